From an optimization exercise on the open Yosys and OpenROAD flow, aimed at small area; shortcuts taken in it are not production practice. At most, simulation tests tie the RTL to the original design; equivalence was not proved. Runs are listed by start time; runs that overlapped did not see each other's results, and the first one shown may already differ from the original design. The series may have gaps, and a smaller design here may also do less where the tests do not look. The RTL of runs 2, 3 and 7 was laid out without a check of its function.

$ cat flow/config.mk
export PLATFORM = sky130hd
export DESIGN_NAME = board_updater
export DESIGN_NICKNAME = board_updater
export VERILOG_FILES = /design/flow/design.v
export SDC_FILE = /design/flow/constraint.sdc
export NUM_CORES = 4
export LEC_CHECK = 0
export CAP_MARGIN = 20
export CORE_AREA = 5 5 295 295
export DIE_AREA = 0 0 300 300
export SLEW_MARGIN = 20
$ cat flow/constraint.sdc
create_clock -name core_clock -period 12.0 [get_ports {clk}]
set_input_delay 2.4000 -clock core_clock [delete_from_list [all_inputs] [get_ports {clk}]]
set_output_delay 2.4000 -clock core_clock [all_outputs]
set_load 0.01 [all_outputs]
$ cat flow/design.v
package piece_pkg;
	localparam int KIND_W = 6;  
	localparam int CODE_W = 6;  
	localparam int KIND_CODE_W = CODE_W - 1;
	typedef enum logic [KIND_W-1:0] {
		KIND_PAWN   = 6'b000001,
		KIND_ROOK   = 6'b000010,
		KIND_KNIGHT = 6'b000100,
		KIND_BISHOP = 6'b001000,
		KIND_QUEEN  = 6'b010000,
		KIND_KING   = 6'b100000
	} piece_kind_e;
	typedef enum logic [KIND_CODE_W-1:0] {
		CODE_KNIGHT = 5'b00001,
		CODE_PAWN   = 5'b00010,
		CODE_KING   = 5'b00100,
		CODE_BISHOP = 5'b01000,
		CODE_ROOK   = 5'b10000,
		CODE_QUEEN  = 5'b11000
	} kind_code_e;
	localparam logic [CODE_W-1:0] EMPTY_CODE = '0;
	localparam logic COLOR_WHITE = 1'b1;
	localparam logic COLOR_BLACK = 1'b0;
endpackage
package board_pkg;
	localparam int NUM_SQUARES = 64;
	localparam int RANK_LEN = 8;  
	typedef enum logic [2:0] {
		MOVE_NONE    = 3'd0,  
		MOVE_QUIET   = 3'd1,
		MOVE_CAPTURE = 3'd2,
		UNDO_QUIET   = 3'd3,
		UNDO_CAPTURE = 3'd4
	} move_kind_e;
endpackage
module piece_encoder (
	input  logic [piece_pkg::KIND_W-1:0] kind,
	input  logic                         color,
	output logic [piece_pkg::CODE_W-1:0] code,
	output logic                         valid
);
	always_comb begin
		valid = 1'b1;
		case (kind)
			piece_pkg::KIND_PAWN:
				code = {color, piece_pkg::CODE_PAWN};
			piece_pkg::KIND_ROOK:
				code = {color, piece_pkg::CODE_ROOK};
			piece_pkg::KIND_KNIGHT:
				code = {color, piece_pkg::CODE_KNIGHT};
			piece_pkg::KIND_BISHOP:
				code = {color, piece_pkg::CODE_BISHOP};
			piece_pkg::KIND_QUEEN:
				code = {color, piece_pkg::CODE_QUEEN};
			piece_pkg::KIND_KING:
				code = {color, piece_pkg::CODE_KING};
			'0:
				code = piece_pkg::EMPTY_CODE;  
			default: begin
				code  = piece_pkg::EMPTY_CODE;  
				valid = 1'b0;
			end
		endcase
	end
endmodule
module move_classifier #(
	parameter int NUM_SQUARES = board_pkg::NUM_SQUARES,
	parameter int RANK_LEN    = board_pkg::RANK_LEN
) (
	input  logic                         clk,
	input  logic                         arst_n,
	input  logic                         enable,
	input  logic                         color_type,
	input  logic                         undo,
	input  logic [NUM_SQUARES-1:0]       initial_position,
	input  logic [NUM_SQUARES-1:0]       moved_position,
	input  logic [piece_pkg::KIND_W-1:0] moving_piece,
	input  logic [piece_pkg::KIND_W-1:0] captured_piece,
	output logic                         s1_valid,
	output logic [NUM_SQUARES-1:0]       s1_origin,
	output logic [NUM_SQUARES-1:0]       s1_dest,
	output logic [piece_pkg::CODE_W-1:0] s1_origin_code,
	output logic [piece_pkg::CODE_W-1:0] s1_dest_code
);
	logic [piece_pkg::CODE_W-1:0] mover_code;
	logic [piece_pkg::CODE_W-1:0] captured_code;
	logic [piece_pkg::CODE_W-1:0] queen_code;
	logic [piece_pkg::CODE_W-1:0] origin_code;
	logic [piece_pkg::CODE_W-1:0] dest_code;
	logic                         mover_valid;
	logic                         captured_valid;
	logic                         move_ok;
	logic                         far_rank;
	logic                         promote;
	board_pkg::move_kind_e        move_kind;
	piece_encoder u_mover_enc (
		.kind  (moving_piece),
		.color (color_type),
		.code  (mover_code),
		.valid (mover_valid)
	);
	piece_encoder u_captured_enc (
		.kind  (captured_piece),
		.color (~color_type),  
		.code  (captured_code),
		.valid (captured_valid)
	);
	assign move_ok = enable && $onehot(initial_position) && $onehot(moved_position) &&
		(initial_position != moved_position) && mover_valid && (|moving_piece) &&
		captured_valid;
	always_comb begin
		if (!move_ok)
			move_kind = board_pkg::MOVE_NONE;
		else if (undo)
			move_kind = (|captured_piece) ? board_pkg::UNDO_CAPTURE : board_pkg::UNDO_QUIET;
		else
			move_kind = (|captured_piece) ? board_pkg::MOVE_CAPTURE : board_pkg::MOVE_QUIET;
	end
	always_comb begin
		far_rank = 1'b0;
		case (color_type)
			piece_pkg::COLOR_WHITE: far_rank = |moved_position[NUM_SQUARES-1 -: RANK_LEN];
			piece_pkg::COLOR_BLACK: far_rank = |moved_position[RANK_LEN-1:0];
		endcase
	end
	assign promote = (moving_piece == piece_pkg::KIND_PAWN) && far_rank &&
		(move_kind == board_pkg::MOVE_QUIET || move_kind == board_pkg::MOVE_CAPTURE);
	assign queen_code = {color_type, piece_pkg::CODE_QUEEN};
	always_comb begin
		origin_code = piece_pkg::EMPTY_CODE;
		dest_code   = piece_pkg::EMPTY_CODE;
		case (move_kind)
			board_pkg::MOVE_QUIET, board_pkg::MOVE_CAPTURE:
				dest_code = promote ? queen_code : mover_code;
			board_pkg::UNDO_QUIET:
				origin_code = mover_code;
			board_pkg::UNDO_CAPTURE: begin
				origin_code = mover_code;
				dest_code   = captured_code;  
			end
			default: ;
		endcase
	end
	always_ff @(posedge clk or negedge arst_n) begin
		if (!arst_n)
			s1_valid <= 1'b0;
		else
			s1_valid <= (move_kind != board_pkg::MOVE_NONE);
	end
	always_ff @(posedge clk) begin
		s1_origin      <= initial_position;
		s1_dest        <= moved_position;
		s1_origin_code <= origin_code;
		s1_dest_code   <= dest_code;
	end
endmodule
module square_writer #(
	parameter int NUM_SQUARES = board_pkg::NUM_SQUARES
) (
	input  logic                                           clk,
	input  logic                                           arst_n,
	input  logic                                           s1_valid,
	input  logic [NUM_SQUARES-1:0]                         s1_origin,
	input  logic [NUM_SQUARES-1:0]                         s1_dest,
	input  logic [piece_pkg::CODE_W-1:0]                   s1_origin_code,
	input  logic [piece_pkg::CODE_W-1:0]                   s1_dest_code,
	output logic [NUM_SQUARES-1:0]                         square_en,
	output logic [NUM_SQUARES-1:0][piece_pkg::CODE_W-1:0] square_code
);
	logic [NUM_SQUARES-1:0]                         next_en;
	logic [NUM_SQUARES-1:0][piece_pkg::CODE_W-1:0] next_code;
	assign next_en = s1_valid ? (s1_origin | s1_dest) : '0;
	for (genvar i = 0; i < NUM_SQUARES; i++) begin : g_square
		always_comb begin
			if (s1_valid && s1_origin[i])
				next_code[i] = s1_origin_code;
			else if (s1_valid && s1_dest[i])
				next_code[i] = s1_dest_code;
			else
				next_code[i] = piece_pkg::EMPTY_CODE;  
		end
	end
	always_ff @(posedge clk or negedge arst_n) begin
		if (!arst_n) begin
			square_en   <= '0;
			square_code <= '0;
		end else begin
			square_en   <= next_en;
			square_code <= next_code;
		end
	end
endmodule
module board_updater #(
	parameter int NUM_SQUARES = board_pkg::NUM_SQUARES,
	parameter int RANK_LEN    = board_pkg::RANK_LEN
) (
	input  logic                                           clk,
	input  logic                                           arst_n,
	input  logic                                           enable,
	input  logic                                           color_type,  
	input  logic                                           undo,
	input  logic [NUM_SQUARES-1:0]                         initial_position,
	input  logic [NUM_SQUARES-1:0]                         moved_position,
	input  logic [piece_pkg::KIND_W-1:0]                   moving_piece,
	input  logic [piece_pkg::KIND_W-1:0]                   captured_piece,
	output logic [NUM_SQUARES-1:0]                         square_en,
	output logic [NUM_SQUARES-1:0][piece_pkg::CODE_W-1:0] square_code
);
	logic                         s1_valid;
	logic [NUM_SQUARES-1:0]       s1_origin;
	logic [NUM_SQUARES-1:0]       s1_dest;
	logic [piece_pkg::CODE_W-1:0] s1_origin_code;
	logic [piece_pkg::CODE_W-1:0] s1_dest_code;
	move_classifier #(
		.NUM_SQUARES (NUM_SQUARES),
		.RANK_LEN    (RANK_LEN)
	) u_classifier (
		.clk              (clk),
		.arst_n           (arst_n),
		.enable           (enable),
		.color_type       (color_type),
		.undo             (undo),
		.initial_position (initial_position),
		.moved_position   (moved_position),
		.moving_piece     (moving_piece),
		.captured_piece   (captured_piece),
		.s1_valid         (s1_valid),
		.s1_origin        (s1_origin),
		.s1_dest          (s1_dest),
		.s1_origin_code   (s1_origin_code),
		.s1_dest_code     (s1_dest_code)
	);
	square_writer #(
		.NUM_SQUARES (NUM_SQUARES)
	) u_writer (
		.clk            (clk),
		.arst_n         (arst_n),
		.s1_valid       (s1_valid),
		.s1_origin      (s1_origin),
		.s1_dest        (s1_dest),
		.s1_origin_code (s1_origin_code),
		.s1_dest_code   (s1_dest_code),
		.square_en      (square_en),
		.square_code    (square_code)
	);
endmodule
$ cat flow/run.sh
#!/bin/bash
# synth_recipe.tcl (not shown) runs the flow's synth.tcl, then flattens the netlist and writes it again
# the make line also repeats each setting of config.mk as NAME=value (left out here)
make -C /OpenROAD-flow-scripts/flow DESIGN_CONFIG=/design/flow/config.mk WORK_HOME=/design/flow/orfs CLKGATE_MAP_FILE= SYNTH_SCRIPT=/design/flow/synth_recipe.tcl finish
==> notes.md, run 1 <==
Post-CTS Setup Bufs 0; syn avg cell area 9.34 µm²; drt initial violations 1696; drt via density 4.72; final period utilization 0.780; RSZ-0062 raised after global routing false; # rows 106; register area 0.0141 mm²; synthesized cell area 0.0273 mm²; clk root buf clkbuf_16; top cell type's share of synthesized area 0.412; ys async rst share 0.762; CTS buffer count 70; Die Width 300 µm; clock sinks 589; RePlAce Congestion 0.868; number of nets in the layout 3685; Fin. Hold Viols 0; status no timing/DRC/antenna violations; Crit Reg-Reg Endpoint u_writer.square_code[71]; Final Max Slew Viols 0; final setup vio count 0; WL per Instance 23.6 µm; vias after detailed routing 21459; synthesized flop and latch total 589; Least-Margin Pin Slew 0.958 ns; Initial Util 0.326; ys flop type dfrtp_1; Synth warnings 3; Hold Crit Class reg2reg; RR Startpoint u_classifier.s1_valid; fmax 107 MHz; DP HPWL 77.0 mm; number of max-cap violations 0; Clk pin slew, worst setup/hold paths 0.06 ns; Post-CTS Hold Buffers 0; CTS H-tree depth 3; initial antenna violation count 21; Worst Path Max Fanout 13; Residual DRC 0; Congestion Overflow GR 0; I/O Buffers 592; Clock Skews 0.0286 ns; I/O pins 593; synth top area cells dfrtp_1, nand2_1, dfxtp_1; layout cell share with drive strength beyond 1 0.0446; CTS Buffer Depth 3; first-pass GRT wire length 154 mm; Slew Limit Headroom 0.361; Post-CTS Resized 0; crit path setup slack, layout 2.64 ns; CP Class in2reg; ANT nets after route 0; hold slack 0.590 ns; hold depth 1; largest net degree at the start of global routing 129; multi-input logic area 0.0117 mm²; final setup TNS 0 ns; DR pass1 iterations 5; Gate Count Post-Synth 2918; All-Layer GR Usage 0.233; Post-synth EDFFs 0; Netlist cell types 52; final wirelength 107 mm; Area after DPL 0.0340 mm²; critical path capture point type flop; number of global-route vias before repair 21458; Hold Path End u_writer.square_en[60]; CTS tree built; reg2reg path depth 3; syn nets 3206; data required time of the worst path 12.46 ns; R2R Setup Slk 9.38 ns; pre-CTS WS 2.00 ns; Placeable Area 0.0836 mm²; Fill cells 7959; min cycle time layout 9.36 ns; Clock Latency Late Sink 0.61 ns; sequential-to-total area share from yosys stat 0.515; area grow syn2layout 33.4%; Die ar. 0.0900 mm²; final instance area 0.0364 mm²; Die Ht 300 µm; area leader, netlist dfrtp_1; CP arrival 9.83 ns; worst hold path startpoint u_classifier.s1_dest[60]; Worst Setup Start Kind input port
[Yosys cell counts, types with 2 or more instances]
library cell / count
nand2_1: 764
dfrtp_1: 449
o21ai_0: 387
and2_1: 383
inv_1: 197
clkbuf_1: 188
dfxtp_1: 140
fa_1: 108
xnor2_1: 65
o21a_1: 64
ha_1: 35
nand4_1: 18
buf_1: 14
nor2_1: 13
xor2_1: 8
nor4_1: 7
a21oi_1: 6
a211oi_1: 5
buf_2: 5
nand3_1: 5
nor2b_1: 5
nor4b_1: 5
o32ai_1: 5
nand3b_1: 4
a22oi_1: 3
nand4b_1: 3
a31oi_1: 2
maj3_1: 2
nor3_1: 2
nor4_4: 2
or2_2: 2
or4_1: 2
[placed cells by master (no fill, tap or decap), types with 3 or more instances in the layout]
master | Yosys | routed
nand3b_1 | 4 | 4
dfrtp_1 | 449 | 448
clkbuf_16 | 0 | 70
and2_1 | 383 | 383
dfxtp_1 | 140 | 128
diode_2 | 0 | 14
o21a_1 | 64 | 64
clkbuf_1 | 188 | 19
o21ai_0 | 387 | 387
nor4_1 | 7 | 7
clkinv_2 | 0 | 11
fa_1 | 108 | 108
nand4_1 | 18 | 18
nor2b_1 | 5 | 5
nor4b_1 | 5 | 5
nand2_1 | 764 | 764
bufinv_16 | 0 | 7
nand3_1 | 5 | 5
a22oi_1 | 3 | 3
nand4b_1 | 3 | 3
clkdlybuf4s50_1 | 0 | 591
a211oi_1 | 5 | 5
inv_1 | 197 | 197
xor2_1 | 8 | 8
nor2_1 | 13 | 13
buf_4 | 0 | 21
ha_1 | 35 | 35
inv_6 | 0 | 5
dfxtp_4 | 0 | 12
a21oi_1 | 6 | 6
o32ai_1 | 5 | 5
clkbuf_8 | 0 | 13
xnor2_1 | 65 | 65
[worst max-delay path: stages]
cell and delay [ns]:
clkdlybuf4s50_1 0.46, ha_1 0.37, inv_1 0.07, fa_1 0.47
inv_1 0.05, fa_1 0.49, fa_1 0.56, fa_1 0.45
fa_1 0.52, fa_1 0.53, inv_1 0.05, fa_1 0.45
fa_1 0.49, inv_1 0.05, fa_1 0.40, fa_1 0.45
nor4b_1 0.31, nand4_1 0.18, nor4_4 0.39, nand3b_2 0.29
a2111oi_1 0.37
[final cells by class]
| class | count | share of cell area |
|---|---|---|
| Timing Repair Buffer | 616 | 0.169 |
| Multi-Input combinational cell | 1923 | 0.321 |
| Antenna cell | 14 | 0.000963 |
| Inverter | 197 | 0.0203 |
| Tap cell | 1080 | 0.0371 |
| Clock buffer | 102 | 0.0550 |
| Clock inverter | 26 | 0.00939 |
| Sequential cell | 589 | 0.387 |
[sequential cells by signal, summed over array words and instances (netlist names)]
signal and flops:
u_classifier.s1_valid 1, u_classifier.s1_origin 64, u_classifier.s1_dest_code 6, u_classifier.s1_dest 64
u_writer.square_en 64, u_writer.square_code 384, u_classifier.s1_origin_code 6
[worst max-delay path by stage]
| stage | from | to | slack (ns) | cells past startpoint |
|---|---|---|---|---|
| 6_report | initial_position[62] | u_classifier.s1_origin_code[5] | 2.64 | 21 |
| 3_5_place_dp | initial_position[62] | u_classifier.s1_origin_code[5] | 2.00 | 21 |
| 4_1_cts | initial_position[62] | u_classifier.s1_origin_code[5] | 2.61 | 21 |
| 3_3_place_gp | initial_position[43] | u_classifier.s1_origin_code[5] | 2.06 | 20 |
| 5_1_grt | initial_position[11] | u_classifier.s1_origin_code[5] | 2.33 | 22 |
| 2_1_floorplan | initial_position[62] | u_classifier.s1_dest_code[0] | 3.17 | 21 |
[cells by family after synthesis]
family	Yosys count	share of synthesized area
simple gates	1222	0.212
flops	589	0.515
compound gates	481	0.0968
buf+inv	406	0.0564
fa+ha+maj	145	0.0961
xor+xnor	73	0.0234
mux	2	0.000780
[per-stage QoR]
| step | std cells | utilization |
|---|---|---|
| 5_1_grt | 4543 | 0.435 |
| 6_report | 4547 | 0.435 |
| 3_5_place_dp | 4404 | 0.407 |
| 4_1_cts | 4532 | 0.435 |
| 3_3_place_gp | 4404 | 0.407 |
| 2_1_floorplan | 2918 | - |
[routing by layer]
metal / GRT usage / vias to the layer above / routed length (µm)
met2: 0.381 / 752 / 50700
met3: 0.0479 / 181 / 7220
met4: 0.0909 / 10 / 4050
met5: 0 / - / 67
li1: - / 10081 / -
met1: 0.306 / 10435 / 45200
Power of run 1 is not shown: the default activity estimate is doubtful for this run.
==> inputs of run 2 (changes only) <==
==> flow/design.v (replaced) <==
package piece_pkg;
	localparam int KIND_W = 6;  
	localparam int CODE_W = 6;  
	localparam int KIND_CODE_W = CODE_W - 1;
	typedef enum logic [KIND_W-1:0] {
		KIND_PAWN   = 6'b000001,
		KIND_ROOK   = 6'b000010,
		KIND_KNIGHT = 6'b000100,
		KIND_BISHOP = 6'b001000,
		KIND_QUEEN  = 6'b010000,
		KIND_KING   = 6'b100000
	} piece_kind_e;
	typedef enum logic [KIND_CODE_W-1:0] {
		CODE_KNIGHT = 5'b00001,
		CODE_PAWN   = 5'b00010,
		CODE_KING   = 5'b00100,
		CODE_BISHOP = 5'b01000,
		CODE_ROOK   = 5'b10000,
		CODE_QUEEN  = 5'b11000
	} kind_code_e;
	localparam logic [CODE_W-1:0] EMPTY_CODE = '0;
	localparam logic COLOR_WHITE = 1'b1;
	localparam logic COLOR_BLACK = 1'b0;
endpackage
package board_pkg;
	localparam int NUM_SQUARES = 64;
	localparam int RANK_LEN = 8;  
	typedef enum logic [2:0] {
		MOVE_NONE    = 3'd0,  
		MOVE_QUIET   = 3'd1,
		MOVE_CAPTURE = 3'd2,
		UNDO_QUIET   = 3'd3,
		UNDO_CAPTURE = 3'd4
	} move_kind_e;
endpackage
module piece_encoder (
	input  logic [piece_pkg::KIND_W-1:0]      kind,
	output logic [piece_pkg::KIND_CODE_W-1:0] code,
	output logic                              one_hot,
	output logic                              any
);
	assign code = {kind[1] | kind[4], kind[3] | kind[4], kind[5], kind[0], kind[2]};
	logic [2:0] hi, lo;
	assign hi = {kind[5] | kind[4], kind[3] | kind[2], kind[5] | kind[3] | kind[1]};
	assign lo = {kind[3] | kind[2] | kind[1] | kind[0], kind[5] | kind[4] | kind[1] | kind[0],
		kind[4] | kind[2] | kind[0]};
	assign one_hot = &(hi ^ lo);
	assign any     = |kind;
endmodule
module move_classifier (
	input  logic                         clk,
	input  logic                         arst_n,
	input  logic                         enable,
	input  logic                         color_type,
	input  logic                         undo,
	input  logic [63:0]                  initial_position,
	input  logic [63:0]                  moved_position,
	input  logic [piece_pkg::KIND_W-1:0] moving_piece,
	input  logic [piece_pkg::KIND_W-1:0] captured_piece,
	output logic                         s1_valid,
	output logic [2:0]                   s1_orank,
	output logic [2:0]                   s1_ofile,
	output logic [2:0]                   s1_drank,
	output logic [2:0]                   s1_dfile,
	output logic                         s1_same_file,
	output logic [piece_pkg::CODE_W-1:0] s1_origin_code,
	output logic [piece_pkg::CODE_W-1:0] s1_dest_code
);
	logic [2:0] orank, ofile, drank, dfile;
	logic       o_ok, d_ok;
	logic       o_far_white, o_far_black;
	logic       d_far_white, d_far_black;
	logic [4:0] mover_kind, captured_kind;
	logic       mover_ok, captured_ok, captured_any, pawn;
	logic       same_file, same_rank, move_ok, promote;
	square_index u_origin_index (
		.pos       (initial_position),
		.rank      (orank),
		.file      (ofile),
		.ok        (o_ok),
		.top_rank  (o_far_white),
		.low_rank  (o_far_black)
	);
	square_index u_dest_index (
		.pos       (moved_position),
		.rank      (drank),
		.file      (dfile),
		.ok        (d_ok),
		.top_rank  (d_far_white),
		.low_rank  (d_far_black)
	);
	piece_encoder u_mover_enc (
		.kind     (moving_piece),
		.code     (mover_kind),
		.one_hot  (mover_ok),
		.any      ()
	);
	piece_encoder u_captured_enc (
		.kind     (captured_piece),
		.code     (captured_kind),
		.one_hot  (captured_ok),
		.any      (captured_any)
	);
	assign same_file = (ofile == dfile);
	assign same_rank = (orank == drank);
	assign move_ok   = enable && o_ok && d_ok && !(same_file && same_rank) && mover_ok &&
		(captured_ok || !captured_any);
	assign pawn    = moving_piece[0];
	assign promote = pawn && (color_type ? d_far_white : d_far_black);
	always_ff @(posedge clk or negedge arst_n) begin
		if (!arst_n)
			s1_valid <= 1'b0;
		else
			s1_valid <= move_ok;
	end
	always_ff @(posedge clk) begin
		s1_orank       <= orank;
		s1_ofile       <= ofile;
		s1_drank       <= drank;
		s1_dfile       <= dfile;
		s1_same_file   <= same_file;
		s1_origin_code <= undo ? {color_type, mover_kind} : piece_pkg::EMPTY_CODE;
		if (undo)
			s1_dest_code <= captured_any ? {~color_type, captured_kind} : piece_pkg::EMPTY_CODE;
		else
			s1_dest_code <= {color_type, promote ? piece_pkg::CODE_QUEEN : mover_kind};
	end
endmodule
module square_index (
	input  logic [63:0] pos,
	output logic [2:0]  rank,
	output logic [2:0]  file,
	output logic        ok,
	output logic        top_rank,
	output logic        low_rank
);
	logic [7:0] rank_any, file_any;
	logic       rank_ok, file_ok;
	always_comb begin
		for (int r = 0; r < 8; r++)
			rank_any[r] = |pos[8*r +: 8];
		for (int f = 0; f < 8; f++) begin
			file_any[f] = 1'b0;
			for (int r = 0; r < 8; r++)
				file_any[f] = file_any[f] | pos[8*r + f];
		end
	end
	onehot8 u_rank (.v(rank_any), .idx(rank), .ok(rank_ok));
	onehot8 u_file (.v(file_any), .idx(file), .ok(file_ok));
	assign ok       = rank_ok && file_ok;
	assign top_rank = rank_any[7];
	assign low_rank = rank_any[0];
endmodule
module onehot8 (
	input  logic [7:0] v,
	output logic [2:0] idx,
	output logic       ok
);
	logic [2:0] lo;
	always_comb begin
		for (int j = 0; j < 3; j++) begin
			idx[j] = 1'b0;
			lo[j]  = 1'b0;
			for (int i = 0; i < 8; i++) begin
				if (i[j]) idx[j] = idx[j] | v[i];
				else      lo[j]  = lo[j] | v[i];
			end
		end
	end
	assign ok = &(idx ^ lo);
endmodule
module square_writer (
	input  logic                                clk,
	input  logic                                arst_n,
	input  logic                                s1_valid,
	input  logic [2:0]                          s1_orank,
	input  logic [2:0]                          s1_ofile,
	input  logic [2:0]                          s1_drank,
	input  logic [2:0]                          s1_dfile,
	input  logic                                s1_same_file,
	input  logic [piece_pkg::CODE_W-1:0]        s1_origin_code,
	input  logic [piece_pkg::CODE_W-1:0]        s1_dest_code,
	output logic [63:0]                         square_en,
	output logic [63:0][piece_pkg::CODE_W-1:0] square_code
);
	logic                         s2_valid;
	logic [2:0]                   s2_orank, s2_ofile, s2_drank, s2_dfile;
	logic                         s2_same_file;
	logic [piece_pkg::CODE_W-1:0] s2_origin_code;
	logic [piece_pkg::CODE_W-1:0] s2_dest_code;
	always_ff @(posedge clk or negedge arst_n) begin
		if (!arst_n)
			s2_valid <= 1'b0;
		else
			s2_valid <= s1_valid;
	end
	always_ff @(posedge clk) begin
		s2_orank       <= s1_orank;
		s2_ofile       <= s1_ofile;
		s2_drank       <= s1_drank;
		s2_dfile       <= s1_dfile;
		s2_same_file   <= s1_same_file;
		s2_origin_code <= s1_origin_code;
		s2_dest_code   <= s1_dest_code;
	end
	logic [7:0] o_rank, o_file, d_rank, d_file;
	logic [7:0][piece_pkg::CODE_W-1:0] x_rank, y_file;
	always_comb begin
		for (int k = 0; k < 8; k++) begin
			o_rank[k] = (s2_orank == k);
			o_file[k] = (s2_ofile == k);
			d_rank[k] = (s2_drank == k);
			d_file[k] = (s2_dfile == k);
			x_rank[k] = {piece_pkg::CODE_W{!s2_same_file}} |
				({piece_pkg::CODE_W{o_rank[k]}} & s2_origin_code) |
				({piece_pkg::CODE_W{d_rank[k]}} & s2_dest_code);
			y_file[k] = {piece_pkg::CODE_W{s2_same_file}} |
				({piece_pkg::CODE_W{o_file[k]}} & s2_origin_code) |
				({piece_pkg::CODE_W{d_file[k]}} & s2_dest_code);
		end
		for (int r = 0; r < 8; r++) begin
			for (int f = 0; f < 8; f++) begin
				square_en[8*r + f] = s2_valid &&
					((o_rank[r] && o_file[f]) || (d_rank[r] && d_file[f]));
				square_code[8*r + f] = {piece_pkg::CODE_W{square_en[8*r + f]}} &
					x_rank[r] & y_file[f];
			end
		end
	end
endmodule
module board_updater #(
	parameter int NUM_SQUARES = board_pkg::NUM_SQUARES,
	parameter int RANK_LEN    = board_pkg::RANK_LEN
) (
	input  logic                                           clk,
	input  logic                                           arst_n,
	input  logic                                           enable,
	input  logic                                           color_type,  
	input  logic                                           undo,
	input  logic [NUM_SQUARES-1:0]                         initial_position,
	input  logic [NUM_SQUARES-1:0]                         moved_position,
	input  logic [piece_pkg::KIND_W-1:0]                   moving_piece,
	input  logic [piece_pkg::KIND_W-1:0]                   captured_piece,
	output logic [NUM_SQUARES-1:0]                         square_en,
	output logic [NUM_SQUARES-1:0][piece_pkg::CODE_W-1:0] square_code
);
	logic                         s1_valid;
	logic [2:0]                   s1_orank, s1_ofile, s1_drank, s1_dfile;
	logic                         s1_same_file;
	logic [piece_pkg::CODE_W-1:0] s1_origin_code;
	logic [piece_pkg::CODE_W-1:0] s1_dest_code;
	move_classifier u_classifier (
		.clk              (clk),
		.arst_n           (arst_n),
		.enable           (enable),
		.color_type       (color_type),
		.undo             (undo),
		.initial_position (initial_position),
		.moved_position   (moved_position),
		.moving_piece     (moving_piece),
		.captured_piece   (captured_piece),
		.s1_valid         (s1_valid),
		.s1_orank         (s1_orank),
		.s1_ofile         (s1_ofile),
		.s1_drank         (s1_drank),
		.s1_dfile         (s1_dfile),
		.s1_same_file     (s1_same_file),
		.s1_origin_code   (s1_origin_code),
		.s1_dest_code     (s1_dest_code)
	);
	square_writer u_writer (
		.clk            (clk),
		.arst_n         (arst_n),
		.s1_valid       (s1_valid),
		.s1_orank       (s1_orank),
		.s1_ofile       (s1_ofile),
		.s1_drank       (s1_drank),
		.s1_dfile       (s1_dfile),
		.s1_same_file   (s1_same_file),
		.s1_origin_code (s1_origin_code),
		.s1_dest_code   (s1_dest_code),
		.square_en      (square_en),
		.square_code    (square_code)
	);
endmodule
--- a/flow/config.mk
+++ b/flow/config.mk
@@ -7,5 +7,5 @@
 export LEC_CHECK = 0
 export CAP_MARGIN = 20
-export CORE_AREA = 5 5 295 295
-export DIE_AREA = 0 0 300 300
+export CORE_AREA = 4 4 126 126
+export DIE_AREA = 0 0 130 130
 export SLEW_MARGIN = 20
==> run 2 against run 1 <==
The flow now stops in 3_2_place_iop. Synthesized cell count fell by 60%. Area after synthesis fell by 74%.
==> notes.md, run 2 <==
top cell type's share of synthesized area 0.275 (-0.137); # rows 44 (-58%); Die Width 130 µm (-57%); most numerous cell in the Yosys netlist nor3_1; Synth warnings 4 (+1); sequential-to-total area share from yosys stat 0.148 (-0.366); Last stage 3_2_place_iop; post-synthesis xor/xnor area fraction 0.0132 (-0.0102); Log Error [ERROR PPL-0024] Number of IO pins (593) exceeds maximum number of available positions (462). Increase the die perimeter from 520.00um to 806.48um.; synth top area cells nor3_1, dfxtp_1, nand2_1; compound-cell area share of the yosys netlist 0.206 (+0.109); Netlist cell types 53 (+1.9%); ys async rst share 0.0385 (-0.724); multiplexer share of the synthesized area 0.00141 (+0.000633); synthesized cell area 0.00708 mm² (-74%); area leader, netlist nor3_1; largest family of logic cells by synthesized area simple AND/OR/NAND/NOR gates; Die Ht 130 µm (-57%); Simple-Gate Fraction of Synth Area 0.545 (+0.334); status did not finish; syn nets 1317 (-59%); ys flop type dfxtp_1; syn avg cell area 6.04 µm² (-35%); Initial Util 0.487 (+0.161); top cells by count, synth nor3_1, nand2_1, clkbuf_1, inv_1, o22ai_1; synthesized flop and latch total 52 (-91%); Post-synth EDFFs 0 (unchanged); Gate Count Post-Synth 1172 (-60%); Adder-Cell Fraction of Synth Area 0.00141 (-0.0947)
run 2: cells by family after synthesis:
kind of cell             count (synthesis)
XOR/XNOR                                 9
adder cells (fa/ha/maj)                  1
flip-flops                              52
buffers and inverters                  157
AND/OR/NAND/NOR                        764
AO/OA/AOI/OAI                          188
multiplexers                             1
==> inputs of run 3 (changes only) <==
==> flow/design.v (replaced) <==
package piece_pkg;
	localparam int KIND_W = 6;  
	localparam int CODE_W = 6;  
	localparam int KIND_CODE_W = CODE_W - 1;
	typedef enum logic [KIND_W-1:0] {
		KIND_PAWN   = 6'b000001,
		KIND_ROOK   = 6'b000010,
		KIND_KNIGHT = 6'b000100,
		KIND_BISHOP = 6'b001000,
		KIND_QUEEN  = 6'b010000,
		KIND_KING   = 6'b100000
	} piece_kind_e;
	typedef enum logic [KIND_CODE_W-1:0] {
		CODE_KNIGHT = 5'b00001,
		CODE_PAWN   = 5'b00010,
		CODE_KING   = 5'b00100,
		CODE_BISHOP = 5'b01000,
		CODE_ROOK   = 5'b10000,
		CODE_QUEEN  = 5'b11000
	} kind_code_e;
	localparam logic [CODE_W-1:0] EMPTY_CODE = '0;
	localparam logic COLOR_WHITE = 1'b1;
	localparam logic COLOR_BLACK = 1'b0;
endpackage
package board_pkg;
	localparam int NUM_SQUARES = 64;
	localparam int RANK_LEN = 8;  
	typedef enum logic [2:0] {
		MOVE_NONE    = 3'd0,  
		MOVE_QUIET   = 3'd1,
		MOVE_CAPTURE = 3'd2,
		UNDO_QUIET   = 3'd3,
		UNDO_CAPTURE = 3'd4
	} move_kind_e;
endpackage
module inv_cell (
	input  logic a,
	output logic y
);
	assign y = !a;
endmodule
module nand2_cell (
	input  logic a,
	input  logic b,
	output logic y
);
	assign y = !(a && b);
endmodule
module nor2_cell (
	input  logic a,
	input  logic b,
	output logic y
);
	assign y = !(a || b);
endmodule
module nor3_cell (
	input  logic a,
	input  logic b,
	input  logic c,
	output logic y
);
	assign y = !(a || b || c);
endmodule
module nor4_cell (
	input  logic a,
	input  logic b,
	input  logic c,
	input  logic d,
	output logic y
);
	assign y = !(a || b || c || d);
endmodule
module or_nand_cell (
	input  logic a1,
	input  logic a2,
	input  logic b1,
	input  logic b2,
	output logic y
);
	assign y = !((a1 || a2) && (b1 || b2));
endmodule
module piece_encoder (
	input  logic [piece_pkg::KIND_W-1:0]      kind,
	output logic [piece_pkg::KIND_CODE_W-1:0] code,
	output logic                              one_hot,
	output logic                              any
);
	assign code = {kind[1] | kind[4], kind[3] | kind[4], kind[5], kind[0], kind[2]};
	logic [2:0] hi, lo;
	assign hi = {kind[5] | kind[4], kind[3] | kind[2], kind[5] | kind[3] | kind[1]};
	assign lo = {kind[3] | kind[2] | kind[1] | kind[0], kind[5] | kind[4] | kind[1] | kind[0],
		kind[4] | kind[2] | kind[0]};
	assign one_hot = &(hi ^ lo);
	assign any     = |kind;
endmodule
module move_classifier (
	input  logic                         enable,
	input  logic                         color_type,
	input  logic                         undo,
	input  logic [63:0]                  initial_position,
	input  logic [63:0]                  moved_position,
	input  logic [piece_pkg::KIND_W-1:0] moving_piece,
	input  logic [piece_pkg::KIND_W-1:0] captured_piece,
	output logic                         move_ok,
	output logic [2:0]                   orank_n,  
	output logic [2:0]                   ofile_n,
	output logic [2:0]                   drank_n,
	output logic [2:0]                   dfile_n,
	output logic [piece_pkg::CODE_W-1:0] origin_code_n,  
	output logic [piece_pkg::CODE_W-1:0] dest_code_n
);
	logic       o_ok, d_ok;
	logic       o_top, o_low, d_top, d_low;
	logic [4:0] mover_kind, captured_kind;
	logic       mover_ok, captured_ok, captured_any;
	logic       same_square, promote;
	square_index u_origin_index (
		.pos      (initial_position),
		.rank_n   (orank_n),
		.file_n   (ofile_n),
		.ok       (o_ok),
		.top_rank (o_top),
		.low_rank (o_low)
	);
	square_index u_dest_index (
		.pos      (moved_position),
		.rank_n   (drank_n),
		.file_n   (dfile_n),
		.ok       (d_ok),
		.top_rank (d_top),
		.low_rank (d_low)
	);
	piece_encoder u_mover_enc (
		.kind    (moving_piece),
		.code    (mover_kind),
		.one_hot (mover_ok),
		.any     ()
	);
	piece_encoder u_captured_enc (
		.kind    (captured_piece),
		.code    (captured_kind),
		.one_hot (captured_ok),
		.any     (captured_any)
	);
	assign same_square = (ofile_n == dfile_n) && (orank_n == drank_n);
	assign move_ok     = enable && o_ok && d_ok && !same_square && mover_ok &&
		(captured_ok || !captured_any);
	assign promote = moving_piece[0] && (color_type ? d_top : d_low);
	always_comb begin
		origin_code_n = ~(undo ? {color_type, mover_kind} : piece_pkg::EMPTY_CODE);
		if (undo)
			dest_code_n = ~(captured_any ? {~color_type, captured_kind} : piece_pkg::EMPTY_CODE);
		else
			dest_code_n = ~{color_type, promote ? piece_pkg::CODE_QUEEN : mover_kind};
	end
endmodule
module square_index (
	input  logic [63:0] pos,
	output logic [2:0]  rank_n,
	output logic [2:0]  file_n,
	output logic        ok,
	output logic        top_rank,
	output logic        low_rank
);
	logic [7:0] rank_any, file_any;
	logic [2:0] rank_bad, file_bad;
	logic [2:0] rank_lo_n, file_lo_n;
	logic       rank_ok, file_ok, none;
	for (genvar k = 0; k < 8; k++) begin : g_any
		or8 u_rank (.v(pos[8*k +: 8]), .y(rank_any[k]));
		or8 u_file (
			.v ({pos[56 + k], pos[48 + k], pos[40 + k], pos[32 + k],
			     pos[24 + k], pos[16 + k], pos[8 + k], pos[k]}),
			.y (file_any[k])
		);
	end
	onehot8 u_rank (.v(rank_any), .idx_n(rank_n), .lo_n(rank_lo_n), .bad(rank_bad));
	onehot8 u_file (.v(file_any), .idx_n(file_n), .lo_n(file_lo_n), .bad(file_bad));
	assign none     = rank_n[0] && rank_lo_n[0];
	assign ok       = !none && !(|rank_bad) && !(|file_bad);
	assign top_rank = rank_any[7];
	assign low_rank = rank_any[0];
endmodule
module or8 (
	input  logic [7:0] v,
	output logic       y
);
	logic lo_n, hi_n;
	nor4_cell u_lo (.a(v[0]), .b(v[1]), .c(v[2]), .d(v[3]), .y(lo_n));
	nor4_cell u_hi (.a(v[4]), .b(v[5]), .c(v[6]), .d(v[7]), .y(hi_n));
	nand2_cell u_or (.a(lo_n), .b(hi_n), .y(y));
endmodule
module onehot8 (
	input  logic [7:0] v,
	output logic [2:0] idx_n,
	output logic [2:0] lo_n,
	output logic [2:0] bad
);
	nor4_cell u_hi0 (.a(v[1]), .b(v[3]), .c(v[5]), .d(v[7]), .y(idx_n[0]));
	nor4_cell u_lo0 (.a(v[0]), .b(v[2]), .c(v[4]), .d(v[6]), .y(lo_n[0]));
	nor4_cell u_hi1 (.a(v[2]), .b(v[3]), .c(v[6]), .d(v[7]), .y(idx_n[1]));
	nor4_cell u_lo1 (.a(v[0]), .b(v[1]), .c(v[4]), .d(v[5]), .y(lo_n[1]));
	nor4_cell u_hi2 (.a(v[4]), .b(v[5]), .c(v[6]), .d(v[7]), .y(idx_n[2]));
	nor4_cell u_lo2 (.a(v[0]), .b(v[1]), .c(v[2]), .d(v[3]), .y(lo_n[2]));
	for (genvar j = 0; j < 3; j++) begin : g_bad
		nor2_cell u_bad (.a(idx_n[j]), .b(lo_n[j]), .y(bad[j]));
	end
endmodule
module square_writer (
	input  logic                                valid,
	input  logic [2:0]                          orank_n,  
	input  logic [2:0]                          ofile_n,
	input  logic [2:0]                          drank_n,
	input  logic [2:0]                          dfile_n,
	input  logic [piece_pkg::CODE_W-1:0]        origin_code_n,
	input  logic [piece_pkg::CODE_W-1:0]        dest_code_n,
	output logic [63:0]                         square_en,
	output logic [63:0][piece_pkg::CODE_W-1:0] square_code
);
	logic [7:0] o_rank, o_file, d_rank, d_file;
	rank_decoder u_orank (.valid(valid), .idx_n(orank_n), .sel(o_rank));
	rank_decoder u_drank (.valid(valid), .idx_n(drank_n), .sel(d_rank));
	file_decoder u_ofile (.idx_n(ofile_n), .sel(o_file));
	file_decoder u_dfile (.idx_n(dfile_n), .sel(d_file));
	for (genvar r = 0; r < 8; r++) begin : g_rank
		for (genvar f = 0; f < 8; f++) begin : g_file
			square_cell u_cell (
				.o_rank        (o_rank[r]),
				.o_file        (o_file[f]),
				.d_rank        (d_rank[r]),
				.d_file        (d_file[f]),
				.origin_code_n (origin_code_n),
				.dest_code_n   (dest_code_n),
				.en            (square_en[8*r + f]),
				.code          (square_code[8*r + f])
			);
		end
	end
endmodule
module rank_decoder (
	input  logic       valid,
	input  logic [2:0] idx_n,
	output logic [7:0] sel
);
	logic       valid_n;
	logic [2:0] idx;
	inv_cell u_valid (.a(valid), .y(valid_n));
	for (genvar j = 0; j < 3; j++) begin : g_inv
		inv_cell u_inv (.a(idx_n[j]), .y(idx[j]));
	end
	for (genvar k = 0; k < 8; k++) begin : g_sel
		nor4_cell u_sel (
			.a (valid_n),
			.b (k[0] ? idx_n[0] : idx[0]),
			.c (k[1] ? idx_n[1] : idx[1]),
			.d (k[2] ? idx_n[2] : idx[2]),
			.y (sel[k])
		);
	end
endmodule
module file_decoder (
	input  logic [2:0] idx_n,
	output logic [7:0] sel
);
	logic [2:0] idx;
	for (genvar j = 0; j < 3; j++) begin : g_inv
		inv_cell u_inv (.a(idx_n[j]), .y(idx[j]));
	end
	for (genvar k = 0; k < 8; k++) begin : g_sel
		nor3_cell u_sel (
			.a (k[0] ? idx_n[0] : idx[0]),
			.b (k[1] ? idx_n[1] : idx[1]),
			.c (k[2] ? idx_n[2] : idx[2]),
			.y (sel[k])
		);
	end
endmodule
module square_cell (
	input  logic                         o_rank,
	input  logic                         o_file,
	input  logic                         d_rank,
	input  logic                         d_file,
	input  logic [piece_pkg::CODE_W-1:0] origin_code_n,
	input  logic [piece_pkg::CODE_W-1:0] dest_code_n,
	output logic                         en,
	output logic [piece_pkg::CODE_W-1:0] code
);
	logic origin_n, dest_n;
	nand2_cell u_origin (.a(o_rank), .b(o_file), .y(origin_n));
	nand2_cell u_dest   (.a(d_rank), .b(d_file), .y(dest_n));
	nand2_cell u_en     (.a(origin_n), .b(dest_n), .y(en));
	for (genvar b = 0; b < piece_pkg::CODE_W; b++) begin : g_bit
		or_nand_cell u_code (
			.a1 (origin_n),
			.a2 (origin_code_n[b]),
			.b1 (dest_n),
			.b2 (dest_code_n[b]),
			.y  (code[b])
		);
	end
endmodule
module board_updater #(
	parameter int NUM_SQUARES = board_pkg::NUM_SQUARES,
	parameter int RANK_LEN    = board_pkg::RANK_LEN
) (
	input  logic                                           clk,
	input  logic                                           arst_n,
	input  logic                                           enable,
	input  logic                                           color_type,  
	input  logic                                           undo,
	input  logic [NUM_SQUARES-1:0]                         initial_position,
	input  logic [NUM_SQUARES-1:0]                         moved_position,
	input  logic [piece_pkg::KIND_W-1:0]                   moving_piece,
	input  logic [piece_pkg::KIND_W-1:0]                   captured_piece,
	output logic [NUM_SQUARES-1:0]                         square_en,
	output logic [NUM_SQUARES-1:0][piece_pkg::CODE_W-1:0] square_code
);
	logic                         move_ok;
	logic [2:0]                   orank_n, ofile_n, drank_n, dfile_n;  
	logic [piece_pkg::CODE_W-1:0] origin_code_n, dest_code_n;
	move_classifier u_classifier (
		.enable           (enable),
		.color_type       (color_type),
		.undo             (undo),
		.initial_position (initial_position),
		.moved_position   (moved_position),
		.moving_piece     (moving_piece),
		.captured_piece   (captured_piece),
		.move_ok          (move_ok),
		.orank_n          (orank_n),
		.ofile_n          (ofile_n),
		.drank_n          (drank_n),
		.dfile_n          (dfile_n),
		.origin_code_n    (origin_code_n),
		.dest_code_n      (dest_code_n)
	);
	logic                         s1_valid, s2_valid;
	logic [2:0]                   s1_orank_n, s1_ofile_n, s1_drank_n, s1_dfile_n;
	logic [2:0]                   s2_orank_n, s2_ofile_n, s2_drank_n, s2_dfile_n;
	logic [piece_pkg::CODE_W-1:0] s1_origin_code_n, s1_dest_code_n;
	logic [piece_pkg::CODE_W-1:0] s2_origin_code_n, s2_dest_code_n;
	always_ff @(posedge clk or negedge arst_n) begin
		if (!arst_n) begin
			s1_valid <= 1'b0;
			s2_valid <= 1'b0;
		end else begin
			s1_valid <= move_ok;
			s2_valid <= s1_valid;
		end
	end
	always_ff @(posedge clk) begin
		s1_orank_n       <= orank_n;
		s1_ofile_n       <= ofile_n;
		s1_drank_n       <= drank_n;
		s1_dfile_n       <= dfile_n;
		s1_origin_code_n <= origin_code_n;
		s1_dest_code_n   <= dest_code_n;
		s2_orank_n       <= s1_orank_n;
		s2_ofile_n       <= s1_ofile_n;
		s2_drank_n       <= s1_drank_n;
		s2_dfile_n       <= s1_dfile_n;
		s2_origin_code_n <= s1_origin_code_n;
		s2_dest_code_n   <= s1_dest_code_n;
	end
	square_writer u_writer (
		.valid         (s2_valid),
		.orank_n       (s2_orank_n),
		.ofile_n       (s2_ofile_n),
		.drank_n       (s2_drank_n),
		.dfile_n       (s2_dfile_n),
		.origin_code_n (s2_origin_code_n),
		.dest_code_n   (s2_dest_code_n),
		.square_en     (square_en),
		.square_code   (square_code)
	);
endmodule
==> flow/flow/run.sh (new file) <==
#!/bin/bash
# Layout: the standard ORFS flow, with minimum-size port buffers and
# area/power recovery of non-critical gates after global routing.
set -euo pipefail
cd "$(dirname "$0")/.."
bash standard.sh \
	BUFFER_PORTS_ARGS="-buffer_cell sky130_fd_sc_hd__buf_1" \
	RECOVER_POWER=100 \
	finish > flow_standard.log 2>&1
==> flow/standard.sh (new file) <==
#!/bin/bash
# synth_recipe.tcl (not shown) runs the flow's synth.tcl, then flattens the netlist and writes it again
# the make line also repeats each setting of config.mk as NAME=value (left out here)
make -C /OpenROAD-flow-scripts/flow DESIGN_CONFIG=/design/flow/config.mk WORK_HOME=/design/flow/orfs CLKGATE_MAP_FILE= SYNTH_SCRIPT=/design/flow/synth_recipe.tcl "${@:-finish}"
--- a/flow/config.mk
+++ b/flow/config.mk
@@ -7,5 +7,6 @@
 export LEC_CHECK = 0
 export CAP_MARGIN = 20
-export CORE_AREA = 4 4 126 126
-export DIE_AREA = 0 0 130 130
+export CORE_AREA = 3 3 267 77
+export DIE_AREA = 0 0 270 80
 export SLEW_MARGIN = 20
+export SYNTH_HIERARCHICAL = 1
removed: flow/run.sh
==> run 3 against run 2 <==
Now fails the layout checks on capacitance limit, slew limit. Synthesized cell count fell by 26%. Area after synthesis fell by 11%.
==> notes.md, run 3 <==
status failed layout checks; layout check faults capacitance limit, slew limit; fmax 160 MHz; Post-CTS Setup Bufs 0; number of max-cap violations 8; CP Cell Sequence inv_1 > nor4_1 > nand2_1 > o22ai_1 > buf_1; All-Layer GR Usage 0.334; Die Width 270 µm (+110%); Gate Count Post-Synth 870 (-26%); first-pass GRT wire length 58.1 mm; Hold Path End s2_origin_code_n[4]; Fin. Hold Viols 0; Crit path largest cell delay 1.78 ns; clock sinks 50; syn avg cell area 7.21 µm² (+19%); layout cell share with drive strength beyond 1 0.0919; Post-CTS Hold Buffers 0; Congestion Overflow GR 0; diodes inserted 0; Post-CTS Resized 0; Clock Skews 0.00484 ns; commonest cells after routing, fill and taps aside buf_1, o22ai_1, nand2_1; ANT nets after route 0; syn nets 1015 (-23%); RR Startpoint s1_valid; WL met2 18.7 mm; Hold Crit Class reg2reg; RePlAce Congestion 0.961; Die ar. 0.0216 mm²; number of global-route vias before repair 9769; Fill cells 2059; CTS H-tree depth 2; worst hold path startpoint s1_origin_code_n[4]; max layer used met4; DP HPWL 29.3 mm; CP Class reg2out; data required time of the worst path 9.60 ns; Worst Setup Start Kind flop; CTS tree built; M1 WL 16.3 mm; reg2reg path depth 0; WL per Instance 23.3 µm; Initial Util 0.336 (-0.151); CTS Buffer Depth 2; most common cell after layout, fill and taps aside buf_1; I/O pins 593; Worst path slowest cell nor4_1; final setup vio count 0; Final Max Slew Viols 72; final wirelength 40.7 mm; min cycle time layout 6.24 ns; WL met3 5.07 mm; Least-Margin Pin Slew 2.22 ns; clk root buf clkbuf_16; Crit Reg-Reg Endpoint s2_valid; hold depth 0; CP arrival 3.84 ns; vias after detailed routing 11326; Die Ht 80 µm (-38%); synthesized cell area 0.00627 mm² (-11%); Synth warnings 8 (+4); number of nets in the layout 1625; initial antenna violation count 0; DR pass1 iterations 6; largest net degree at the start of global routing 65; CTS buffer count 5; final period utilization 0.520; Placeable Area 0.0186 mm²; drt via density 6.49; final setup TNS 0 ns; Clock Latency Late Sink 0.28 ns; Worst Path Max Fanout 8; # rows 26 (-41%); R2R Setup Slk 11.53 ns; I/O Buffers 592; critical path capture point type output port; Clk pin slew, worst setup/hold paths 0.06 ns; area grow syn2layout 42.1%; Residual DRC 0; Slew Limit Headroom -0.492; drt initial violations 2149; RSZ-0062 raised after global routing false
==> run 3: layout make-up <==
class                           count  area (µm²)  area share
Sequential cell                    50        1030       0.115
Inverter                           21        78.8     0.00885
Tap cell                          266         333      0.0374
Timing Repair Buffer              610        2350       0.263
Clock buffer                        7         143      0.0160
Multi-Input combinational cell    792        4980       0.559
==> run 3: critical path, delay by kind of cell (launching register included) <==
kind            cells  cell delay [ns]
buf+inv             2             0.35
simple gates        2             2.38
compound gates      1             0.35
flops               1             0.46
==> run 3: worst max-delay path by stage <==
stage	start	to	slack, ns	cells after the start
6_report	s2_orank_n[0]	square_code[238]	5.76	5
5_1_grt	s2_orank_n[1]	square_code[284]	5.70	5
4_1_cts	s2_orank_n[0]	square_code[205]	6.70	5
3_5_place_dp	s2_orank_n[0]	square_code[205]	7.02	5
3_3_place_gp	moved_position[11]	s1_valid	7.04	9
2_1_floorplan	moved_position[11]	s1_valid	7.66	8
==> run 3: stage by stage <==
step / cell area, µm² / hold WS (ns) / cells / utilization / setup WS, ns
floorplan: 6270 / 0.310 / 870 / - / 7.66
global placement: 8920 / 0.311 / 1738 / 0.478 / 7.04
detailed placement: 8920 / 0.312 / 1739 / 0.479 / 7.02
CTS: 9060 / 0.326 / 1746 / 0.486 / 6.70
global route: 8910 / 0.329 / 1746 / 0.478 / 5.70
finish: 8910 / 0.326 / 1746 / 0.478 / 5.76
==> run 3: layer usage <==
| layer | up-vias | GRT usage |
|---|---|---|
| met2 | 950 | 0.555 |
| met3 | 130 | 0.0723 |
| met1 | 5337 | 0.447 |
| met4 | 0 | 0.0712 |
| li1 | 4909 | - |
| met5 | - | 0 |
Power of run 3 is not shown: the default activity estimate is doubtful for this run.
==> inputs of run 4 (changes only) <==
==> flow/design.v (replaced) <==
package piece_pkg;
	localparam int KIND_W = 6;  
	localparam int CODE_W = 6;  
	localparam int KIND_CODE_W = CODE_W - 1;
	typedef enum logic [KIND_W-1:0] {
		KIND_PAWN   = 6'b000001,
		KIND_ROOK   = 6'b000010,
		KIND_KNIGHT = 6'b000100,
		KIND_BISHOP = 6'b001000,
		KIND_QUEEN  = 6'b010000,
		KIND_KING   = 6'b100000
	} piece_kind_e;
	typedef enum logic [KIND_CODE_W-1:0] {
		CODE_KNIGHT = 5'b00001,
		CODE_PAWN   = 5'b00010,
		CODE_KING   = 5'b00100,
		CODE_BISHOP = 5'b01000,
		CODE_ROOK   = 5'b10000,
		CODE_QUEEN  = 5'b11000
	} kind_code_e;
	localparam logic [CODE_W-1:0] EMPTY_CODE = '0;
	localparam logic COLOR_WHITE = 1'b1;
	localparam logic COLOR_BLACK = 1'b0;
endpackage
package board_pkg;
	localparam int NUM_SQUARES = 64;
	localparam int RANK_LEN = 8;  
	typedef enum logic [2:0] {
		MOVE_NONE    = 3'd0,  
		MOVE_QUIET   = 3'd1,
		MOVE_CAPTURE = 3'd2,
		UNDO_QUIET   = 3'd3,
		UNDO_CAPTURE = 3'd4
	} move_kind_e;
endpackage
module piece_encoder (
	input  logic [piece_pkg::KIND_W-1:0]      kind,
	output logic [piece_pkg::KIND_CODE_W-1:0] code,
	output logic                              one_hot,
	output logic                              any
);
	assign code = {kind[1] | kind[4], kind[3] | kind[4], kind[5], kind[0], kind[2]};
	logic [2:0] hi, lo;
	assign hi = {kind[5] | kind[4], kind[3] | kind[2], kind[5] | kind[3] | kind[1]};
	assign lo = {kind[3] | kind[2] | kind[1] | kind[0], kind[5] | kind[4] | kind[1] | kind[0],
		kind[4] | kind[2] | kind[0]};
	assign one_hot = &(hi ^ lo);
	assign any     = |kind;
endmodule
module move_classifier (
	input  logic                         enable,
	input  logic                         color_type,
	input  logic                         undo,
	input  logic [63:0]                  initial_position,
	input  logic [63:0]                  moved_position,
	input  logic [piece_pkg::KIND_W-1:0] moving_piece,
	input  logic [piece_pkg::KIND_W-1:0] captured_piece,
	output logic                         move_ok,
	output logic [2:0]                   orank,
	output logic [2:0]                   ofile,
	output logic [2:0]                   drank,
	output logic [2:0]                   dfile,
	output logic [piece_pkg::CODE_W-1:0] origin_code_n,  
	output logic [piece_pkg::CODE_W-1:0] dest_code_n
);
	logic       o_ok, d_ok;
	logic       o_top, o_low, d_top, d_low;
	logic [4:0] mover_kind, captured_kind;
	logic       mover_ok, captured_ok, captured_any;
	logic       same_square, promote;
	square_index u_origin_index (
		.pos      (initial_position),
		.rank     (orank),
		.file     (ofile),
		.ok       (o_ok),
		.top_rank (o_top),
		.low_rank (o_low)
	);
	square_index u_dest_index (
		.pos      (moved_position),
		.rank     (drank),
		.file     (dfile),
		.ok       (d_ok),
		.top_rank (d_top),
		.low_rank (d_low)
	);
	piece_encoder u_mover_enc (
		.kind    (moving_piece),
		.code    (mover_kind),
		.one_hot (mover_ok),
		.any     ()
	);
	piece_encoder u_captured_enc (
		.kind    (captured_piece),
		.code    (captured_kind),
		.one_hot (captured_ok),
		.any     (captured_any)
	);
	assign same_square = (ofile == dfile) && (orank == drank);
	assign move_ok     = enable && o_ok && d_ok && !same_square && mover_ok &&
		(captured_ok || !captured_any);
	assign promote = moving_piece[0] && (color_type ? d_top : d_low);
	always_comb begin
		origin_code_n = ~(undo ? {color_type, mover_kind} : piece_pkg::EMPTY_CODE);
		if (undo)
			dest_code_n = ~(captured_any ? {~color_type, captured_kind} : piece_pkg::EMPTY_CODE);
		else
			dest_code_n = ~{color_type, promote ? piece_pkg::CODE_QUEEN : mover_kind};
	end
endmodule
module square_index (
	input  logic [63:0] pos,
	output logic [2:0]  rank,
	output logic [2:0]  file,
	output logic        ok,
	output logic        top_rank,
	output logic        low_rank
);
	logic [7:0] rank_any, file_any;
	logic       rank_ok, file_ok;
	always_comb begin
		for (int r = 0; r < 8; r++)
			rank_any[r] = |pos[8*r +: 8];
		for (int f = 0; f < 8; f++) begin
			file_any[f] = 1'b0;
			for (int r = 0; r < 8; r++)
				file_any[f] = file_any[f] | pos[8*r + f];
		end
	end
	onehot8 u_rank (.v(rank_any), .idx(rank), .ok(rank_ok));
	onehot8 u_file (.v(file_any), .idx(file), .ok(file_ok));
	assign ok       = rank_ok && file_ok;
	assign top_rank = rank_any[7];
	assign low_rank = rank_any[0];
endmodule
module onehot8 (
	input  logic [7:0] v,
	output logic [2:0] idx,
	output logic       ok
);
	logic [2:0] lo;
	always_comb begin
		for (int j = 0; j < 3; j++) begin
			idx[j] = 1'b0;
			lo[j]  = 1'b0;
			for (int i = 0; i < 8; i++) begin
				if (i[j]) idx[j] = idx[j] | v[i];
				else      lo[j]  = lo[j] | v[i];
			end
		end
	end
	assign ok = &(idx ^ lo);
endmodule
module square_writer (
	input  logic                                valid,
	input  logic [2:0]                          orank,
	input  logic [2:0]                          ofile,
	input  logic [2:0]                          drank,
	input  logic [2:0]                          dfile,
	input  logic [piece_pkg::CODE_W-1:0]        origin_code_n,
	input  logic [piece_pkg::CODE_W-1:0]        dest_code_n,
	output logic [63:0]                         square_en,
	output logic [63:0][piece_pkg::CODE_W-1:0] square_code
);
	logic [7:0] o_rank, o_file, d_rank, d_file;
	rank_decoder u_orank (.valid(valid), .idx(orank), .sel(o_rank));
	rank_decoder u_drank (.valid(valid), .idx(drank), .sel(d_rank));
	file_decoder u_ofile (.idx(ofile), .sel(o_file));
	file_decoder u_dfile (.idx(dfile), .sel(d_file));
	for (genvar r = 0; r < 8; r++) begin : g_rank
		for (genvar f = 0; f < 8; f++) begin : g_file
			square_cell u_cell (
				.o_rank        (o_rank[r]),
				.o_file        (o_file[f]),
				.d_rank        (d_rank[r]),
				.d_file        (d_file[f]),
				.origin_code_n (origin_code_n),
				.dest_code_n   (dest_code_n),
				.en            (square_en[8*r + f]),
				.code          (square_code[8*r + f])
			);
		end
	end
endmodule
module rank_decoder (
	input  logic       valid,
	input  logic [2:0] idx,
	output logic [7:0] sel
);
	always_comb
		for (int k = 0; k < 8; k++)
			sel[k] = valid && (idx == k);
endmodule
module file_decoder (
	input  logic [2:0] idx,
	output logic [7:0] sel
);
	always_comb
		for (int k = 0; k < 8; k++)
			sel[k] = (idx == k);
endmodule
module square_cell (
	input  logic                         o_rank,
	input  logic                         o_file,
	input  logic                         d_rank,
	input  logic                         d_file,
	input  logic [piece_pkg::CODE_W-1:0] origin_code_n,
	input  logic [piece_pkg::CODE_W-1:0] dest_code_n,
	output logic                         en,
	output logic [piece_pkg::CODE_W-1:0] code
);
	logic origin_n, dest_n;
	nand2_cell u_origin (.a(o_rank), .b(o_file), .y(origin_n));
	nand2_cell u_dest   (.a(d_rank), .b(d_file), .y(dest_n));
	nand2_cell u_en     (.a(origin_n), .b(dest_n), .y(en));
	for (genvar b = 0; b < piece_pkg::CODE_W; b++) begin : g_bit
		or_nand_cell u_code (
			.a1 (origin_n),
			.a2 (origin_code_n[b]),
			.b1 (dest_n),
			.b2 (dest_code_n[b]),
			.y  (code[b])
		);
	end
endmodule
module nand2_cell (
	input  logic a,
	input  logic b,
	output logic y
);
	assign y = !(a && b);
endmodule
module or_nand_cell (
	input  logic a1,
	input  logic a2,
	input  logic b1,
	input  logic b2,
	output logic y
);
	assign y = !((a1 || a2) && (b1 || b2));
endmodule
module board_updater #(
	parameter int NUM_SQUARES = board_pkg::NUM_SQUARES,
	parameter int RANK_LEN    = board_pkg::RANK_LEN
) (
	input  logic                                           clk,
	input  logic                                           arst_n,
	input  logic                                           enable,
	input  logic                                           color_type,  
	input  logic                                           undo,
	input  logic [NUM_SQUARES-1:0]                         initial_position,
	input  logic [NUM_SQUARES-1:0]                         moved_position,
	input  logic [piece_pkg::KIND_W-1:0]                   moving_piece,
	input  logic [piece_pkg::KIND_W-1:0]                   captured_piece,
	output logic [NUM_SQUARES-1:0]                         square_en,
	output logic [NUM_SQUARES-1:0][piece_pkg::CODE_W-1:0] square_code
);
	logic                         move_ok;
	logic [2:0]                   orank, ofile, drank, dfile;
	logic [piece_pkg::CODE_W-1:0] origin_code_n, dest_code_n;
	move_classifier u_classifier (
		.enable           (enable),
		.color_type       (color_type),
		.undo             (undo),
		.initial_position (initial_position),
		.moved_position   (moved_position),
		.moving_piece     (moving_piece),
		.captured_piece   (captured_piece),
		.move_ok          (move_ok),
		.orank            (orank),
		.ofile            (ofile),
		.drank            (drank),
		.dfile            (dfile),
		.origin_code_n    (origin_code_n),
		.dest_code_n      (dest_code_n)
	);
	logic                         s1_valid, s2_valid;
	logic [2:0]                   s1_orank, s1_ofile, s1_drank, s1_dfile;
	logic [2:0]                   s2_orank, s2_ofile, s2_drank, s2_dfile;
	logic [piece_pkg::CODE_W-1:0] s1_origin_code_n, s1_dest_code_n;
	logic [piece_pkg::CODE_W-1:0] s2_origin_code_n, s2_dest_code_n;
	always_ff @(posedge clk or negedge arst_n) begin
		if (!arst_n) begin
			s1_valid <= 1'b0;
			s2_valid <= 1'b0;
		end else begin
			s1_valid <= move_ok;
			s2_valid <= s1_valid;
		end
	end
	always_ff @(posedge clk) begin
		s1_orank         <= orank;
		s1_ofile         <= ofile;
		s1_drank         <= drank;
		s1_dfile         <= dfile;
		s1_origin_code_n <= origin_code_n;
		s1_dest_code_n   <= dest_code_n;
		s2_orank         <= s1_orank;
		s2_ofile         <= s1_ofile;
		s2_drank         <= s1_drank;
		s2_dfile         <= s1_dfile;
		s2_origin_code_n <= s1_origin_code_n;
		s2_dest_code_n   <= s1_dest_code_n;
	end
	square_writer u_writer (
		.valid         (s2_valid),
		.orank         (s2_orank),
		.ofile         (s2_ofile),
		.drank         (s2_drank),
		.dfile         (s2_dfile),
		.origin_code_n (s2_origin_code_n),
		.dest_code_n   (s2_dest_code_n),
		.square_en     (square_en),
		.square_code   (square_code)
	);
endmodule
==> flow/run.sh (new file) <==
#!/bin/bash
# synth_recipe.tcl (not shown) runs the flow's synth.tcl, then flattens the netlist and writes it again
# the make line also repeats each setting of config.mk as NAME=value (left out here)
make -C /OpenROAD-flow-scripts/flow DESIGN_CONFIG=/design/flow/config.mk WORK_HOME=/design/flow/orfs CLKGATE_MAP_FILE= SYNTH_SCRIPT=/design/flow/synth_recipe.tcl finish
removed: flow/flow/run.sh
removed: flow/standard.sh
==> run 4 against run 3 <==
The run now finishes clean. Count of clock-buffer cells in the layout down 1. Via count up 3.8%. Global-route usage up 7.0 points. Area after synthesis down 9.9%. Synthesized cell count down 2.3%. Critical path depth down 1. Final cell count down 1.0%. Sequential share of layout area down 3.1 points. Fmax up 10%. Clock skew about the same. First-iteration DRC count up 4.8%. Setup slack better by 0.59 ns. Critical endpoint is now square_code[39]. Highest routed layer is now met5.
==> notes.md, run 4 <==
final setup TNS 0 ns (unchanged); Placeable Area 0.0186 mm² (unchanged); Worst Setup Start Kind flop; Fin. Hold Viols 0 (unchanged); Crit path buffers/inverters 1 (-1); Worst Path Max Fanout 16 (+8); RR Startpoint s1_valid; CTS buffer count 5 (unchanged); worst hold path startpoint s1_dest_code_n[4]; commonest cells after routing, fill and taps aside clkdlybuf4s50_1, o22ai_1, nand2_1; drt initial violations 2252 (+4.8%); Area after DPL 0.0120 mm² (+35%); RePlAce Congestion 1.05 (+9.0%); clock sinks 50 (unchanged); layout cell share with drive strength beyond 1 0.0479 (-0.0440); Crit path largest cell delay 0.95 ns (-0.83 ns); min cycle time layout 5.64 ns (-0.591 ns); Post-CTS Hold Buffers 0 (unchanged); fmax 177 MHz (+10%); I/O Buffers 592 (unchanged); CTS Buffer Depth 2 (unchanged); number of nets in the layout 1605 (-1.2%); drt via density 6.80 (+4.9%); I/O pins 593 (unchanged); Final Util 0.653 (+0.175); Post-CTS Setup Bufs 0 (unchanged); Least-Margin Pin Slew 1.09 ns (-1.12 ns); critical path capture point type output port; final setup vio count 0 (unchanged); Congestion Overflow GR 0 (unchanged); synthesized cell area 0.00565 mm² (-9.9%); Die Ht 80 µm (unchanged); clk root buf clkbuf_16; final std cells w/o fill 1728 (-1.0%); number of max-cap violations 0 (-8); Initial Util 0.303 (-0.0334); Hold Crit Class reg2reg; Die ar. 0.0216 mm² (unchanged); first-pass GRT wire length 68.2 mm (+17%); Final Max Slew Viols 0 (-100%); CP delay by family, top simple AND/OR/NAND/NOR gates; Residual DRC 0 (unchanged); CP Cell Sequence nor4b_2 > nand2_1 > o22ai_1 > clkdlybuf4s50_1; number of global-route vias before repair 10667 (+9.2%); initial antenna violation count 4 (+4); Crit Reg-Reg Endpoint s2_valid; Worst path slowest cell nor4b_2; Slew Limit Headroom 0.269 (+0.761); most common cell after layout, fill and taps aside clkdlybuf4s50_1; WL per Instance 27.7 µm (+18%); placed cell count 1719 (-1.2%); largest net degree at the start of global routing 65 (unchanged); register area 0.00103 mm² (unchanged); Synth warnings 12 (+4); Clk pin slew, worst setup/hold paths 0.06 ns (about the same); syn avg cell area 6.64 µm² (-7.8%); final instance area 0.0122 mm² (+37%); vias after detailed routing 11757 (+3.8%); CP Class reg2out; ANT nets after route 0 (unchanged); Fill cells 1646 (-20%); area grow syn2layout 116%; CP arrival 3.24 ns (-0.60 ns); reg2reg path depth 0 (unchanged); multi-input logic area 0.00456 mm² (-8.5%); # rows 26 (unchanged); syn nets 995 (-2.0%); DR pass1 iterations 8 (+2); Gate Count Post-Synth 850 (-2.3%); All-Layer GR Usage 0.404 (+0.0695); RSZ-0062 raised after global routing false; Clock Skews 0.00452 ns (-0.000328 ns); data required time of the worst path 9.60 ns (about the same); Die Width 270 µm (unchanged); Hold Path End s2_dest_code_n[4]; CTS tree built; hold depth 0 (unchanged); R2R Setup Slk 11.52 ns (about the same); DP HPWL 36.4 mm (+24%); Post-CTS Resized 0 (unchanged); CTS H-tree depth 2 (unchanged); status no timing/DRC/antenna violations; final wirelength 47.8 mm (+17%); final period utilization 0.470 (-0.0492); Clock Latency Late Sink 0.30 ns (+0.02 ns)
==> run 4: cell type report <==
class,instances,share of cell area
repair buffers,610,0.498
multi-input cells,786,0.375
clock inverters,2,0.00308
well taps,266,0.0273
inverters,7,0.00216
clock buffers,6,0.0106
diodes,1,0.000206
flip-flops and latches,50,0.0843
==> run 4: layer usage <==
metal | track usage | wire [µm]
met5 | 0 | 46
met4 | 0.109 | 1520
met3 | 0.134 | 7250
met2 | 0.621 | 20600
met1 | 0.539 | 18400
==> run 4: through the flow <==
stage          setup slack, ns  hold slack, ns
6_report                  6.36           0.323
5_1_grt                   6.27           0.327
4_1_cts                   6.55           0.324
3_5_place_dp              6.88           0.312
3_3_place_gp              6.96           0.311
2_1_floorplan             7.89           0.310
==> run 4: how the worst max path moves through the flow <==
stage | slack, ns | end | startpoint | depth (start not counted)
floorplan | 7.89 | s1_valid | moved_position[56] | 8
global placement | 6.96 | square_code[18] | s2_valid | 4
detailed placement | 6.88 | square_code[39] | s2_valid | 4
CTS | 6.55 | square_code[39] | s2_valid | 4
global route | 6.27 | square_code[292] | s2_dfile[2] | 4
finish | 6.36 | square_code[39] | s2_valid | 4
Power of run 4 is not shown: the default activity estimate is doubtful for this run.
==> inputs of run 5 (changes only) <==
==> flow/design.v (replaced) <==
package piece_pkg;
	localparam int KIND_W = 6;  
	localparam int CODE_W = 6;  
	localparam int KIND_CODE_W = CODE_W - 1;
	typedef enum logic [KIND_W-1:0] {
		KIND_PAWN   = 6'b000001,
		KIND_ROOK   = 6'b000010,
		KIND_KNIGHT = 6'b000100,
		KIND_BISHOP = 6'b001000,
		KIND_QUEEN  = 6'b010000,
		KIND_KING   = 6'b100000
	} piece_kind_e;
	typedef enum logic [KIND_CODE_W-1:0] {
		CODE_KNIGHT = 5'b00001,
		CODE_PAWN   = 5'b00010,
		CODE_KING   = 5'b00100,
		CODE_BISHOP = 5'b01000,
		CODE_ROOK   = 5'b10000,
		CODE_QUEEN  = 5'b11000
	} kind_code_e;
	localparam logic [CODE_W-1:0] EMPTY_CODE = '0;
	localparam logic COLOR_WHITE = 1'b1;
	localparam logic COLOR_BLACK = 1'b0;
endpackage
package board_pkg;
	localparam int NUM_SQUARES = 64;
	localparam int RANK_LEN = 8;  
	typedef enum logic [2:0] {
		MOVE_NONE    = 3'd0,  
		MOVE_QUIET   = 3'd1,
		MOVE_CAPTURE = 3'd2,
		UNDO_QUIET   = 3'd3,
		UNDO_CAPTURE = 3'd4
	} move_kind_e;
endpackage
module inv_cell (
	input  logic a,
	output logic y
);
	assign y = !a;
endmodule
module nand2_cell (
	input  logic a,
	input  logic b,
	output logic y
);
	assign y = !(a && b);
endmodule
module nor2_cell (
	input  logic a,
	input  logic b,
	output logic y
);
	assign y = !(a || b);
endmodule
module nor3_cell (
	input  logic a,
	input  logic b,
	input  logic c,
	output logic y
);
	assign y = !(a || b || c);
endmodule
module nor4_cell (
	input  logic a,
	input  logic b,
	input  logic c,
	input  logic d,
	output logic y
);
	assign y = !(a || b || c || d);
endmodule
module or_nand_cell (
	input  logic a1,
	input  logic a2,
	input  logic b1,
	input  logic b2,
	output logic y
);
	assign y = !((a1 || a2) && (b1 || b2));
endmodule
module piece_encoder (
	input  logic                         color_type,
	input  logic                         undo,
	input  logic                         far_white,  
	input  logic                         far_black,  
	input  logic [piece_pkg::KIND_W-1:0] moving_piece,
	input  logic [piece_pkg::KIND_W-1:0] captured_piece,
	output logic                         pieces_ok,
	output logic [piece_pkg::CODE_W-1:0] origin_code_n,
	output logic [piece_pkg::CODE_W-1:0] dest_code_n
);
	logic [piece_pkg::KIND_CODE_W-1:0] mover_kind, captured_kind;
	logic [2:0] m_hi, m_lo, c_hi, c_lo;
	logic       captured_any, promote;
	function automatic logic [piece_pkg::KIND_CODE_W-1:0] kind_code(input logic [5:0] k);
		kind_code = {k[1] | k[4], k[3] | k[4], k[5], k[0], k[2]};
	endfunction
	function automatic logic [2:0] hi_side(input logic [5:0] k);
		hi_side = {k[5] | k[4], k[3] | k[2], k[5] | k[3] | k[1]};
	endfunction
	function automatic logic [2:0] lo_side(input logic [5:0] k);
		lo_side = {k[3] | k[2] | k[1] | k[0], k[5] | k[4] | k[1] | k[0], k[4] | k[2] | k[0]};
	endfunction
	assign mover_kind    = kind_code(moving_piece);
	assign captured_kind = kind_code(captured_piece);
	assign m_hi          = hi_side(moving_piece);
	assign m_lo          = lo_side(moving_piece);
	assign c_hi          = hi_side(captured_piece);
	assign c_lo          = lo_side(captured_piece);
	assign captured_any  = c_hi[0] | c_lo[0];
	assign pieces_ok = (m_hi[0] | m_lo[0]) && !(|(m_hi & m_lo)) && !(|(c_hi & c_lo));
	assign promote = moving_piece[0] && (color_type ? far_white : far_black);
	always_comb begin
		origin_code_n = ~(undo ? {color_type, mover_kind} : piece_pkg::EMPTY_CODE);
		if (undo)
			dest_code_n = ~(captured_any ? {~color_type, captured_kind} : piece_pkg::EMPTY_CODE);
		else
			dest_code_n = ~{color_type, promote ? piece_pkg::CODE_QUEEN : mover_kind};
	end
endmodule
module move_classifier (
	input  logic                         enable,
	input  logic                         color_type,
	input  logic                         undo,
	input  logic [63:0]                  initial_position,
	input  logic [63:0]                  moved_position,
	input  logic [piece_pkg::KIND_W-1:0] moving_piece,
	input  logic [piece_pkg::KIND_W-1:0] captured_piece,
	output logic                         move_ok,
	output logic [2:0]                   orank_n,  
	output logic [2:0]                   ofile_n,
	output logic [2:0]                   drank_n,
	output logic [2:0]                   dfile_n,
	output logic [piece_pkg::CODE_W-1:0] origin_code_n,  
	output logic [piece_pkg::CODE_W-1:0] dest_code_n
);
	logic       o_ok, d_ok;
	logic       d_top, d_low;
	logic [2:0] orank_lo_n, ofile_lo_n, drank_lo_n, dfile_lo_n;
	logic       pieces_ok, same_square;
	square_index u_origin_index (
		.pos      (initial_position),
		.rank_n   (orank_n),
		.file_n   (ofile_n),
		.rank_lo_n(orank_lo_n),
		.file_lo_n(ofile_lo_n),
		.ok       (o_ok),
		.top_rank (),
		.low_rank ()
	);
	square_index u_dest_index (
		.pos      (moved_position),
		.rank_n   (drank_n),
		.file_n   (dfile_n),
		.rank_lo_n(drank_lo_n),
		.file_lo_n(dfile_lo_n),
		.ok       (d_ok),
		.top_rank (d_top),
		.low_rank (d_low)
	);
	piece_encoder u_pieces (
		.color_type     (color_type),
		.undo           (undo),
		.far_white      (d_top),
		.far_black      (d_low),
		.moving_piece   (moving_piece),
		.captured_piece (captured_piece),
		.pieces_ok      (pieces_ok),
		.origin_code_n  (origin_code_n),
		.dest_code_n    (dest_code_n)
	);
	assign same_square = &((~orank_n & ~drank_n) | (~orank_lo_n & ~drank_lo_n)) &&
		&((~ofile_n & ~dfile_n) | (~ofile_lo_n & ~dfile_lo_n));
	assign move_ok     = enable && o_ok && d_ok && !same_square && pieces_ok;
endmodule
module square_index (
	input  logic [63:0] pos,
	output logic [2:0]  rank_n,
	output logic [2:0]  file_n,
	output logic [2:0]  rank_lo_n,
	output logic [2:0]  file_lo_n,
	output logic        ok,
	output logic        top_rank,
	output logic        low_rank
);
	logic [7:0] rank_any, file_any;
	logic [2:0] rank_bad, file_bad;
	logic       rank_ok, file_ok, none;
	for (genvar k = 0; k < 8; k++) begin : g_any
		or8 u_rank (.v(pos[8*k +: 8]), .y(rank_any[k]));
		or8 u_file (
			.v ({pos[56 + k], pos[48 + k], pos[40 + k], pos[32 + k],
			     pos[24 + k], pos[16 + k], pos[8 + k], pos[k]}),
			.y (file_any[k])
		);
	end
	onehot8 u_rank (.v(rank_any), .idx_n(rank_n), .lo_n(rank_lo_n), .bad(rank_bad));
	onehot8 u_file (.v(file_any), .idx_n(file_n), .lo_n(file_lo_n), .bad(file_bad));
	assign none     = rank_n[0] && rank_lo_n[0];
	assign ok       = !none && !(|rank_bad) && !(|file_bad);
	assign top_rank = rank_any[7];
	assign low_rank = rank_any[0];
endmodule
module or8 (
	input  logic [7:0] v,
	output logic       y
);
	logic lo_n, hi_n;
	nor4_cell u_lo (.a(v[0]), .b(v[1]), .c(v[2]), .d(v[3]), .y(lo_n));
	nor4_cell u_hi (.a(v[4]), .b(v[5]), .c(v[6]), .d(v[7]), .y(hi_n));
	nand2_cell u_or (.a(lo_n), .b(hi_n), .y(y));
endmodule
module onehot8 (
	input  logic [7:0] v,
	output logic [2:0] idx_n,
	output logic [2:0] lo_n,
	output logic [2:0] bad
);
	nor4_cell u_hi0 (.a(v[1]), .b(v[3]), .c(v[5]), .d(v[7]), .y(idx_n[0]));
	nor4_cell u_lo0 (.a(v[0]), .b(v[2]), .c(v[4]), .d(v[6]), .y(lo_n[0]));
	nor4_cell u_hi1 (.a(v[2]), .b(v[3]), .c(v[6]), .d(v[7]), .y(idx_n[1]));
	nor4_cell u_lo1 (.a(v[0]), .b(v[1]), .c(v[4]), .d(v[5]), .y(lo_n[1]));
	nor4_cell u_hi2 (.a(v[4]), .b(v[5]), .c(v[6]), .d(v[7]), .y(idx_n[2]));
	nor4_cell u_lo2 (.a(v[0]), .b(v[1]), .c(v[2]), .d(v[3]), .y(lo_n[2]));
	for (genvar j = 0; j < 3; j++) begin : g_bad
		nor2_cell u_bad (.a(idx_n[j]), .b(lo_n[j]), .y(bad[j]));
	end
endmodule
module square_writer (
	input  logic                                valid,
	input  logic [2:0]                          orank_n,  
	input  logic [2:0]                          ofile_n,
	input  logic [2:0]                          drank_n,
	input  logic [2:0]                          dfile_n,
	input  logic [piece_pkg::CODE_W-1:0]        origin_code_n,
	input  logic [piece_pkg::CODE_W-1:0]        dest_code_n,
	output logic [63:0]                         square_en,
	output logic [63:0][piece_pkg::CODE_W-1:0] square_code
);
	logic [7:0] o_rank, o_file, d_rank, d_file;
	rank_decoder u_orank (.valid(valid), .idx_n(orank_n), .sel(o_rank));
	rank_decoder u_drank (.valid(valid), .idx_n(drank_n), .sel(d_rank));
	file_decoder u_ofile (.idx_n(ofile_n), .sel(o_file));
	file_decoder u_dfile (.idx_n(dfile_n), .sel(d_file));
	for (genvar r = 0; r < 8; r++) begin : g_rank
		for (genvar f = 0; f < 8; f++) begin : g_file
			square_cell u_cell (
				.o_rank        (o_rank[r]),
				.o_file        (o_file[f]),
				.d_rank        (d_rank[r]),
				.d_file        (d_file[f]),
				.origin_code_n (origin_code_n),
				.dest_code_n   (dest_code_n),
				.en            (square_en[8*r + f]),
				.code          (square_code[8*r + f])
			);
		end
	end
endmodule
module rank_decoder (
	input  logic       valid,
	input  logic [2:0] idx_n,
	output logic [7:0] sel
);
	logic       valid_n;
	logic [2:0] idx;
	inv_cell u_valid (.a(valid), .y(valid_n));
	for (genvar j = 0; j < 3; j++) begin : g_inv
		inv_cell u_inv (.a(idx_n[j]), .y(idx[j]));
	end
	for (genvar k = 0; k < 8; k++) begin : g_sel
		nor4_cell u_sel (
			.a (valid_n),
			.b (k[0] ? idx_n[0] : idx[0]),
			.c (k[1] ? idx_n[1] : idx[1]),
			.d (k[2] ? idx_n[2] : idx[2]),
			.y (sel[k])
		);
	end
endmodule
module file_decoder (
	input  logic [2:0] idx_n,
	output logic [7:0] sel
);
	logic [2:0] idx;
	for (genvar j = 0; j < 3; j++) begin : g_inv
		inv_cell u_inv (.a(idx_n[j]), .y(idx[j]));
	end
	for (genvar k = 0; k < 8; k++) begin : g_sel
		nor3_cell u_sel (
			.a (k[0] ? idx_n[0] : idx[0]),
			.b (k[1] ? idx_n[1] : idx[1]),
			.c (k[2] ? idx_n[2] : idx[2]),
			.y (sel[k])
		);
	end
endmodule
module square_cell (
	input  logic                         o_rank,
	input  logic                         o_file,
	input  logic                         d_rank,
	input  logic                         d_file,
	input  logic [piece_pkg::CODE_W-1:0] origin_code_n,
	input  logic [piece_pkg::CODE_W-1:0] dest_code_n,
	output logic                         en,
	output logic [piece_pkg::CODE_W-1:0] code
);
	logic origin_n, dest_n;
	nand2_cell u_origin (.a(o_rank), .b(o_file), .y(origin_n));
	nand2_cell u_dest   (.a(d_rank), .b(d_file), .y(dest_n));
	nand2_cell u_en     (.a(origin_n), .b(dest_n), .y(en));
	for (genvar b = 0; b < piece_pkg::CODE_W; b++) begin : g_bit
		or_nand_cell u_code (
			.a1 (origin_n),
			.a2 (origin_code_n[b]),
			.b1 (dest_n),
			.b2 (dest_code_n[b]),
			.y  (code[b])
		);
	end
endmodule
module board_updater #(
	parameter int NUM_SQUARES = board_pkg::NUM_SQUARES,
	parameter int RANK_LEN    = board_pkg::RANK_LEN
) (
	input  logic                                           clk,
	input  logic                                           arst_n,
	input  logic                                           enable,
	input  logic                                           color_type,  
	input  logic                                           undo,
	input  logic [NUM_SQUARES-1:0]                         initial_position,
	input  logic [NUM_SQUARES-1:0]                         moved_position,
	input  logic [piece_pkg::KIND_W-1:0]                   moving_piece,
	input  logic [piece_pkg::KIND_W-1:0]                   captured_piece,
	output logic [NUM_SQUARES-1:0]                         square_en,
	output logic [NUM_SQUARES-1:0][piece_pkg::CODE_W-1:0] square_code
);
	logic                         move_ok;
	logic [2:0]                   orank_n, ofile_n, drank_n, dfile_n;  
	logic [piece_pkg::CODE_W-1:0] origin_code_n, dest_code_n;
	move_classifier u_classifier (
		.enable           (enable),
		.color_type       (color_type),
		.undo             (undo),
		.initial_position (initial_position),
		.moved_position   (moved_position),
		.moving_piece     (moving_piece),
		.captured_piece   (captured_piece),
		.move_ok          (move_ok),
		.orank_n          (orank_n),
		.ofile_n          (ofile_n),
		.drank_n          (drank_n),
		.dfile_n          (dfile_n),
		.origin_code_n    (origin_code_n),
		.dest_code_n      (dest_code_n)
	);
	logic                         s1_valid, s2_valid;
	logic [2:0]                   s1_orank_n, s1_ofile_n, s1_drank_n, s1_dfile_n;
	logic [2:0]                   s2_orank_n, s2_ofile_n, s2_drank_n, s2_dfile_n;
	logic [piece_pkg::CODE_W-1:0] s1_origin_code_n, s1_dest_code_n;
	logic [piece_pkg::CODE_W-1:0] s2_origin_code_n, s2_dest_code_n;
	always_ff @(posedge clk or negedge arst_n) begin
		if (!arst_n) begin
			s1_valid <= 1'b0;
			s2_valid <= 1'b0;
		end else begin
			s1_valid <= move_ok;
			s2_valid <= s1_valid;
		end
	end
	always_ff @(posedge clk) begin
		s1_orank_n       <= orank_n;
		s1_ofile_n       <= ofile_n;
		s1_drank_n       <= drank_n;
		s1_dfile_n       <= dfile_n;
		s1_origin_code_n <= origin_code_n;
		s1_dest_code_n   <= dest_code_n;
		s2_orank_n       <= s1_orank_n;
		s2_ofile_n       <= s1_ofile_n;
		s2_drank_n       <= s1_drank_n;
		s2_dfile_n       <= s1_dfile_n;
		s2_origin_code_n <= s1_origin_code_n;
		s2_dest_code_n   <= s1_dest_code_n;
	end
	square_writer u_writer (
		.valid         (s2_valid),
		.orank_n       (s2_orank_n),
		.ofile_n       (s2_ofile_n),
		.drank_n       (s2_drank_n),
		.dfile_n       (s2_dfile_n),
		.origin_code_n (s2_origin_code_n),
		.dest_code_n   (s2_dest_code_n),
		.square_en     (square_en),
		.square_code   (square_code)
	);
endmodule
==> flow/flow/run.sh (new file) <==
#!/bin/bash
# Layout: the standard ORFS flow, with minimum-size port buffers, and the
# synthesized netlist's combinational cells set to their smallest size before
# floorplanning (repair_design sizes up what needs it).
set -euo pipefail
cd "$(dirname "$0")/.."
KNOBS=(BUFFER_PORTS_ARGS="-buffer_cell sky130_fd_sc_hd__buf_1")
RES=orfs/results/sky130hd/board_updater/base
bash standard.sh "${KNOBS[@]}" synth > flow_synth.log 2>&1
python3 flow/downsize.py "$FLOW_HOME/platforms/sky130hd/lib/sky130_fd_sc_hd__tt_025C_1v80.lib" \
	$RES/1_2_yosys.v > flow_downsize.log 2>&1
rm -f $RES/1_synth.odb
bash standard.sh "${KNOBS[@]}" finish > flow_finish.log 2>&1
==> flow/flow/downsize.py (new file) <==
#!/usr/bin/env python3
"""Swap every combinational cell of a synthesized netlist for the smallest cell
of the same kind (same name up to the drive-strength suffix). Flip-flops and
latches keep their cells. The placer's repair later sizes up what needs it."""
import re
import sys

lib, netlist = sys.argv[1], sys.argv[2]

area = {}
cell = None
for line in open(lib):
    m = re.match(r'\s*cell\s*\(\s*"?(sky130_fd_sc_hd__\w+?)"?\s*\)', line)
    if m:
        cell = m.group(1)
        continue
    m = re.match(r'\s*area\s*:\s*([0-9.]+)', line)
    if m and cell:
        area[cell] = float(m.group(1))
        cell = None

def kind(c):
    m = re.match(r'(sky130_fd_sc_hd__\w+)_(\d+)$', c)
    return m.group(1) if m else None

smallest = {}
for c, a in area.items():
    k = kind(c)
    if k is None or 'lpflow' in k:
        continue
    if k not in smallest or a < area[smallest[k]]:
        smallest[k] = c

keep = re.compile(r'sky130_fd_sc_hd__(df|sdf|edf|dl|conb|tap|fill|decap)')
text = open(netlist).read()
swaps = {}

def swap(m):
    c = m.group(0)
    k = kind(c)
    if keep.match(c) or k not in smallest or smallest[k] == c:
        return c
    swaps[c] = swaps.get(c, 0) + 1
    return smallest[k]

text = re.sub(r'sky130_fd_sc_hd__\w+', swap, text)
open(netlist, 'w').write(text)
for c, n in sorted(swaps.items()):
    print(f'{n} x {c} -> {smallest[kind(c)]}')
==> flow/standard.sh (new file) <==
#!/bin/bash
# synth_recipe.tcl (not shown) runs the flow's synth.tcl, then flattens the netlist and writes it again
# the make line also repeats each setting of config.mk as NAME=value (left out here)
make -C /OpenROAD-flow-scripts/flow DESIGN_CONFIG=/design/flow/config.mk WORK_HOME=/design/flow/orfs CLKGATE_MAP_FILE= SYNTH_SCRIPT=/design/flow/synth_recipe.tcl "${@:-finish}"
removed: flow/run.sh
==> run 5 against run 4 <==
Critical endpoint is now s1_valid. Critical path depth up 5. Still clean. Final cell count up 1.4%. Global-route usage down 1.7 points. Setup slack better by 0.20 ns. Area after synthesis down 4.7%. Sequential cell count unchanged. Critical path type is now in2reg. Clock skew down 0.0010 ns.
==> notes.md, run 5 <==
Worst path slowest cell nor4_1; initial antenna violation count 0 (-4); drt via density 6.79 (-0.24%); largest net degree at the start of global routing 44 (-32%); RePlAce Congestion 1.14 (+8.9%); RSZ-0062 raised after global routing false; DP HPWL 35.9 mm (-1.3%); final period utilization 0.454 (-0.0169); RR Startpoint s1_valid; first-pass GRT wire length 64.7 mm (-5.2%); Congestion Overflow GR 0 (unchanged); Synth warnings 8 (-4); synthesized cell area 0.00538 mm² (-4.7%); final wirelength 46.1 mm (-3.5%); Clk pin slew, worst setup/hold paths 0.07 ns (about the same); Die Width 270 µm (unchanged); CP arrival 5.67 ns (+2.43 ns); Final Max Slew Viols 0 (unchanged); clk root buf clkbuf_16; number of nets in the layout 1631 (+1.6%); Fin. Hold Viols 0 (unchanged); Fill cells 2132 (+30%); critical path capture point type flop; syn avg cell area 6.31 µm² (-5.0%); ANT nets after route 0 (unchanged); final setup vio count 0 (unchanged); Initial Util 0.288 (-0.0144); cell mode on critical path nor4_1; CTS tree built; Clock Skews 0.00349 ns (-0.00103 ns); syn nets 997 (+0.20%); Placeable Area 0.0186 mm² (unchanged); Worst Setup Start Kind input port; Post-CTS Hold Buffers 0 (unchanged); I/O Buffers 592 (unchanged); CTS H-tree depth 2 (unchanged); hold depth 0 (unchanged); Worst Path Max Fanout 3 (-13); Gate Count Post-Synth 852 (+0.24%); CP Class in2reg; drt initial violations 2458 (+9.1%); Post-CTS Setup Bufs 0 (unchanged); Slew Limit Headroom 0.161 (-0.108); Residual DRC 0 (unchanged); Least-Margin Pin Slew 1.25 ns (+0.155 ns); final setup TNS 0 ns (unchanged); CTS buffer count 5 (unchanged); CTS Buffer Depth 2 (unchanged); Critical Path Source initial_position[15]; number of global-route vias before repair 10284 (-3.6%); Crit Reg-Reg Endpoint s2_valid; commonest cells after routing, fill and taps aside buf_1, o22ai_1, nand2_1; All-Layer GR Usage 0.387 (-0.0170); area grow syn2layout 58.8%; min cycle time layout 5.44 ns (-0.203 ns); Die ar. 0.0216 mm² (unchanged); Critical path destination s1_valid; diodes inserted 0 (-1); Crit path largest cell delay 0.74 ns (-0.21 ns); CP Cell Sequence buf_1 > nor4_1 > nand2_1 > nor4_1 > nor2_1 > or4_1 > a2111oi_0 > nand4_1 > a31oi_1; data required time of the worst path 12.22 ns (+2.62 ns); WL per Instance 26.3 µm (-4.9%); layout cell share with drive strength beyond 1 0.0491 (+0.00118); clock sinks 50 (unchanged); R2R Setup Slk 11.49 ns (-0.03 ns); I/O pins 593 (unchanged); DR pass1 iterations 7 (-1); Post-CTS Resized 0 (unchanged); number of max-cap violations 0 (unchanged); Die Ht 80 µm (unchanged); vias after detailed routing 11898 (+1.2%); fmax 184 MHz (+3.7%); status no timing/DRC/antenna violations; # rows 26 (unchanged); Clock Latency Late Sink 0.30 ns (about the same); Hold Crit Class reg2reg; most common cell after layout, fill and taps aside buf_1; reg2reg path depth 0 (unchanged)
==> run 5: worst min path at each step <==
| stage | startpoint | end | slack (ns) |
|---|---|---|---|
| after floorplan | s1_dest_code_n[0] | s2_dest_code_n[0] | 0.31 |
| after global placement | s1_origin_code_n[1] | s2_origin_code_n[1] | 0.31 |
| after detailed placement | s1_dest_code_n[0] | s2_dest_code_n[0] | 0.31 |
| after CTS | s1_origin_code_n[1] | s2_origin_code_n[1] | 0.33 |
| after global routing | s1_origin_code_n[2] | s2_origin_code_n[2] | 0.33 |
| final | s1_dest_code_n[3] | s2_dest_code_n[3] | 0.33 |
==> run 5: per-stage QoR <==
stage          setup WS [ns]  cells  hold WS (ns)  utilization  instance area (µm²)
2_1_floorplan           7.70    852         0.310            -                 5380
3_3_place_gp            6.52   1744         0.311        0.446                 8310
3_5_place_dp            6.55   1745         0.312        0.447                 8330
4_1_cts                 6.74   1753         0.327        0.456                 8500
5_1_grt                 6.42   1753         0.331        0.458                 8540
6_report                6.56   1753         0.327        0.458                 8540
==> run 5: area by class of cell <==
type | instances | area (µm²) | area share
multi-input combinational | 787 | 4470 | 0.523
timing repair buffer | 628 | 2490 | 0.291
clock inverter | 3 | 47.5 | 0.00557
sequential | 50 | 1030 | 0.120
tap | 266 | 333 | 0.0390
inverter | 14 | 52.6 | 0.00615
clock buffer | 5 | 125 | 0.0146
==> run 5: critical path: cells and delay by family <==
kind,cells,cell delay (ns)
AOI/OAI and AO/OA,2,0.72
buffers and inverters,1,0.10
and+or+nand+nor,6,2.46
==> run 5: layer usage <==
metal / GRT usage / routed length (µm) / share of wire
met1: 0.539 / 18400 / 0.40
met2: 0.548 / 19000 / 0.41
met3: 0.160 / 7620 / 0.17
met4: 0.0771 / 1080 / 0.023
met5: 0.00239 / 88 / 0.0019
Power of run 5 is not shown: the default activity estimate is doubtful for this run.
==> inputs of run 6 (changes only) <==
--- a/flow/design.v
+++ b/flow/design.v
@@ -47,4 +47,21 @@
 	assign y = !(a && b);
 endmodule
+module nand3_cell (
+	input  logic a,
+	input  logic b,
+	input  logic c,
+	output logic y
+);
+	assign y = !(a && b && c);
+endmodule
+module nand4_cell (
+	input  logic a,
+	input  logic b,
+	input  logic c,
+	input  logic d,
+	output logic y
+);
+	assign y = !(a && b && c && d);
+endmodule
 module nor2_cell (
 	input  logic a,
@@ -88,6 +105,6 @@
 	input  logic [piece_pkg::KIND_W-1:0] captured_piece,
 	output logic                         pieces_ok,
-	output logic [piece_pkg::CODE_W-1:0] origin_code_n,
-	output logic [piece_pkg::CODE_W-1:0] dest_code_n
+	output logic [piece_pkg::CODE_W-1:0] origin_code,
+	output logic [piece_pkg::CODE_W-1:0] dest_code
 );
 	logic [piece_pkg::KIND_CODE_W-1:0] mover_kind, captured_kind;
@@ -113,9 +130,9 @@
 	assign promote = moving_piece[0] && (color_type ? far_white : far_black);
 	always_comb begin
-		origin_code_n = ~(undo ? {color_type, mover_kind} : piece_pkg::EMPTY_CODE);
+		origin_code = undo ? {color_type, mover_kind} : piece_pkg::EMPTY_CODE;
 		if (undo)
-			dest_code_n = ~(captured_any ? {~color_type, captured_kind} : piece_pkg::EMPTY_CODE);
+			dest_code = captured_any ? {~color_type, captured_kind} : piece_pkg::EMPTY_CODE;
 		else
-			dest_code_n = ~{color_type, promote ? piece_pkg::CODE_QUEEN : mover_kind};
+			dest_code = {color_type, promote ? piece_pkg::CODE_QUEEN : mover_kind};
 	end
 endmodule
@@ -133,6 +150,6 @@
 	output logic [2:0]                   drank_n,
 	output logic [2:0]                   dfile_n,
-	output logic [piece_pkg::CODE_W-1:0] origin_code_n,  
-	output logic [piece_pkg::CODE_W-1:0] dest_code_n
+	output logic [piece_pkg::CODE_W-1:0] origin_code,
+	output logic [piece_pkg::CODE_W-1:0] dest_code
 );
 	logic       o_ok, d_ok;
@@ -168,6 +185,6 @@
 		.captured_piece (captured_piece),
 		.pieces_ok      (pieces_ok),
-		.origin_code_n  (origin_code_n),
-		.dest_code_n    (dest_code_n)
+		.origin_code    (origin_code),
+		.dest_code      (dest_code)
 	);
 	assign same_square = &((~orank_n & ~drank_n) | (~orank_lo_n & ~drank_lo_n)) &&
@@ -234,6 +251,6 @@
 	input  logic [2:0]                          drank_n,
 	input  logic [2:0]                          dfile_n,
-	input  logic [piece_pkg::CODE_W-1:0]        origin_code_n,
-	input  logic [piece_pkg::CODE_W-1:0]        dest_code_n,
+	input  logic [piece_pkg::CODE_W-1:0]        origin_code,
+	input  logic [piece_pkg::CODE_W-1:0]        dest_code,
 	output logic [63:0]                         square_en,
 	output logic [63:0][piece_pkg::CODE_W-1:0] square_code
@@ -244,4 +261,11 @@
 	file_decoder u_ofile (.idx_n(ofile_n), .sel(o_file));
 	file_decoder u_dfile (.idx_n(dfile_n), .sel(d_file));
+	logic [1:0][piece_pkg::CODE_W-1:0] origin_code_n, dest_code_n;
+	for (genvar h = 0; h < 2; h++) begin : g_half
+		for (genvar b = 0; b < piece_pkg::CODE_W; b++) begin : g_bit
+			inv_cell u_origin (.a(origin_code[b]), .y(origin_code_n[h][b]));
+			inv_cell u_dest   (.a(dest_code[b]), .y(dest_code_n[h][b]));
+		end
+	end
 	for (genvar r = 0; r < 8; r++) begin : g_rank
 		for (genvar f = 0; f < 8; f++) begin : g_file
@@ -251,6 +275,6 @@
 				.d_rank        (d_rank[r]),
 				.d_file        (d_file[f]),
-				.origin_code_n (origin_code_n),
-				.dest_code_n   (dest_code_n),
+				.origin_code_n (origin_code_n[r / 4]),
+				.dest_code_n   (dest_code_n[r / 4]),
 				.en            (square_en[8*r + f]),
 				.code          (square_code[8*r + f])
@@ -264,18 +288,18 @@
 	output logic [7:0] sel
 );
-	logic       valid_n;
 	logic [2:0] idx;
-	inv_cell u_valid (.a(valid), .y(valid_n));
+	logic [7:0] sel_n;
 	for (genvar j = 0; j < 3; j++) begin : g_inv
 		inv_cell u_inv (.a(idx_n[j]), .y(idx[j]));
 	end
 	for (genvar k = 0; k < 8; k++) begin : g_sel
-		nor4_cell u_sel (
-			.a (valid_n),
-			.b (k[0] ? idx_n[0] : idx[0]),
-			.c (k[1] ? idx_n[1] : idx[1]),
-			.d (k[2] ? idx_n[2] : idx[2]),
-			.y (sel[k])
+		nand4_cell u_sel (
+			.a (valid),
+			.b (k[0] ? idx[0] : idx_n[0]),
+			.c (k[1] ? idx[1] : idx_n[1]),
+			.d (k[2] ? idx[2] : idx_n[2]),
+			.y (sel_n[k])
 		);
+		inv_cell u_drive (.a(sel_n[k]), .y(sel[k]));
 	end
 endmodule
@@ -285,14 +309,16 @@
 );
 	logic [2:0] idx;
+	logic [7:0] sel_n;
 	for (genvar j = 0; j < 3; j++) begin : g_inv
 		inv_cell u_inv (.a(idx_n[j]), .y(idx[j]));
 	end
 	for (genvar k = 0; k < 8; k++) begin : g_sel
-		nor3_cell u_sel (
-			.a (k[0] ? idx_n[0] : idx[0]),
-			.b (k[1] ? idx_n[1] : idx[1]),
-			.c (k[2] ? idx_n[2] : idx[2]),
-			.y (sel[k])
+		nand3_cell u_sel (
+			.a (k[0] ? idx[0] : idx_n[0]),
+			.b (k[1] ? idx[1] : idx_n[1]),
+			.c (k[2] ? idx[2] : idx_n[2]),
+			.y (sel_n[k])
 		);
+		inv_cell u_drive (.a(sel_n[k]), .y(sel[k]));
 	end
 endmodule
@@ -339,5 +365,5 @@
 	logic                         move_ok;
 	logic [2:0]                   orank_n, ofile_n, drank_n, dfile_n;  
-	logic [piece_pkg::CODE_W-1:0] origin_code_n, dest_code_n;
+	logic [piece_pkg::CODE_W-1:0] origin_code, dest_code;
 	move_classifier u_classifier (
 		.enable           (enable),
@@ -353,12 +379,12 @@
 		.drank_n          (drank_n),
 		.dfile_n          (dfile_n),
-		.origin_code_n    (origin_code_n),
-		.dest_code_n      (dest_code_n)
+		.origin_code    (origin_code),
+		.dest_code      (dest_code)
 	);
 	logic                         s1_valid, s2_valid;
 	logic [2:0]                   s1_orank_n, s1_ofile_n, s1_drank_n, s1_dfile_n;
 	logic [2:0]                   s2_orank_n, s2_ofile_n, s2_drank_n, s2_dfile_n;
-	logic [piece_pkg::CODE_W-1:0] s1_origin_code_n, s1_dest_code_n;
-	logic [piece_pkg::CODE_W-1:0] s2_origin_code_n, s2_dest_code_n;
+	logic [piece_pkg::CODE_W-1:0] s1_origin_code, s1_dest_code;
+	logic [piece_pkg::CODE_W-1:0] s2_origin_code, s2_dest_code;
 	always_ff @(posedge clk or negedge arst_n) begin
 		if (!arst_n) begin
@@ -375,12 +401,12 @@
 		s1_drank_n       <= drank_n;
 		s1_dfile_n       <= dfile_n;
-		s1_origin_code_n <= origin_code_n;
-		s1_dest_code_n   <= dest_code_n;
+		s1_origin_code <= origin_code;
+		s1_dest_code   <= dest_code;
 		s2_orank_n       <= s1_orank_n;
 		s2_ofile_n       <= s1_ofile_n;
 		s2_drank_n       <= s1_drank_n;
 		s2_dfile_n       <= s1_dfile_n;
-		s2_origin_code_n <= s1_origin_code_n;
-		s2_dest_code_n   <= s1_dest_code_n;
+		s2_origin_code <= s1_origin_code;
+		s2_dest_code   <= s1_dest_code;
 	end
 	square_writer u_writer (
@@ -390,6 +416,6 @@
 		.drank_n       (s2_drank_n),
 		.dfile_n       (s2_dfile_n),
-		.origin_code_n (s2_origin_code_n),
-		.dest_code_n   (s2_dest_code_n),
+		.origin_code   (s2_origin_code),
+		.dest_code     (s2_dest_code),
 		.square_en     (square_en),
 		.square_code   (square_code)
--- a/flow/flow/run.sh
+++ b/flow/flow/run.sh
@@ -1,9 +1,13 @@
 #!/bin/bash
-# Layout: the standard ORFS flow, with minimum-size port buffers, and the
+# Layout: the standard ORFS flow, with minimum-size port buffers, small
+# clock buffers and no dummy clock loads, and the
 # synthesized netlist's combinational cells set to their smallest size before
 # floorplanning (repair_design sizes up what needs it).
 set -euo pipefail
 cd "$(dirname "$0")/.."
-KNOBS=(BUFFER_PORTS_ARGS="-buffer_cell sky130_fd_sc_hd__buf_1")
+KNOBS=(
+	BUFFER_PORTS_ARGS="-buffer_cell sky130_fd_sc_hd__buf_1"
+	CTS_ARGS="-sink_clustering_enable -repair_clock_nets -dont_use_dummy_load -buf_list sky130_fd_sc_hd__clkbuf_8"
+)
 RES=orfs/results/sky130hd/board_updater/base
 bash standard.sh "${KNOBS[@]}" synth > flow_synth.log 2>&1
--- a/flow/flow/downsize.py
+++ b/flow/flow/downsize.py
@@ -1,6 +1,8 @@
 #!/usr/bin/env python3
 """Swap every combinational cell of a synthesized netlist for the smallest cell
-of the same kind (same name up to the drive-strength suffix). Flip-flops and
-latches keep their cells. The placer's repair later sizes up what needs it."""
+of the same kind (same name up to the drive-strength suffix), the strongest
+of those when several are equally small; every inverter becomes inv_2, which
+is as small as inv_1. Flip-flops and latches keep their cells. The placer's
+repair later sizes up what needs it."""
 import re
 import sys
@@ -29,6 +31,8 @@
     if k is None or 'lpflow' in k:
         continue
-    if k not in smallest or a < area[smallest[k]]:
+    if k not in smallest or a < area[smallest[k]] or (
+            a == area[smallest[k]] and int(c.rsplit('_', 1)[1]) > int(smallest[k].rsplit('_', 1)[1])):
         smallest[k] = c
+smallest['sky130_fd_sc_hd__clkinv'] = smallest['sky130_fd_sc_hd__inv']
 
 keep = re.compile(r'sky130_fd_sc_hd__(df|sdf|edf|dl|conb|tap|fill|decap)')
@@ -39,4 +43,7 @@
     c = m.group(0)
     k = kind(c)
+    if k == 'sky130_fd_sc_hd__clkinv':
+        swaps[c] = swaps.get(c, 0) + 1
+        return smallest[k]
     if keep.match(c) or k not in smallest or smallest[k] == c:
         return c
==> run 6 against run 5 <==
Register-to-register slack worse by 0.03 ns. Hold slack improved by 0.0027 ns. Sequential cell count stayed put. Still clean. Area after synthesis is 4.8% higher. First-iteration DRC count is 8.7% higher. Fmax increased by 14%. Clock skew up 0.012 ns. Setup slack better by 0.68 ns. Count of clock-buffer cells in the layout is the same. Core utilization fell by 1.5 points. Largest cell class unchanged.
==> notes.md, run 6 <==
critical path capture point type output port; Fill cells 2171 (+1.8%); syn nets 1061 (+6.4%); layout cell share with drive strength beyond 1 0.0509 (+0.00183); Die ar. 0.0216 mm² (unchanged); I/O pins 593 (unchanged); Worst Setup Start Kind flop; syn avg cell area 6.15 µm² (-2.6%); number of max-cap violations 0 (unchanged); Fin. Hold Viols 0 (unchanged); Clock Skews 0.0160 ns (+0.0125 ns); CTS buffer count 5 (unchanged); Synth warnings 8 (unchanged); multi-input logic area 0.00435 mm² (-2.6%); largest net degree at the start of global routing 33 (-25%); crit path setup slack, layout 7.24 ns (+0.682 ns); DR pass1 iterations 10 (+3); Post-CTS Setup Bufs 0 (unchanged); fmax 210 MHz (+14%); vias after detailed routing 11947 (+0.41%); Crit path buffers/inverters 2 (+1); drt via density 6.72 (-1.0%); register area 0.00101 mm² (-1.5%); diodes inserted 0 (unchanged); commonest cells after routing, fill and taps aside buf_1, o22ai_1, nand2_1; hold slack 0.330 ns (+0.00272 ns); RR Startpoint s1_ofile_n[1]; Crit Reg-Reg Endpoint s2_ofile_n[1]; final period utilization 0.397 (-0.0569); ANT nets after route 0 (unchanged); CP Cell Sequence nand4_1 > inv_2 > nand2_1 > o22ai_1 > buf_1; Crit path largest cell delay 0.66 ns (-0.08 ns); data required time of the worst path 9.60 ns (-2.62 ns); WL per Instance 24.9 µm (-5.4%); R2R Setup Slk 11.46 ns (-0.03 ns); Least-Margin Pin Slew 0.898 ns (-0.350 ns); Post-CTS Hold Buffers 0 (unchanged); final instance area 0.00825 mm² (-3.4%); Placeable Area 0.0186 mm² (unchanged); final wirelength 44.3 mm (-4.0%); CP delay by family, top flip-flops; Congestion Overflow GR 0 (unchanged); Post-CTS Resized 0 (unchanged); CP Class reg2out; Initial Util 0.302 (+0.0138); number of nets in the layout 1659 (+1.7%); Area after DPL 0.00819 mm² (-1.7%); CTS H-tree depth 2 (unchanged); pre-CTS WS 6.94 ns (+0.392 ns); first-pass GRT wire length 61.9 mm (-4.2%); # rows 26 (unchanged); min cycle time layout 4.76 ns (-0.682 ns); clk root buf clkbuf_8; Residual DRC 0 (unchanged); met1 Resource Use GR 0.488 (-0.0508); CP arrival 2.36 ns (-3.31 ns); RePlAce Congestion 0.962 (-16%); synthesized cell area 0.00563 mm² (+4.8%); Hold Crit Class reg2reg; number of global-route vias before repair 10577 (+2.8%); critical path depth in cells 5 (-4); DP HPWL 32.0 mm (-11%); met2 usage 0.540 (-0.00841); Slew Limit Headroom 0.400 (+0.240); Clk pin slew, worst setup/hold paths 0.09 ns (+0.02 ns); clock sinks 50 (unchanged); Final Max Slew Viols 0 (unchanged); All-Layer GR Usage 0.368 (-0.0193); Worst Path Max Fanout 16 (+13); Clock Latency Late Sink 0.30 ns (about the same); drt initial violations 2672 (+8.7%); Gate Count Post-Synth 916 (+7.5%); reg2reg path depth 0 (unchanged); Critical path destination square_code[32]; gr busiest metal met2; I/O Buffers 592 (unchanged); GR Layer Usage met3 0.148 (-0.0120); final setup TNS 0 ns (unchanged); final setup vio count 0 (unchanged); Worst path slowest cell dfrtp_1; Die Width 270 µm (unchanged); Die Ht 80 µm (unchanged); status no timing/DRC/antenna violations; most common cell after layout, fill and taps aside buf_1; area grow syn2layout 46.5%; initial antenna violation count 1 (+1); RSZ-0062 raised after global routing false; CTS tree built; CTS Buffer Depth 2 (unchanged); Critical Path Source s2_valid
[run 6: area by class of cell]
class | instances | share of cell area
clock buffer | 5 | 0.00834
inverter | 71 | 0.0323
multi-input combinational | 794 | 0.527
sequential | 50 | 0.122
tap | 266 | 0.0403
timing repair buffer | 592 | 0.269
[run 6: how the worst min path moves through the flow]
| stage | start | end | slack [ns] | cells after the start |
|---|---|---|---|---|
| floorplan | s1_dest_code[0] | s2_dest_code[0] | 0.31 | 0 |
| global placement | s1_origin_code[4] | s2_origin_code[4] | 0.31 | 0 |
| detailed placement | s1_origin_code[3] | s2_origin_code[3] | 0.31 | 0 |
| CTS | s1_dest_code[4] | s2_dest_code[4] | 0.33 | 0 |
| global route | s1_dest_code[4] | s2_dest_code[4] | 0.34 | 0 |
| finish | s1_origin_code[5] | s2_origin_code[5] | 0.33 | 0 |
[run 6: routing by layer]
metal / part of all wire / vias up
met5: 0.0019 / -
met4: 0.030 / 4
met3: 0.17 / 232
met2: 0.41 / 1260
met1: 0.39 / 5470
li1: - / 4981
[run 6: stage by stage]
stage,std cells,utilization
after global placement,1773,0.439
after floorplan,916,-
after global routing,1778,0.443
after CTS,1778,0.443
final,1778,0.443
after detailed placement,1773,0.439
Power of run 6 is not shown: the default activity estimate is doubtful for this run.
==> inputs of run 7 (changes only) <==
--- a/flow/design.v
+++ b/flow/design.v
@@ -261,10 +261,8 @@
 	file_decoder u_ofile (.idx_n(ofile_n), .sel(o_file));
 	file_decoder u_dfile (.idx_n(dfile_n), .sel(d_file));
-	logic [1:0][piece_pkg::CODE_W-1:0] origin_code_n, dest_code_n;
-	for (genvar h = 0; h < 2; h++) begin : g_half
-		for (genvar b = 0; b < piece_pkg::CODE_W; b++) begin : g_bit
-			inv_cell u_origin (.a(origin_code[b]), .y(origin_code_n[h][b]));
-			inv_cell u_dest   (.a(dest_code[b]), .y(dest_code_n[h][b]));
-		end
+	logic [piece_pkg::CODE_W-1:0] origin_code_n, dest_code_n;
+	for (genvar b = 0; b < piece_pkg::CODE_W; b++) begin : g_bit
+		inv_cell u_origin (.a(origin_code[b]), .y(origin_code_n[b]));
+		inv_cell u_dest   (.a(dest_code[b]), .y(dest_code_n[b]));
 	end
 	for (genvar r = 0; r < 8; r++) begin : g_rank
@@ -275,6 +273,6 @@
 				.d_rank        (d_rank[r]),
 				.d_file        (d_file[f]),
-				.origin_code_n (origin_code_n[r / 4]),
-				.dest_code_n   (dest_code_n[r / 4]),
+				.origin_code_n (origin_code_n),
+				.dest_code_n   (dest_code_n),
 				.en            (square_en[8*r + f]),
 				.code          (square_code[8*r + f])
--- a/flow/flow/run.sh
+++ b/flow/flow/run.sh
@@ -8,5 +8,5 @@
 KNOBS=(
 	BUFFER_PORTS_ARGS="-buffer_cell sky130_fd_sc_hd__buf_1"
-	CTS_ARGS="-sink_clustering_enable -repair_clock_nets -dont_use_dummy_load -buf_list sky130_fd_sc_hd__clkbuf_8"
+	CTS_ARGS="-sink_clustering_enable -repair_clock_nets -dont_use_dummy_load -sink_clustering_size 25 -buf_list sky130_fd_sc_hd__clkbuf_8"
 )
 RES=orfs/results/sky130hd/board_updater/base
==> run 7 against run 6 <==
Still clean. Clock skew is 0.0020 ns higher. Count of clock-buffer cells in the layout stayed put. First-iteration DRC count is 0.22% lower. Synthesized cell count is 1.3% lower.
==> notes.md, run 7 <==
data required time of the worst path 12.25 ns (+2.65 ns); Clock Skews 0.0180 ns (+0.00199 ns); drt initial violations 2666 (-0.22%); I/O Buffers 592 (unchanged); R2R Setup Slk 11.52 ns (+0.06 ns); Residual DRC 0 (unchanged); Area after DPL 0.00823 mm² (+0.55%); Worst Setup Start Kind input port; vias after detailed routing 11835 (-0.94%); CTS tree built; Die Ht 80 µm (unchanged); Congestion Overflow GR 0 (unchanged); Initial Util 0.300 (-0.00242); drt via density 6.66 (-0.94%); layout cell share with drive strength beyond 1 0.0509 (unchanged); Post-CTS Hold Buffers 0 (unchanged); Post-CTS Setup Bufs 0 (unchanged); Clk pin slew, worst setup/hold paths 0.10 ns (about the same); Hold Crit Class reg2reg; reg2reg path depth 0 (unchanged); I/O pins 593 (unchanged); CTS Buffer Depth 2 (unchanged); final wirelength 42.7 mm (-3.5%); Gate Count Post-Synth 904 (-1.3%); synthesized cell area 0.00559 mm² (-0.80%); Least-Margin Pin Slew 0.840 ns (-0.0578 ns); largest net degree at the start of global routing 65 (+97%); final period utilization 0.405 (+0.00816); min cycle time layout 4.86 ns (+0.0980 ns); WL per Instance 24.0 µm (-3.5%); All-Layer GR Usage 0.353 (-0.0145); Crit Reg-Reg Endpoint s2_valid; commonest cells after routing, fill and taps aside buf_1, o22ai_1, nand2_1; final setup vio count 0 (unchanged); number of max-cap violations 0 (unchanged); CP arrival 5.10 ns (+2.74 ns); Hold Path End s2_drank_n[0]; clock sinks 50 (unchanged); CP Class in2reg; fmax 206 MHz (-2.0%); syn nets 1049 (-1.1%); first-pass GRT wire length 59.8 mm (-3.4%); critical path capture point type flop; status no timing/DRC/antenna violations; Die ar. 0.0216 mm² (unchanged); Synth warnings 8 (unchanged); final setup TNS 0 ns (unchanged); syn avg cell area 6.18 µm² (+0.52%); Die Width 270 µm (unchanged); CTS buffer count 5 (unchanged); diodes inserted 0 (unchanged); area grow syn2layout 48.5%; initial antenna violation count 1 (unchanged); number of nets in the layout 1659 (unchanged); number of global-route vias before repair 10044 (-5.0%); RePlAce Congestion 1.00 (+4.2%); DR pass1 iterations 10 (unchanged); DP HPWL 32.0 mm (about the same); worst hold path startpoint s1_drank_n[0]; ANT nets after route 0 (unchanged); RSZ-0062 raised after global routing false; # rows 26 (unchanged); Clock Latency Late Sink 0.32 ns (+0.02 ns); hold depth 0 (unchanged); Worst Path Max Fanout 3 (-13); Final Max Slew Viols 0 (unchanged); Post-CTS Resized 0 (unchanged); Slew Limit Headroom 0.440 (+0.0394); Fin. Hold Viols 0 (unchanged); most common cell after layout, fill and taps aside buf_1; Placeable Area 0.0186 mm² (unchanged); RR Startpoint s1_valid; CTS H-tree depth 2 (unchanged); Final Util 0.445 (+0.00242); clk root buf clkbuf_8; final instance area 0.00830 mm² (+0.55%)
==> run 7: changes by cell type in the layout (fill, tap and decap cells not counted), sizes merged <==
cell / before / now
buf: 592 / 604
inv: 71 / 59
==> run 7: area by class of cell <==
class / instances / area [µm²]
fill: 2100 / 10300
multi-input combinational: 794 / 4350
timing repair buffer: 604 / 2310
sequential: 50 / 1010
tap: 266 / 333
inverter: 59 / 221
clock buffer: 5 / 68.8
==> run 7: stage by stage <==
stage,setup WS (ns),hold WS [ns],std cells
2_1_floorplan,7.70,0.310,904
3_3_place_gp,6.90,0.310,1773
3_5_place_dp,6.97,0.312,1773
4_1_cts,7.29,0.326,1778
5_1_grt,6.98,0.333,1778
6_report,7.14,0.327,1778
==> run 7: worst max path at each step <==
stage | to | from | depth (start not counted)
after floorplan | s1_valid | moved_position[11] | 8
after global placement | s1_valid | initial_position[43] | 9
after detailed placement | s1_valid | initial_position[43] | 9
after CTS | s1_valid | initial_position[43] | 9
after global routing | s1_valid | initial_position[43] | 9
final | s1_valid | initial_position[43] | 9
==> run 7: per-layer routing <==
layer	wire length, µm	part of all wire	vias up	global-route usage
met5	9	0.00021	-	0.0120
met4	1030	0.024	2	0.0739
met3	6820	0.16	181	0.133
met2	18400	0.43	1112	0.531
met1	16500	0.39	5561	0.477
li1	-	-	4979	-
==> run 7: worst max-delay path: stages <==
cell       delay (ns)
buf_1            0.10
nor4_1           0.48
nand2_1          0.18
nor4_1           0.60
nor2_1           0.07
or4_1            0.52
a2111oi_0        0.41
nand4_1          0.16
a31oi_1          0.18
Power of run 7 is not shown: the default activity estimate is doubtful for this run.
==> inputs of run 8 (changes only) <==
--- a/flow/design.v
+++ b/flow/design.v
@@ -47,4 +47,29 @@
 	assign y = !(a && b);
 endmodule
+module and2_cell (
+	input  logic a,
+	input  logic b,
+	output logic y
+);
+	assign y = a && b;
+endmodule
+module a22o_cell (
+	input  logic a1,
+	input  logic a2,
+	input  logic b1,
+	input  logic b2,
+	output logic y
+);
+	assign y = (a1 && a2) || (b1 && b2);
+endmodule
+module a22oi_cell (
+	input  logic a1,
+	input  logic a2,
+	input  logic b1,
+	input  logic b2,
+	output logic y
+);
+	assign y = !((a1 && a2) || (b1 && b2));
+endmodule
 module nand3_cell (
 	input  logic a,
@@ -104,36 +129,61 @@
 	input  logic [piece_pkg::KIND_W-1:0] moving_piece,
 	input  logic [piece_pkg::KIND_W-1:0] captured_piece,
-	output logic                         pieces_ok,
+	output logic [2:0]                   mover_bad,
+	output logic                         mover_any,
+	output logic [2:0]                   captured_bad,
+	output logic                         captured_any,
 	output logic [piece_pkg::CODE_W-1:0] origin_code,
 	output logic [piece_pkg::CODE_W-1:0] dest_code
 );
-	logic [piece_pkg::KIND_CODE_W-1:0] mover_kind, captured_kind;
-	logic [2:0] m_hi, m_lo, c_hi, c_lo;
-	logic       captured_any, promote;
-	function automatic logic [piece_pkg::KIND_CODE_W-1:0] kind_code(input logic [5:0] k);
-		kind_code = {k[1] | k[4], k[3] | k[4], k[5], k[0], k[2]};
-	endfunction
-	function automatic logic [2:0] hi_side(input logic [5:0] k);
-		hi_side = {k[5] | k[4], k[3] | k[2], k[5] | k[3] | k[1]};
-	endfunction
-	function automatic logic [2:0] lo_side(input logic [5:0] k);
-		lo_side = {k[3] | k[2] | k[1] | k[0], k[5] | k[4] | k[1] | k[0], k[4] | k[2] | k[0]};
-	endfunction
-	assign mover_kind    = kind_code(moving_piece);
-	assign captured_kind = kind_code(captured_piece);
-	assign m_hi          = hi_side(moving_piece);
-	assign m_lo          = lo_side(moving_piece);
-	assign c_hi          = hi_side(captured_piece);
-	assign c_lo          = lo_side(captured_piece);
-	assign captured_any  = c_hi[0] | c_lo[0];
-	assign pieces_ok = (m_hi[0] | m_lo[0]) && !(|(m_hi & m_lo)) && !(|(c_hi & c_lo));
-	assign promote = moving_piece[0] && (color_type ? far_white : far_black);
-	always_comb begin
-		origin_code = undo ? {color_type, mover_kind} : piece_pkg::EMPTY_CODE;
-		if (undo)
-			dest_code = captured_any ? {~color_type, captured_kind} : piece_pkg::EMPTY_CODE;
-		else
-			dest_code = {color_type, promote ? piece_pkg::CODE_QUEEN : mover_kind};
+	logic [5:0] p, c;
+	assign p = moving_piece;
+	assign c = captured_piece;
+	logic [2:0] m_hi_n, m_lo_n, c_hi_n, c_lo_n;
+	nor3_cell u_m_hi0 (.a(p[1]), .b(p[3]), .c(p[5]), .y(m_hi_n[0]));
+	nor3_cell u_m_lo0 (.a(p[0]), .b(p[2]), .c(p[4]), .y(m_lo_n[0]));
+	nor2_cell u_m_hi1 (.a(p[2]), .b(p[3]), .y(m_hi_n[1]));
+	nor4_cell u_m_lo1 (.a(p[0]), .b(p[1]), .c(p[4]), .d(p[5]), .y(m_lo_n[1]));
+	nor2_cell u_m_hi2 (.a(p[4]), .b(p[5]), .y(m_hi_n[2]));
+	nor4_cell u_m_lo2 (.a(p[0]), .b(p[1]), .c(p[2]), .d(p[3]), .y(m_lo_n[2]));
+	nor3_cell u_c_hi0 (.a(c[1]), .b(c[3]), .c(c[5]), .y(c_hi_n[0]));
+	nor3_cell u_c_lo0 (.a(c[0]), .b(c[2]), .c(c[4]), .y(c_lo_n[0]));
+	nor2_cell u_c_hi1 (.a(c[2]), .b(c[3]), .y(c_hi_n[1]));
+	nor4_cell u_c_lo1 (.a(c[0]), .b(c[1]), .c(c[4]), .d(c[5]), .y(c_lo_n[1]));
+	nor2_cell u_c_hi2 (.a(c[4]), .b(c[5]), .y(c_hi_n[2]));
+	nor4_cell u_c_lo2 (.a(c[0]), .b(c[1]), .c(c[2]), .d(c[3]), .y(c_lo_n[2]));
+	for (genvar j = 0; j < 3; j++) begin : g_bad
+		nor2_cell u_m_bad (.a(m_hi_n[j]), .b(m_lo_n[j]), .y(mover_bad[j]));
+		nor2_cell u_c_bad (.a(c_hi_n[j]), .b(c_lo_n[j]), .y(captured_bad[j]));
 	end
+	nand2_cell u_m_any (.a(m_hi_n[0]), .b(m_lo_n[0]), .y(mover_any));
+	nand2_cell u_c_any (.a(c_hi_n[0]), .b(c_lo_n[0]), .y(captured_any));
+	logic undo_n, color_n, far_n, pawn_n, promote, pawn_stays_n;
+	logic m34_n, m14_n, c34_n, c14_n, c0_n, play3_n, play4_n, white_back_n;
+	inv_cell u_undo_n  (.a(undo), .y(undo_n));
+	inv_cell u_color_n (.a(color_type), .y(color_n));
+	inv_cell u_pawn_n  (.a(p[0]), .y(pawn_n));
+	inv_cell u_c0_n    (.a(c[0]), .y(c0_n));
+	and2_cell u_o0 (.a(undo), .b(p[2]), .y(origin_code[0]));
+	and2_cell u_o1 (.a(undo), .b(p[0]), .y(origin_code[1]));
+	and2_cell u_o2 (.a(undo), .b(p[5]), .y(origin_code[2]));
+	nor2_cell u_m34 (.a(p[3]), .b(p[4]), .y(m34_n));
+	nor2_cell u_o3  (.a(undo_n), .b(m34_n), .y(origin_code[3]));
+	nor2_cell u_m14 (.a(p[1]), .b(p[4]), .y(m14_n));
+	nor2_cell u_o4  (.a(undo_n), .b(m14_n), .y(origin_code[4]));
+	and2_cell u_o5 (.a(undo), .b(color_type), .y(origin_code[5]));
+	a22oi_cell u_far_n (.a1(color_type), .a2(far_white), .b1(color_n), .b2(far_black), .y(far_n));
+	nor2_cell  u_promote (.a(pawn_n), .b(far_n), .y(promote));
+	nand2_cell u_pawn_stays (.a(p[0]), .b(far_n), .y(pawn_stays_n));
+	a22o_cell u_d0 (.a1(undo), .a2(c[2]), .b1(undo_n), .b2(p[2]), .y(dest_code[0]));
+	or_nand_cell u_d1 (.a1(undo), .a2(pawn_stays_n), .b1(undo_n), .b2(c0_n), .y(dest_code[1]));
+	a22o_cell u_d2 (.a1(undo), .a2(c[5]), .b1(undo_n), .b2(p[5]), .y(dest_code[2]));
+	nor3_cell u_play3 (.a(p[3]), .b(p[4]), .c(promote), .y(play3_n));
+	nor2_cell u_c34 (.a(c[3]), .b(c[4]), .y(c34_n));
+	or_nand_cell u_d3 (.a1(undo), .a2(play3_n), .b1(undo_n), .b2(c34_n), .y(dest_code[3]));
+	nor3_cell u_play4 (.a(p[1]), .b(p[4]), .c(promote), .y(play4_n));
+	nor2_cell u_c14 (.a(c[1]), .b(c[4]), .y(c14_n));
+	or_nand_cell u_d4 (.a1(undo), .a2(play4_n), .b1(undo_n), .b2(c14_n), .y(dest_code[4]));
+	nand2_cell u_white_back (.a(color_n), .b(captured_any), .y(white_back_n));
+	or_nand_cell u_d5 (.a1(undo), .a2(color_n), .b1(undo_n), .b2(white_back_n), .y(dest_code[5]));
 endmodule
 module move_classifier (
@@ -156,5 +206,6 @@
 	logic       d_top, d_low;
 	logic [2:0] orank_lo_n, ofile_lo_n, drank_lo_n, dfile_lo_n;
-	logic       pieces_ok, same_square;
+	logic [2:0] mover_bad, captured_bad;
+	logic       mover_any, captured_any, same_square;
 	square_index u_origin_index (
 		.pos      (initial_position),
@@ -184,5 +235,8 @@
 		.moving_piece   (moving_piece),
 		.captured_piece (captured_piece),
-		.pieces_ok      (pieces_ok),
+		.mover_bad      (mover_bad),
+		.mover_any      (mover_any),
+		.captured_bad   (captured_bad),
+		.captured_any   (captured_any),
 		.origin_code    (origin_code),
 		.dest_code      (dest_code)
@@ -190,5 +244,6 @@
 	assign same_square = &((~orank_n & ~drank_n) | (~orank_lo_n & ~drank_lo_n)) &&
 		&((~ofile_n & ~dfile_n) | (~ofile_lo_n & ~dfile_lo_n));
-	assign move_ok     = enable && o_ok && d_ok && !same_square && pieces_ok;
+	assign move_ok     = enable && o_ok && d_ok && !same_square && mover_any &&
+		!(|mover_bad) && !(|captured_bad);
 endmodule
 module square_index (
@@ -261,8 +316,10 @@
 	file_decoder u_ofile (.idx_n(ofile_n), .sel(o_file));
 	file_decoder u_dfile (.idx_n(dfile_n), .sel(d_file));
-	logic [piece_pkg::CODE_W-1:0] origin_code_n, dest_code_n;
-	for (genvar b = 0; b < piece_pkg::CODE_W; b++) begin : g_bit
-		inv_cell u_origin (.a(origin_code[b]), .y(origin_code_n[b]));
-		inv_cell u_dest   (.a(dest_code[b]), .y(dest_code_n[b]));
+	logic [1:0][piece_pkg::CODE_W-1:0] origin_code_n, dest_code_n;
+	for (genvar h = 0; h < 2; h++) begin : g_half
+		for (genvar b = 0; b < piece_pkg::CODE_W; b++) begin : g_bit
+			inv_cell u_origin (.a(origin_code[b]), .y(origin_code_n[h][b]));
+			inv_cell u_dest   (.a(dest_code[b]), .y(dest_code_n[h][b]));
+		end
 	end
 	for (genvar r = 0; r < 8; r++) begin : g_rank
@@ -273,6 +330,6 @@
 				.d_rank        (d_rank[r]),
 				.d_file        (d_file[f]),
-				.origin_code_n (origin_code_n),
-				.dest_code_n   (dest_code_n),
+				.origin_code_n (origin_code_n[r / 4]),
+				.dest_code_n   (dest_code_n[r / 4]),
 				.en            (square_en[8*r + f]),
 				.code          (square_code[8*r + f])
--- a/flow/flow/run.sh
+++ b/flow/flow/run.sh
@@ -8,5 +8,5 @@
 KNOBS=(
 	BUFFER_PORTS_ARGS="-buffer_cell sky130_fd_sc_hd__buf_1"
-	CTS_ARGS="-sink_clustering_enable -repair_clock_nets -dont_use_dummy_load -sink_clustering_size 25 -buf_list sky130_fd_sc_hd__clkbuf_8"
+	CTS_ARGS="-sink_clustering_enable -repair_clock_nets -dont_use_dummy_load -buf_list sky130_fd_sc_hd__clkbuf_8"
 )
 RES=orfs/results/sky130hd/board_updater/base
==> run 8 against run 7 <==
Hold slack got worse by 0.012 ns. Register-to-register slack about the same. Critical path type unchanged. Count of clock-buffer cells in the layout did not move. Area after synthesis is 0.54% higher. Design area decreased by 0.68%. Critical path depth unchanged. First-iteration DRC count is 1.8% higher. Wire length increased by 0.94%. Fmax increased by 0.18%. Still clean. Largest cell class unchanged. Global-route usage increased by 0.64 points.
==> notes.md, run 8 <==
WL per Instance 24.2 µm (+0.71%); drt via density 6.54 (-1.7%); multi-input logic area 0.00434 mm² (-0.34%); drt initial violations 2715 (+1.8%); initial antenna violation count 0 (-1); Residual DRC 0 (unchanged); commonest cells after routing, fill and taps aside buf_1, o22ai_1, nand2_1; Final Max Slew Viols 0 (unchanged); status no timing/DRC/antenna violations; Hold Path End s2_dfile_n[0]; I/O pins 593 (unchanged); number of global-route vias before repair 10435 (+3.9%); data required time of the worst path 12.20 ns (-0.05 ns); Placeable Area 0.0186 mm² (unchanged); register area 0.00101 mm² (unchanged); first-pass GRT wire length 61.0 mm (+2.0%); CTS tree built; Clk pin slew, worst setup/hold paths 0.09 ns (about the same); RR Startpoint s1_drank_n[1]; Crit Reg-Reg Endpoint s2_drank_n[1]; final std cells w/o fill 1782 (+0.22%); Least-Margin Pin Slew 0.968 ns (+0.128 ns); DP HPWL 31.9 mm (-0.27%); Die Width 270 µm (unchanged); critical path capture point type flop; CTS Buffer Depth 2 (unchanged); CP arrival 5.05 ns (-0.05 ns); final setup vio count 0 (unchanged); Hold Crit Class reg2reg; final wirelength 43.1 mm (+0.94%); number of max-cap violations 0 (unchanged); Synth warnings 7 (-1); final setup TNS 0 ns (unchanged); Worst Setup Start Kind input port; fmax 206 MHz (+0.18%); Clock Skews 0.0135 ns (-0.00451 ns); Clock Latency Late Sink 0.30 ns (-0.02 ns); clk root buf clkbuf_8; Fin. Hold Viols 0 (unchanged); Post-CTS Hold Buffers 0 (unchanged); Post-CTS Resized 0 (unchanged); area grow syn2layout 46.7%; CTS H-tree depth 2 (unchanged); syn nets 1064 (+1.4%); CTS buffer count 5 (unchanged); hold depth 0 (unchanged); worst hold path startpoint s1_dfile_n[0]; Worst Path Max Fanout 3 (unchanged); RSZ-0062 raised after global routing false; Die ar. 0.0216 mm² (unchanged); number of nets in the layout 1663 (+0.24%); min cycle time layout 4.85 ns (-0.00872 ns); Gate Count Post-Synth 919 (+1.7%); Fill cells 2104 (+0.19%); Post-CTS Setup Bufs 0 (unchanged); vias after detailed routing 11661 (-1.5%); DR pass1 iterations 8 (-2); Slew Limit Headroom 0.349 (-0.0912); final period utilization 0.404 (-0.000727); Initial Util 0.301 (+0.00161); placed cell count 1777 (+0.23%); CP Class in2reg; largest net degree at the start of global routing 33 (-49%); layout cell share with drive strength beyond 1 0.0515 (+0.000525); Die Ht 80 µm (unchanged); synthesized cell area 0.00562 mm² (+0.54%); clock sinks 50 (unchanged); All-Layer GR Usage 0.360 (+0.00642); syn avg cell area 6.11 µm² (-1.1%); I/O Buffers 592 (unchanged); most common cell after layout, fill and taps aside buf_1; Congestion Overflow GR 0 (unchanged); diodes inserted 0 (unchanged); reg2reg path depth 0 (unchanged); # rows 26 (unchanged); ANT nets after route 0 (unchanged); R2R Setup Slk 11.53 ns (about the same); RePlAce Congestion 0.964 (-3.8%)
## run 8: worst max-delay path by stage
stage,from,end,slack [ns],cells past startpoint
after floorplan,moved_position[11],s1_valid,7.70,8
after global placement,initial_position[11],s1_valid,7.01,9
after detailed placement,moved_position[9],s1_valid,7.00,9
after CTS,moved_position[9],s1_valid,7.29,9
after global routing,moved_position[41],s1_valid,6.99,9
final,moved_position[47],s1_valid,7.15,9
## run 8: routing by layer
layer	wire length, µm	share of wire	vias up	track usage
li1	-	-	4986	-
met5	0	0	-	0.00718
met2	18600	0.43	1142	0.566
met1	16900	0.39	5381	0.472
met4	977	0.023	0	0.0841
met3	6690	0.16	152	0.124
## run 8: critical path, cell delays in order
cell	delay, ns
buf_1	0.09
nor4_1	0.33
nand2_1	0.17
nor4_1	0.77
nor2_1	0.08
or4_1	0.54
a2111oi_0	0.35
nand4_1	0.14
a31oi_1	0.18
## run 8: final cells by class
class | instances | area share
flip-flops and latches | 50 | 0.123
multi-input cells | 797 | 0.526
clock buffers | 5 | 0.00835
repair buffers | 592 | 0.270
well taps | 266 | 0.0404
inverters | 72 | 0.0328
## run 8: stage by stage
stage          hold WS (ns)  setup slack, ns  area, µm²  utilization
2_1_floorplan         0.310             7.70       5620            -
3_3_place_gp          0.313             7.01       8170        0.439
3_5_place_dp          0.312             7.00       8170        0.439
4_1_cts               0.313             7.29       8240        0.442
5_1_grt               0.318             6.99       8240        0.442
6_report              0.315             7.15       8240        0.442
Power of run 8 is not shown: the default activity estimate is doubtful for this run.

==> static timing again, ports no longer ideal <==
The results above use ideal ports. As a check the final layouts listed here were re-extracted and re-timed, cells and wires unchanged. Step 1 sets driving cells, clkbuf_16 on the clock port and buf_2 on the other inputs (assumed; they add their load-dependent delay and slew). Step 2 times the ports against the registers' clock, not the clock port: input delays grow and output delays shrink by t, the midpoint of the rising clock arrivals with the driver on. Three values: no drivers, after step 1, after step 2; two values: the first two.
run	t, ns	setup slack, ns	worst setup path after step 2	latest minus earliest clock arrival (ns)	worst register clock-pin slew, ns
run 1	0.657	2.638 / 2.673 / 2.016	input to register	0.034 / 0.034	0.06 / 0.06
run 3	0.308	5.764 / 5.735 / 6.043	register to output	0.005 / 0.004	0.06 / 0.06
run 4	0.324	6.355 / 6.324 / 6.648	register to output	0.005 / 0.006	0.06 / 0.06
run 5	0.350	6.558 / 6.584 / 6.234	input to register	0.006 / 0.006	0.07 / 0.07
run 6	0.325	7.240 / 7.206 / 6.934	input to register	0.016 / 0.016	0.09 / 0.09
run 7	0.341	7.142 / 7.153 / 6.812	input to register	0.024 / 0.024	0.10 / 0.10
run 8	0.324	7.151 / 7.153 / 6.830	input to register	0.014 / 0.013	0.09 / 0.09
For run 1, which loses most, drivers alone change the setup slack by +0.035 ns; drivers and shift together by -0.622 ns.
